Source: an optimization exercise on an open RTL-to-GDS flow (aim: small area and a short achievable clock period). Production flows keep margins and buffers that such runs may drop.
The RTL was checked by simulation tests, not by an equivalence proof against the original design.
Runs are listed by start time; runs that overlapped did not see each other's results, and the first one shown may already differ from the original design.
Not every run is shown, and edits may drop behaviour that the tests do not exercise.

$ cat config.mk
export PLATFORM = sky130hd
export DESIGN_NAME = gnss_baseband_top
export DESIGN_NICKNAME = gnss_baseband_top
export VERILOG_FILES = /design/flow/design.v
export SDC_FILE = /design/flow/constraint.sdc
export NUM_CORES = 4
export LEC_CHECK = 0
export CAP_MARGIN = 20
export CORE_MARGIN = 2
export CORE_UTILIZATION = 35
export PLACE_DENSITY = 0.5
export SLEW_MARGIN = 20
$ cat constraint.sdc
create_clock -name core_clock -period 7.0 [get_ports {clk}]
set_input_delay 1.4000 -clock core_clock [delete_from_list [all_inputs] [get_ports {clk}]]
set_output_delay 1.4000 -clock core_clock [all_outputs]
set_load 0.01 [all_outputs]
$ cat design.v
`timescale 1ns/1ps
module code_ram (
    input  logic                         clk,
    input  logic                         rst_n,
    input  logic                         we,
    input  logic [32-1:0]      wr_data,
    input  logic [10-1:0] rd_addr,
    output logic                         chip
);
    localparam int BIT_W  = $clog2(32);
    localparam int WIDX_W = $clog2(32);
    logic [32-1:0] mem [32];
    logic [WIDX_W-1:0]       wr_idx;
    always_ff @(posedge clk or negedge rst_n) begin
        if (!rst_n) begin
            wr_idx <= '0;
        end else if (we) begin
            wr_idx <= wr_idx + 1'b1;
        end else begin
            wr_idx <= '0;
        end
    end
    always_ff @(posedge clk) begin
        if (we) begin
            mem[wr_idx] <= wr_data;
        end
    end
    always_ff @(posedge clk or negedge rst_n) begin
        if (!rst_n) begin
            chip <= 1'b0;
        end else begin
            chip <= mem[rd_addr[10-1:BIT_W]][rd_addr[BIT_W-1:0]];
        end
    end
endmodule
`timescale 1ns/1ps
module code_phase_gen (
    input  logic                         clk,
    input  logic                         rst_n,
    input  logic                         code_tick,
    input  logic [10-1:0] code_delay,
    output logic [10-1:0] rd_addr
);
    localparam logic [10-1:0] CODE_LAST = 10'(1023);
    localparam logic [10-1:0] CODE_FIRST = 10'(1);
    logic [10-1:0] chip_cnt;
    always_ff @(posedge clk or negedge rst_n) begin
        if (!rst_n) begin
            chip_cnt <= CODE_FIRST;
        end else if (code_tick) begin
            if (chip_cnt == CODE_LAST) begin
                chip_cnt <= CODE_FIRST;
            end else begin
                chip_cnt <= chip_cnt + 1'b1;
            end
        end
    end
    always_comb begin
        if (chip_cnt > code_delay) begin
            rd_addr = chip_cnt - code_delay;
        end else begin
            rd_addr = CODE_LAST - code_delay + chip_cnt;
        end
    end
endmodule
`timescale 1ns/1ps
module ctrl_word_ram (
    input  logic                    clk,
    input  logic                    rst_n,
    input  logic                    we,
    input  logic [32-1:0] wr_data,
    input  logic [1:0]              rd_idx,
    output logic [32-1:0] rd_word
);
    logic [32-1:0] mem [4];
    logic [1:0]              wr_idx;
    always_ff @(posedge clk or negedge rst_n) begin
        if (!rst_n) begin
            wr_idx <= 2'd0;
        end else if (we) begin
            wr_idx <= wr_idx + 2'd1;
        end else begin
            wr_idx <= 2'd0;
        end
    end
    always_ff @(posedge clk) begin
        if (we) begin
            mem[wr_idx] <= wr_data;
        end
    end
    always_ff @(posedge clk) begin
        rd_word <= mem[rd_idx];
    end
endmodule
`timescale 1ns/1ps
module ctrl_update_seq (
    input  logic                        clk,
    input  logic                        rst_n,
    input  logic                        busy,
    output logic [1:0]                  rd_idx,
    output logic [4-1:0] load_sel
);
    localparam int DIV_W = $clog2(10000);
    logic [DIV_W-1:0] div_cnt;
    logic             upd_tick;
    logic             seq_active;
    logic [1:0]       seq_step;
    assign upd_tick = (div_cnt == DIV_W'(10000 - 1));
    always_ff @(posedge clk or negedge rst_n) begin
        if (!rst_n) begin
            div_cnt <= '0;
        end else if (upd_tick) begin
            div_cnt <= '0;
        end else begin
            div_cnt <= div_cnt + 1'b1;
        end
    end
    always_ff @(posedge clk or negedge rst_n) begin
        if (!rst_n) begin
            seq_active <= 1'b0;
            seq_step   <= 2'd0;
            load_sel   <= '0;
        end else begin
            load_sel <= seq_active ? (4'(1) << seq_step) : '0;
            if (seq_active) begin
                seq_step <= seq_step + 2'd1;      
                if (seq_step == 2'd3) begin
                    seq_active <= 1'b0;
                end
            end else if (upd_tick && !busy) begin
                seq_active <= 1'b1;               
            end
        end
    end
    assign rd_idx = seq_step;
endmodule
`timescale 1ns/1ps
module gnss_channel (
    input  logic                          clk,
    input  logic                          rst_n,
    input  logic [32-1:0]       wr_data,
    input  logic                          code_we,
    input  logic                          ctrl_we,
    input  logic                          code_tick,
    input  logic [1:0]                    rd_idx,
    input  logic [4-1:0]   load_sel,
    output logic [3*32-1:0]     params,
    output logic                          code_bit
);
    localparam int CTRL_CARRIER    = 0;
    localparam int CTRL_CODE_FREQ  = 1;
    localparam int CTRL_CODE_PHASE = 2;
    localparam int CTRL_DELAY      = 3;
    logic [32-1:0]      rd_word;
    logic [32-1:0]      carrier_freq;
    logic [32-1:0]      code_freq;
    logic [32-1:0]      code_phase;
    logic [10-1:0] code_delay;
    logic [10-1:0] code_addr;
    assign params = {carrier_freq, code_freq, code_phase};
    ctrl_word_ram ctrl_word_ram_i (
        .clk     (clk),
        .rst_n   (rst_n),
        .we      (ctrl_we),
        .wr_data (wr_data),
        .rd_idx  (rd_idx),
        .rd_word (rd_word)
    );
    always_ff @(posedge clk or negedge rst_n) begin
        if (!rst_n) begin
            carrier_freq <= 32'd0;
            code_freq    <= 32'd2746095;
            code_phase   <= 32'd0;
            code_delay   <= 10'd0;
        end else begin
            if (load_sel[CTRL_CARRIER]) begin
                carrier_freq <= rd_word;
            end
            if (load_sel[CTRL_CODE_FREQ]) begin
                code_freq <= rd_word;
            end
            if (load_sel[CTRL_CODE_PHASE]) begin
                code_phase <= rd_word;
            end
            if (load_sel[CTRL_DELAY]) begin
                code_delay <= rd_word[10-1:0];   
            end
        end
    end
    code_phase_gen code_phase_gen_i (
        .clk        (clk),
        .rst_n      (rst_n),
        .code_tick  (code_tick),
        .code_delay (code_delay),
        .rd_addr    (code_addr)
    );
    code_ram code_ram_i (
        .clk     (clk),
        .rst_n   (rst_n),
        .we      (code_we),
        .wr_data (wr_data),
        .rd_addr (code_addr),
        .chip    (code_bit)
    );
endmodule
`timescale 1ns/1ps
module gnss_baseband_top (
    input  logic                                     clk,
    input  logic                                     rst_n,
    input  logic [32-1:0]                  wr_data,
    input  logic [2*4-1:0]              wr_en,
    input  logic [4-1:0]                code_tick,
    output logic [3*32*4-1:0] params,
    output logic [4-1:0]                code_bit
);
    localparam int PARAMS_W = 3 * 32;
    logic [1:0]                  rd_idx;
    logic [4-1:0] load_sel;
    logic                        busy;
    assign busy = |wr_en;
    ctrl_update_seq ctrl_update_seq_i (
        .clk      (clk),
        .rst_n    (rst_n),
        .busy     (busy),
        .rd_idx   (rd_idx),
        .load_sel (load_sel)
    );
    for (genvar ch = 0; ch < 4; ch++) begin : g_chan
        gnss_channel gnss_channel_i (
            .clk       (clk),
            .rst_n     (rst_n),
            .wr_data   (wr_data),
            .code_we   (wr_en[4 + ch]),
            .ctrl_we   (wr_en[ch]),
            .code_tick (code_tick[ch]),
            .rd_idx    (rd_idx),
            .load_sel  (load_sel),
            .params    (params[ch*PARAMS_W +: PARAMS_W]),
            .code_bit  (code_bit[ch])
        );
    end
endmodule
$ cat run.sh
#!/bin/bash
# synth_recipe.tcl (not shown) runs the flow's synth.tcl, then flattens the netlist and writes it again
# the make line also repeats each setting of config.mk as NAME=value (left out here)
make -C /OpenROAD-flow-scripts/flow DESIGN_CONFIG=/design/flow/config.mk WORK_HOME=/design/flow/orfs CLKGATE_MAP_FILE= SYNTH_SCRIPT=/design/flow/synth_recipe.tcl finish
==> out/results.tsv, run 1 <==
metric	value	unit
status	timing/DRC/antenna clean	
CP most frequent cell	a21oi_1	
crit-path max FO	22	
CP endpoint kind	flip-flop	
number of synthesized flops with an enable pin	4608	
fin crit share	87.8	%
final WL	682000	um
CP Cell Sequence	ha_1 > a21oi_1 > o21ai_1 > mux2_2 > nor3_2 > mux2i_1 > nor2_4 > buf_4 > nor2_1 > a221oi_1 > a21oi_1 > nand4_1 > o21ai_0 > o32a_1	
nets@finish	14408	
Die Ht	773	um
maximum buffer depth of the clock tree	4	
xor-xnor portion of the synthesized cell area	0.381	%
share of cells above drive strength 1	16.1	%
IO Pins	434	
largest family of logic cells by synthesized area	simple AND/OR/NAND/NOR gates	
Reg2Reg Depth	14	
max-cap violation count	0	
largest net degree at the start of global routing	121	
Final WS setup	857	ps
Initial Utilization	35.1	%
IO buf count	433	
Post-DP HPWL	404000	um
final instance area	242000	um2
Die Wd	773	um
first-pass GRT wire length	959000	um
HP Class	input pin to asynchronous set/reset pin	
Detailed Routing Iterations Pass 1	6	
antenna violations before repair	64	
clock sinks	5253	
Yosys top cell area share	66.8	%
post-synth cell types	105	
Area growth, synth to finish	16.8	%
Worst Setup Start Kind	flip-flop	
synthesized area	207000	um2
Max H-tree Level	6	
DRT iter0 DRCs	15130	
Synth Flop Type	edfxtp_1	
Post-CTS Setup Bufs	0	
placement row count	282	
worst skew pair latency	1070	ps
# setup viols final	0	
actual transition at the worst max-transition pin	1190	ps
RSZ-0062 raised after global routing	false	
DP Area	223000	um2
slowest cell delay on critical path	840	ps
final setup TNS	0	ps
M1 WL	291000	um
vias in the first global route	121438	
# DRC	0	
Adder-Cell Fraction of Synth Area	0.591	%
GP Congestion	0.875	
syn nets	13754	
compound-gate portion of the synthesized area	6.52	%
CTS clk-pin slew, worst paths	60	ps
Gate Count Post-Synth	13615	
Synth warnings	5	
top sig layer	met5	
final critical-path required period	6140	ps
final hold slack	366	ps
CTS Hold Bufs	0	
aggregate global routing overflow	0	
ys async rst share	9.84	%
DRT antenna net count	0	
Syn Area/Cell	15.2	um2
final hold vios	0	
Resize count post-CTS	0	
crit path DAT	7090	ps
total global-route track usage	22.1	%
Vias per Instance	5.56	
Critical Path RT	7950	ps
clk root buf	clkbuf_16	
simple logic cell fraction of the synthesized area	9.25	%
pre-CTS WS	1020	ps
metal3 WL	52500	um
slew margin rel.	19.4	%
Slowest cell on crit path	a221oi_1	
Vias	125626	
Die Area	598000	um2
Max Transition Viols Final	0	
Area contributors post-synth	edfxtp_1 (67%), dfrtp_1 (5.5%), nand2_1 (4.6%), mux4_2 (3.4%), mux2_2 (2.2%)	
CTS tree	built	
sequential element share of the synthesized area	74.3	%
Yosys reg bits	5253	
cell taking the most area after synthesis	edfxtp_1	
skew final	41.3	ps
met2 WL	318000	um
Core Region	590000	um2
mean routed wirelength per cell	30.2	um
Max Clk Rate	163	MHz
CTS buffer count	582	
mux cell area share after synthesis	6.81	%
CP Class	flip-flop to flip-flop	
layout by cell type (no fill, tap or decap), drive strengths merged, types with 271 or more instances in the layout:
cell | Yosys | layout
and3 | 385 | 385
a21oi | 453 | 453
a311oi | 271 | 271
edfxtp | 4608 | 4608
clkbuf | 368 | 769
clkdlybuf4s50 | 0 | 400
dfrtp | 453 | 453
mux4 | 316 | 316
nand2 | 2541 | 2541
buf | 510 | 548
nand3 | 696 | 696
nor2 | 284 | 284
mux2 | 404 | 404
Yosys cell counts (all sizes together) (129+ instances only):
library cell	instances
a221oi	157
a211oi	239
o21ai	191
edfxtp	4608
clkbuf	368
and3	385
buf	510
nor2	284
nand2	2541
mux2i	243
a311oi	271
dfrtp	453
mux4	316
nor3	129
mux2	404
a21oi	453
nand3	696
a31oi	221
sequential cells by signal (all words and copies together), names as in the netlist:
register,count
g_chan.gnss_channel_i.carrier_freq,128
ctrl_update_seq_i.seq_step,2
g_chan.gnss_channel_i.code_ram_i.chip,4
g_chan.gnss_channel_i.ctrl_word_ram_i.rd_word,128
g_chan.gnss_channel_i.ctrl_word_ram_i.wr_idx,8
g_chan.gnss_channel_i.code_phase_gen_i.chip_cnt,40
g_chan.gnss_channel_i.code_ram_i.mem,4096
g_chan.gnss_channel_i.code_delay,40
g_chan.gnss_channel_i.code_phase,128
ctrl_update_seq_i.load_sel,4
g_chan.gnss_channel_i.code_freq,128
g_chan.gnss_channel_i.code_ram_i.wr_idx,20
g_chan.gnss_channel_i.ctrl_word_ram_i.mem,512
ctrl_update_seq_i.div_cnt,14
ctrl_update_seq_i.seq_active,1
critical path: cells and delay by family (launching register included):
kind / cells / cell delay, ps
AO/OA/AOI/OAI: 6 / 2240
adder cells (fa/ha/maj): 1 / 690
buffers and inverters: 1 / 520
flip-flops: 1 / 420
multiplexers: 2 / 570
AND/OR/NAND/NOR: 4 / 1560
worst paths after layout:
check                                                                     endpoint  slack (ps)
worst min register to register  g_chan[0].gnss_channel_i.ctrl_word_ram_i.wr_idx[0]         490
worst max-delay path                      g_chan[2].gnss_channel_i.code_ram_i.chip         860
min in group core_clock         g_chan[0].gnss_channel_i.ctrl_word_ram_i.wr_idx[0]         490
max in group asynchronous                  g_chan[3].gnss_channel_i.code_phase[13]        5240
worst max register to register            g_chan[2].gnss_channel_i.code_ram_i.chip         860
worst min-delay path                     g_chan[0].gnss_channel_i.carrier_freq[19]         370
kinds of logic (layout without fill, tap and decap cells):
group           count (synthesis)  after routing
compound gates               1926           1926
xor+xnor                       90             90
fa+ha+maj                      93             93
buf+inv                       968           2105
flops                        5253           5253
mux                           963            963
other cells                     0             18
simple gates                 4322           4322
routing by layer:
layer	vias up	GRT usage [%]
li1	53788	-
met1	65681	31.2
met2	5213	35.3
met3	932	3.52
met4	12	6.28
met5	-	0
metrics by stage:
step / utilization (%) / cells
after floorplan: - / 13615
after global placement: 37.9 / 21494
after detailed placement: 37.9 / 21495
after CTS: 41.0 / 22562
after global routing: 41.0 / 22564
final: 41.0 / 22580
cell type report:
class	count	area, um2
clock inverter	298	2740
clock buffer	769	15600
sequential	5253	154000
multi-input combinational	7394	50100
fill	53575	348000
inverter	90	338
antenna	18	45.0
tap	7810	9770
timing repair buffer	948	9280
Power of run 1 is not shown: the default activity estimate is doubtful for this run.
==> run 2, diff against run 1 <==
==> design.v (replaced) <==
`timescale 1ns/1ps
module code_ram (
    input  logic                         clk,
    input  logic                         rst_n,
    input  logic                         we,
    input  logic [32-1:0]      wr_data,
    input  logic [10-1:0] rd_addr,
    output logic                         chip
);
    localparam int NW = 32;
    localparam int WW = 32;
    logic [4:0]    wr_idx;
    logic [NW-1:0] wsel;
    logic [NW-1:0] wdec;
    logic [WW-1:0] bdec;
    logic [WW-1:0] col;
    logic          rd_bit;
    always_ff @(posedge clk or negedge rst_n) begin
        if (!rst_n) begin
            wr_idx <= '0;
        end else if (we) begin
            wr_idx <= wr_idx + 1'b1;
        end else begin
            wr_idx <= '0;
        end
    end
    always_comb begin
        for (int w = 0; w < NW; w++) begin
            wsel[w] = we && (wr_idx == 5'(w));
            wdec[w] = (rd_addr[9:5] == 5'(w));
        end
        for (int b = 0; b < WW; b++) begin
            bdec[b] = (rd_addr[4:0] == 5'(b));
        end
    end
    logic [WW-1:0] mem [NW];
    for (genvar w = 0; w < NW; w++) begin : g_word
        for (genvar b = 0; b < WW; b++) begin : g_bit
            if (w == 0 && b == 0) begin : g_none
                assign mem[w][b] = 1'b0;
            end else begin : g_ff
                logic q;
                always_ff @(posedge clk) begin
                    q <= (wsel[w] & wr_data[b]) | (~wsel[w] & q);
                end
                assign mem[w][b] = q;
            end
        end
    end
    always_comb begin
        for (int b = 0; b < WW; b++) begin
            col[b] = 1'b0;
            for (int w = 0; w < NW; w++) begin
                col[b] = col[b] | (wdec[w] & mem[w][b]);
            end
        end
        rd_bit = |(bdec & col);
    end
    always_ff @(posedge clk or negedge rst_n) begin
        if (!rst_n) begin
            chip <= 1'b0;
        end else begin
            chip <= rd_bit;
        end
    end
endmodule
`timescale 1ns/1ps
module code_phase_gen (
    input  logic                         clk,
    input  logic                         rst_n,
    input  logic                         code_tick,
    input  logic                         delay_load,
    input  logic [10-1:0] delay_new,
    output logic [10-1:0] rd_addr
);
    localparam int AW = 10;
    logic [AW-1:0] chip_cnt;
    logic [AW-1:0] chip_inc;
    logic [AW-1:0] addr_inc;
    logic [AW-1:0] sub_now;
    logic [AW-1:0] sub_inc;
    function automatic logic [AW-1:0] inc1023(input logic [AW-1:0] x);
        inc1023 = (x == 10'd1023) ? 10'd1 : x + 10'd1;
    endfunction
    function automatic logic [AW-1:0] sub1023(input logic [AW-1:0] x, input logic [AW-1:0] m);
        logic [AW:0] s;
        s = {1'b0, x} + {1'b0, ~m};
        sub1023 = s[AW-1:0] + {{(AW-1){1'b0}}, s[AW]};
    endfunction
    assign chip_inc = inc1023(chip_cnt);
    assign addr_inc = inc1023(rd_addr);
    assign sub_now  = sub1023(chip_cnt, delay_new);
    assign sub_inc  = sub1023(chip_inc, delay_new);
    always_ff @(posedge clk or negedge rst_n) begin
        if (!rst_n) begin
            chip_cnt <= 10'd1;
            rd_addr  <= 10'd1;
        end else begin
            if (code_tick) begin
                chip_cnt <= chip_inc;
            end
            if (delay_load) begin
                rd_addr <= code_tick ? sub_inc : sub_now;
            end else if (code_tick) begin
                rd_addr <= addr_inc;
            end
        end
    end
endmodule
`timescale 1ns/1ps
module ctrl_word_ram (
    input  logic                         clk,
    input  logic                         rst_n,
    input  logic                         we,
    input  logic [32-1:0]      wr_hold,
    output logic [32-1:0]      word0,
    output logic [32-1:0]      word1,
    output logic [32-1:0]      word2,
    output logic [10-1:0] word3
);
    logic [1:0] wr_idx;
    logic [3:0] wr_pend;
    always_ff @(posedge clk or negedge rst_n) begin
        if (!rst_n) begin
            wr_idx <= 2'd0;
        end else if (we) begin
            wr_idx <= wr_idx + 2'd1;
        end else begin
            wr_idx <= 2'd0;
        end
    end
    always_ff @(posedge clk) begin
        for (int k = 0; k < 4; k++) begin
            wr_pend[k] <= we && (wr_idx == 2'(k));
        end
    end
    always_ff @(posedge clk) begin
        word0 <= ({32{wr_pend[0]}} & wr_hold) | ({32{~wr_pend[0]}} & word0);
        word1 <= ({32{wr_pend[1]}} & wr_hold) | ({32{~wr_pend[1]}} & word1);
        word2 <= ({32{wr_pend[2]}} & wr_hold) | ({32{~wr_pend[2]}} & word2);
        word3 <= ({10{wr_pend[3]}} & wr_hold[10-1:0])
               | ({10{~wr_pend[3]}} & word3);
    end
endmodule
`timescale 1ns/1ps
module ctrl_update_seq (
    input  logic                        clk,
    input  logic                        rst_n,
    input  logic                        busy,
    output logic [4-1:0] load_sel
);
    localparam int DIV_W = $clog2(10000);
    logic [DIV_W-1:0] div_cnt;
    logic             upd_tick;
    logic             seq_start;
    assign upd_tick = (div_cnt == DIV_W'(10000 - 1));
    always_ff @(posedge clk or negedge rst_n) begin
        if (!rst_n) begin
            div_cnt <= '0;
        end else if (upd_tick) begin
            div_cnt <= '0;
        end else begin
            div_cnt <= div_cnt + 1'b1;
        end
    end
    always_ff @(posedge clk or negedge rst_n) begin
        if (!rst_n) begin
            seq_start <= 1'b0;
            load_sel  <= '0;
        end else begin
            seq_start <= upd_tick && !busy;
            load_sel  <= {load_sel[4-2:0], seq_start};
        end
    end
endmodule
`timescale 1ns/1ps
module gnss_channel (
    input  logic                          clk,
    input  logic                          rst_n,
    input  logic [32-1:0]       wr_data,
    input  logic [32-1:0]       wr_hold,
    input  logic                          code_we,
    input  logic                          ctrl_we,
    input  logic                          code_tick,
    input  logic [4-1:0]   load_sel,
    output logic [3*32-1:0]     params,
    output logic                          code_bit
);
    localparam int W = 32;
    logic [W-1:0]                 word0, word1, word2;
    logic [10-1:0] word3;
    logic [W-1:0]                 carrier_freq;
    logic [W-1:0]                 code_freq;
    logic [W-1:0]                 code_phase;
    logic [10-1:0] code_addr;
    localparam logic [W-1:0] CODE_FREQ_RST = 32'd2746095;
    assign params = {carrier_freq, code_freq, code_phase};
    ctrl_word_ram ctrl_word_ram_i (
        .clk     (clk),
        .rst_n   (rst_n),
        .we      (ctrl_we),
        .wr_hold (wr_hold),
        .word0   (word0),
        .word1   (word1),
        .word2   (word2),
        .word3   (word3)
    );
    always_ff @(posedge clk or negedge rst_n) begin
        if (!rst_n) begin
            carrier_freq <= 32'd0;
            code_freq    <= 32'd2746095;
            code_phase   <= 32'd0;
        end else begin
            carrier_freq <= ({W{load_sel[0]}} & word0) | ({W{~load_sel[0]}} & carrier_freq);
            code_freq    <= ({W{load_sel[1]}} & word1) | ({W{~load_sel[1]}} & code_freq);
            code_phase   <= ({W{load_sel[2]}} & word2) | ({W{~load_sel[2]}} & code_phase);
        end
    end
    code_phase_gen code_phase_gen_i (
        .clk        (clk),
        .rst_n      (rst_n),
        .code_tick  (code_tick),
        .delay_load (load_sel[3]),
        .delay_new  (word3),
        .rd_addr    (code_addr)
    );
    code_ram code_ram_i (
        .clk     (clk),
        .rst_n   (rst_n),
        .we      (code_we),
        .wr_data (wr_data),
        .rd_addr (code_addr),
        .chip    (code_bit)
    );
endmodule
`timescale 1ns/1ps
module gnss_baseband_top (
    input  logic                                     clk,
    input  logic                                     rst_n,
    input  logic [32-1:0]                  wr_data,
    input  logic [2*4-1:0]              wr_en,
    input  logic [4-1:0]                code_tick,
    output logic [3*32*4-1:0] params,
    output logic [4-1:0]                code_bit
);
    localparam int PARAMS_W = 3 * 32;
    logic [4-1:0] load_sel;
    logic                        busy;
    logic [32-1:0]     wr_hold;
    assign busy = |wr_en;
    always_ff @(posedge clk) begin
        wr_hold <= wr_data;
    end
    ctrl_update_seq ctrl_update_seq_i (
        .clk      (clk),
        .rst_n    (rst_n),
        .busy     (busy),
        .load_sel (load_sel)
    );
    for (genvar ch = 0; ch < 4; ch++) begin : g_chan
        gnss_channel gnss_channel_i (
            .clk       (clk),
            .rst_n     (rst_n),
            .wr_data   (wr_data),
            .wr_hold   (wr_hold),
            .code_we   (wr_en[4 + ch]),
            .ctrl_we   (wr_en[ch]),
            .code_tick (code_tick[ch]),
            .load_sel  (load_sel),
            .params    (params[ch*PARAMS_W +: PARAMS_W]),
            .code_bit  (code_bit[ch])
        );
    end
endmodule
==> run 2 against run 1 <==
  * Sequential share of layout area increased by 3.2 points
  * Critical path depth grew 9
  * Routed wire length increased by 4.8%
  * Register-to-register slack better by 160 ps
  * Still clean on timing, DRC and antenna
  * Clock skew grew 35 ps
  * Clock-buffer cell count is 56 lower
==> out/results.tsv, run 2 <==
metric	value	unit	change
CTS buffer count	548		-5.8%
CTS Hold Bufs	0		unchanged
Post-DP HPWL	410000	um	+1.5%
Reg2Reg Depth	23		+9
Max Clk Rate	167	MHz	+2.7%
crit-path max FO	6		-73%
largest net degree at the start of global routing	130		+7.4%
xor-xnor portion of the synthesized cell area	0.856	%	+0.48 points
Critical Path RT	7950	ps	about the same
synthesized area	190000	um2	-8.2%
Synth warnings	7		+2
Yosys top cell area share	71.3	%	+4.5 points
CP Cell Sequence	ha_1 > and3_1 > and3_1 > and3_1 > nand3_1 > nand2_1 > ha_1 > inv_1 > fa_1 > nor2b_1 > o21ai_0 > a21oi_1 > nor4_1 > nor2_1 > a21o_1 > a21o_1 > ha_1 > nand3_1 > or4b_2 > nor4b_1 > nand3_1 > xnor2_1 > o221ai_1		
Die Area	549000	um2	-8.2%
slew margin rel.	16.0	%	-3.3 points
final hold vios	0		unchanged
CP Class	flip-flop to flip-flop		
sequential element share of the synthesized area	78.7	%	+4.4 points
Max Transition Viols Final	0		unchanged
nets@finish	12030		-17%
Adder-Cell Fraction of Synth Area	1.17	%	+0.58 points
final WL	715000	um	+4.8%
clk root buf	clkbuf_16		
share of cells above drive strength 1	16.9	%	+0.85 points
Area contributors post-synth	edfxtp_1 (71%), dfrtp_1 (5.9%), a22oi_1 (5.4%), mux2_2 (2.4%), and3_1 (1.6%)		
Slowest cell on crit path	or4b_2		
vias in the first global route	112025		-7.8%
actual transition at the worst max-transition pin	1260	ps	+65.2 ps
final setup TNS	0	ps	unchanged
aggregate global routing overflow	0		unchanged
max-cap violation count	0		unchanged
syn nets	11149		-19%
Finished Core Util	41.4	%	+0.34 points
first-pass GRT wire length	965000	um	+0.60%
Post-synth top cells	edfxtp_1 (4516), a22oi_1 (1369), and3_1 (479)		
Resize count post-CTS	0		unchanged
Detailed Routing Iterations Pass 1	8		+2
Yosys reg bits	5079		-3.3%
most numerous cell in the Yosys netlist	edfxtp_1		
maximum buffer depth of the clock tree	4		unchanged
Gate Count Post-Synth	10930		-20%
DRT iter0 DRCs	18637		+23%
crit path DAT	6930	ps	-160 ps
ys async rst share	10.1	%	+0.30 points
status	timing/DRC/antenna clean		
post-synth cell types	98		-6.7%
placement row count	270		-4.3%
Vias	116921		-6.9%
Synth Flop Type	edfxtp_1		
DP Area	206000	um2	-7.7%
Area growth, synth to finish	17.7	%	
RSZ-0062 raised after global routing	false		
clock sinks	5079		-3.3%
Initial Utilization	35.1	%	about the same
Die Wd	741	um	-4.2%
compound-gate portion of the synthesized area	9.22	%	+2.7 points
simple logic cell fraction of the synthesized area	6.03	%	-3.2 points
IO buf count	433		unchanged
most common cell after layout, fill and taps aside	edfxtp_1		
# DRC	0		unchanged
FF-to-FF setup slack	1020	ps	+160 ps
fin crit share	85.4	%	-2.3 points
Post-CTS Setup Bufs	0		unchanged
CTS tree	built		
Worst Setup Start Kind	flip-flop		
antenna violations before repair	57		-11%
final instance area	224000	um2	-7.5%
total global-route track usage	25.2	%	+3.1 points
worst skew pair latency	1110	ps	+40 ps
Vias per Instance	6.00		+7.8%
# setup viols final	0		unchanged
Die Ht	741	um	-4.2%
cell taking the most area after synthesis	edfxtp_1		
final hold slack	319	ps	-47.3 ps
CP endpoint kind	flip-flop		
IO Pins	434		unchanged
DRT antenna net count	0		unchanged
GP Congestion	0.841		-4.0%
Syn Area/Cell	17.4	um2	+14%
mean routed wirelength per cell	36.7	um	+21%
final critical-path required period	5980	ps	-164 ps
skew final	76.5	ps	+35.2 ps
number of synthesized flops with an enable pin	4516		-2.0%
largest family of logic cells by synthesized area	compound AO/OA/AOI/OAI gates		
Core Region	541000	um2	-8.3%
slowest cell delay on critical path	680	ps	-160 ps
HP Class	input pin to asynchronous set/reset pin		
mux cell area share after synthesis	2.56	%	-4.2 points
CTS clk-pin slew, worst paths	60	ps	about the same
Max H-tree Level	6		unchanged
most frequent cells in the layout	edfxtp_1 (4516), a22oi_1 (1369), clkbuf_16 (556), and3_1 (471), buf_4 (461)		
==> run 2: cells by family (layout without fill, tap and decap cells) <==
group / count (synthesis) / count (layout)
xor gates and xnor gates: 181 / 181
DFF: 5079 / 5079
adders and majority gates: 173 / 173
and+or+nand+nor: 2123 / 2123
AOI/OAI and AO/OA: 2273 / 2273
muxes: 425 / 425
buffers and inverters: 676 / 1989
other: 0 / 40
==> run 2: worst max path at each step <==
stage | slack [ps] | cells after the start | to | start
detailed placement | 1120 | 23 | flip-flop | flip-flop
CTS | 1080 | 23 | flip-flop | flip-flop
global route | 610 | 23 | flip-flop | flip-flop
global placement | 530 | 23 | flip-flop | flip-flop
floorplan | 2060 | 23 | flip-flop | flip-flop
finish | 1020 | 23 | flip-flop | flip-flop
==> run 2: metal layers <==
metal	up-vias	global-route usage (%)	wire (um)
met1	61897	35.4	290000
met3	1235	4.40	71800
li1	46223	-	-
met4	12	7.83	25300
met5	-	0	84
met2	7554	39.9	328000
==> run 2: through the flow <==
step	setup WS, ps	cells
2_1_floorplan	2060	10930
3_3_place_gp	534	18456
3_5_place_dp	1120	18468
4_1_cts	1080	19450
5_1_grt	615	19475
6_report	1020	19491
==> run 2: area by class of cell <==
class	instances	area (um2)
Inverter	125	469
Tap cell	7208	9020
Antenna cell	40	100
Sequential cell	5079	150000
Multi-Input combinational cell	5175	39300
Clock buffer	713	14700
Timing Repair Buffer	882	7920
Fill cell	48124	317000
Clock inverter	269	2590
==> run 2: critical path: cells and delay by family, from the launching register on <==
kind                     cells  cell delay, ps
adder cells (fa/ha/maj)      4            1080
AND/OR/NAND/NOR             12            3030
buffers and inverters        1              80
flip-flops                   1             590
XOR/XNOR                     1             200
AO/OA/AOI/OAI                5             880
Power of run 2 is not shown: the default activity estimate is doubtful for this run.
==> run 3, diff against run 2 <==
--- a/design.v
+++ b/design.v
@@ -3,18 +3,23 @@
     input  logic                         clk,
     input  logic                         rst_n,
     input  logic                         we,
-    input  logic [32-1:0]      wr_data,
-    input  logic [10-1:0] rd_addr,
+    input  logic [32-1:0]      wr_hold,
+    input  logic [32-1:0]  rd_word,
+    input  logic [32-1:0]      rd_bit,
     output logic                         chip
 );
     localparam int NW = 32;
     localparam int WW = 32;
     logic [4:0]    wr_idx;
+    logic [3:0]    wr_phi;
+    logic [7:0]    wr_plo;
+    logic [3:0]    wr_phi_n;
+    logic [7:0]    wr_plo_n;
     logic [NW-1:0] wsel;
-    logic [NW-1:0] wdec;
-    logic [WW-1:0] bdec;
+    logic [NW-1:0] whold;
     logic [WW-1:0] col;
-    logic          rd_bit;
+    logic          fwd;
+    logic          rd_q;
     always_ff @(posedge clk or negedge rst_n) begin
         if (!rst_n) begin
             wr_idx <= '0;
@@ -24,13 +29,20 @@
             wr_idx <= '0;
         end
     end
+    always_ff @(posedge clk) begin
+        for (int i = 0; i < 4; i++) begin
+            wr_phi[i]   <= we && (wr_idx[4:3] == 2'(i));
+            wr_phi_n[i] <= !(we && (wr_idx[4:3] == 2'(i)));
+        end
+        for (int i = 0; i < 8; i++) begin
+            wr_plo[i]   <= (wr_idx[2:0] == 3'(i));
+            wr_plo_n[i] <= (wr_idx[2:0] != 3'(i));
+        end
+    end
     always_comb begin
         for (int w = 0; w < NW; w++) begin
-            wsel[w] = we && (wr_idx == 5'(w));
-            wdec[w] = (rd_addr[9:5] == 5'(w));
-        end
-        for (int b = 0; b < WW; b++) begin
-            bdec[b] = (rd_addr[4:0] == 5'(b));
+            wsel[w]  = wr_phi[w / 8] && wr_plo[w % 8];
+            whold[w] = wr_phi_n[w / 8] || wr_plo_n[w % 8];
         end
     end
     logic [WW-1:0] mem [NW];
@@ -41,7 +53,7 @@
             end else begin : g_ff
                 logic q;
                 always_ff @(posedge clk) begin
-                    q <= (wsel[w] & wr_data[b]) | (~wsel[w] & q);
+                    q <= (wsel[w] & wr_hold[b]) | (whold[w] & q);
                 end
                 assign mem[w][b] = q;
             end
@@ -51,16 +63,17 @@
         for (int b = 0; b < WW; b++) begin
             col[b] = 1'b0;
             for (int w = 0; w < NW; w++) begin
-                col[b] = col[b] | (wdec[w] & mem[w][b]);
+                col[b] = col[b] | (rd_word[w] & mem[w][b]);
             end
         end
-        rd_bit = |(bdec & col);
+        fwd  = |(wsel & rd_word);
+        rd_q = fwd ? |(rd_bit & wr_hold) : |(rd_bit & col);
     end
     always_ff @(posedge clk or negedge rst_n) begin
         if (!rst_n) begin
             chip <= 1'b0;
         end else begin
-            chip <= rd_bit;
+            chip <= rd_q;
         end
     end
 endmodule
@@ -71,38 +84,99 @@
     input  logic                         code_tick,
     input  logic                         delay_load,
     input  logic [10-1:0] delay_new,
-    output logic [10-1:0] rd_addr
+    output logic [32-1:0]  rd_word,
+    output logic [32-1:0]      rd_bit
 );
     localparam int AW = 10;
+    localparam int NW = 32;
+    localparam int WW = 32;
     logic [AW-1:0] chip_cnt;
-    logic [AW-1:0] chip_inc;
-    logic [AW-1:0] addr_inc;
-    logic [AW-1:0] sub_now;
-    logic [AW-1:0] sub_inc;
+    logic [AW-1:0] diff;
+    logic          tick_d;
+    logic [AW-1:0] load_addr;
     function automatic logic [AW-1:0] inc1023(input logic [AW-1:0] x);
-        inc1023 = (x == 10'd1023) ? 10'd1 : x + 10'd1;
+        logic [AW-1:0] r;
+        for (int i = 0; i < AW; i++) begin
+            r[i] = x[i] ^ ((x & ((10'd1 << i) - 10'd1)) == ((10'd1 << i) - 10'd1));
+        end
+        r[0] = r[0] | (&x);
+        inc1023 = r;
+    endfunction
+    function automatic logic [AW-1:0] inc2_1023(input logic [AW-1:0] x);
+        logic [AW-1:0] r;
+        r[0] = x[0];
+        for (int i = 1; i < AW; i++) begin
+            r[i] = x[i] ^ ((x & ((10'd1 << i) - 10'd2)) == ((10'd1 << i) - 10'd2));
+        end
+        if (&x[AW-1:1]) begin
+            r = {8'd0, x[0], ~x[0]};
+        end
+        inc2_1023 = r;
     endfunction
     function automatic logic [AW-1:0] sub1023(input logic [AW-1:0] x, input logic [AW-1:0] m);
-        logic [AW:0] s;
-        s = {1'b0, x} + {1'b0, ~m};
-        sub1023 = s[AW-1:0] + {{(AW-1){1'b0}}, s[AW]};
+        logic [AW-1:0] y, p, g, h, gg, hh, gn, hn, r;
+        logic          gall;
+        y  = ~m;
+        p  = x ^ y;
+        g  = x & y;
+        h  = x | y;
+        gg = g;
+        hh = h;
+        for (int d = 1; d < AW; d = d * 2) begin
+            gn = gg;
+            hn = hh;
+            for (int i = d; i < AW; i++) begin
+                gn[i] = gg[i] | (hh[i] & gg[i-d]);
+                hn[i] = hh[i] & hh[i-d];
+            end
+            gg = gn;
+            hh = hn;
+        end
+        gall = gg[AW-1];
+        r[0] = p[0] ^ gall;
+        for (int i = 1; i < AW; i++) begin
+            r[i] = p[i] ^ (gg[i-1] | (hh[i-1] & gall));
+        end
+        sub1023 = r;
     endfunction
-    assign chip_inc = inc1023(chip_cnt);
-    assign addr_inc = inc1023(rd_addr);
-    assign sub_now  = sub1023(chip_cnt, delay_new);
-    assign sub_inc  = sub1023(chip_inc, delay_new);
+    always_ff @(posedge clk) begin
+        diff <= sub1023(chip_cnt, delay_new);
+    end
+    always_comb begin
+        if (code_tick) begin
+            load_addr = tick_d ? inc2_1023(diff) : inc1023(diff);
+        end else begin
+            load_addr = tick_d ? inc1023(diff) : diff;
+        end
+    end
     always_ff @(posedge clk or negedge rst_n) begin
         if (!rst_n) begin
             chip_cnt <= 10'd1;
-            rd_addr  <= 10'd1;
+            tick_d   <= 1'b0;
+            rd_word  <= NW'(1);
+            rd_bit   <= WW'(2);
         end else begin
+            tick_d <= code_tick;
             if (code_tick) begin
-                chip_cnt <= chip_inc;
+                chip_cnt <= inc1023(chip_cnt);
             end
             if (delay_load) begin
-                rd_addr <= code_tick ? sub_inc : sub_now;
+                for (int i = 0; i < NW; i++) begin
+                    rd_word[i] <= (load_addr[9:5] == 5'(i));
+                end
+                for (int i = 0; i < WW; i++) begin
+                    rd_bit[i] <= (load_addr[4:0] == 5'(i));
+                end
             end else if (code_tick) begin
-                rd_addr <= addr_inc;
+                if (rd_word[NW-1] && rd_bit[WW-1]) begin
+                    rd_word <= NW'(1);
+                    rd_bit  <= WW'(2);
+                end else begin
+                    rd_bit <= {rd_bit[WW-2:0], rd_bit[WW-1]};
+                    if (rd_bit[WW-1]) begin
+                        rd_word <= {rd_word[NW-2:0], rd_word[NW-1]};
+                    end
+                end
             end
         end
     end
@@ -177,7 +251,6 @@
 module gnss_channel (
     input  logic                          clk,
     input  logic                          rst_n,
-    input  logic [32-1:0]       wr_data,
     input  logic [32-1:0]       wr_hold,
     input  logic                          code_we,
     input  logic                          ctrl_we,
@@ -192,7 +265,8 @@
     logic [W-1:0]                 carrier_freq;
     logic [W-1:0]                 code_freq;
     logic [W-1:0]                 code_phase;
-    logic [10-1:0] code_addr;
+    logic [32-1:0]  code_word;
+    logic [32-1:0]      code_sel;
     localparam logic [W-1:0] CODE_FREQ_RST = 32'd2746095;
     assign params = {carrier_freq, code_freq, code_phase};
     ctrl_word_ram ctrl_word_ram_i (
@@ -222,14 +296,16 @@
         .code_tick  (code_tick),
         .delay_load (load_sel[3]),
         .delay_new  (word3),
-        .rd_addr    (code_addr)
+        .rd_word    (code_word),
+        .rd_bit     (code_sel)
     );
     code_ram code_ram_i (
         .clk     (clk),
         .rst_n   (rst_n),
         .we      (code_we),
-        .wr_data (wr_data),
-        .rd_addr (code_addr),
+        .wr_hold (wr_hold),
+        .rd_word (code_word),
+        .rd_bit  (code_sel),
         .chip    (code_bit)
     );
 endmodule
@@ -261,7 +337,6 @@
         gnss_channel gnss_channel_i (
             .clk       (clk),
             .rst_n     (rst_n),
-            .wr_data   (wr_data),
             .wr_hold   (wr_hold),
             .code_we   (wr_en[4 + ch]),
             .ctrl_we   (wr_en[ch]),
--- a/config.mk
+++ b/config.mk
@@ -8,5 +8,8 @@
 export CAP_MARGIN = 20
 export CORE_MARGIN = 2
 export CORE_UTILIZATION = 35
+export CTS_CLUSTER_DIAMETER = 80
+export CTS_CLUSTER_SIZE = 25
 export PLACE_DENSITY = 0.5
+export SETUP_SLACK_MARGIN = 4
 export SLEW_MARGIN = 20
==> run 3 against run 2 <==
  * Sequential share of layout area is 15 points lower
  * Clock-buffer cell count is 361 lower
  * Non-clock buffer count increased by 370
  * Design area rose by 1.6%
  * Via count increased by 43%
  * Global-route usage increased by 7.5 points
  * Area after synthesis increased by 6.0%
  * Maximum frequency increased by 81%
  * Final cell count increased by 26%
  * Largest cell class unchanged
==> out/results.tsv, run 3 <==
metric	value	unit	change
status	timing/DRC/antenna clean		
sequential element share of the synthesized area	58.0	%	-21 points
final setup TNS	0	ps	unchanged
CTS Hold Bufs	0		unchanged
synthesized area	201000	um2	+6.0%
clk root buf	clkbuf_16		
final critical-path required period	3290	ps	-2680 ps
slew margin rel.	17.4	%	+1.4 points
fin crit share	47.1	%	-38 points
vias in the first global route	154693		+38%
Core Region	573000	um2	+6.0%
antenna violations before repair	63		+11%
nets@finish	16999		+41%
crit-path max FO	11		+5
# DRC	0		unchanged
post-synth cell types	76		-22%
RSZ-0062 raised after global routing	true		
crit path DAT	4180	ps	-2750 ps
Syn Area/Cell	11.6	um2	-34%
final WL	1000000	um	+40%
Worst Setup Start Kind	flip-flop		
total global-route track usage	32.6	%	+7.5 points
GP Congestion	0.907		+7.9%
Area contributors post-synth	dfxtp_1 (42%), a22o_1 (19%), dfrtp_1 (8.2%), edfxtp_1 (6.3%), a22oi_1 (6.1%)		
Max Transition Viols Final	0		unchanged
number of synthesized flops with an enable pin	424		-91%
Die Area	582000	um2	+6.0%
share of cells above drive strength 1	17.2	%	+0.24 points
Detailed Routing Iterations Pass 1	7		-1
CP Cell Sequence	buf_12 > a22oi_1 > nand4_1 > o41ai_4 > nand4_1 > or4_1 > nor3_2 > a21oi_1		
WP buf/inv	1		unchanged
DRT antenna net count	0		unchanged
actual transition at the worst max-transition pin	1240	ps	-20.6 ps
slowest cell delay on critical path	730	ps	+50 ps
Synth Flop Type	dfxtp_1		
Vias	166897		+43%
aggregate global routing overflow	0		unchanged
IO Pins	434		unchanged
Synth warnings	7		unchanged
CP top delay family	simple AND/OR/NAND/NOR gates		
CTS tree	built		
Initial Utilization	35.1	%	about the same
placement row count	278		+3.0%
worst skew pair latency	1060	ps	-50 ps
CTS buffer count	295		-46%
DRT iter0 DRCs	25984		+39%
Die Wd	763	um	+2.9%
Die Ht	763	um	+2.9%
Critical Path RT	7890	ps	-60 ps
Max Clk Rate	304	MHz	+81%
Post-DP HPWL	544000	um	+33%
Slowest cell on crit path	o41ai_4		
CP endpoint kind	flip-flop		
CP Class	flip-flop to flip-flop		
CTS clk-pin slew, worst paths	100	ps	+40 ps
maximum buffer depth of the clock tree	4		unchanged
Post-synth top cells	a22o_1 (4407), dfxtp_1 (4276), clkbuf_1 (1964)		
most common cell after layout, fill and taps aside	a22o_1		
most frequent cells in the layout	a22o_1 (4407), dfxtp_1 (4220), a22oi_1 (1612), buf_4 (674), dfrtp_1 (530)		
IO buf count	433		unchanged
most numerous cell in the Yosys netlist	a22o_1		
Vias per Instance	6.79		+13%
# setup viols final	0		unchanged
Yosys top cell area share	42.5	%	-29 points
mean routed wirelength per cell	40.7	um	+11%
final hold vios	0		unchanged
max-cap violation count	0		unchanged
syn nets	17647		+58%
first-pass GRT wire length	1350000	um	+40%
HP Class	input pin to asynchronous set/reset pin		
ys async rst share	13.5	%	+3.4 points
Area growth, synth to finish	12.8	%	
Gate Count Post-Synth	17428		+59%
clock sinks	5435		+7.0%
Max H-tree Level	5		-1
largest net degree at the start of global routing	146		+12%
skew final	71.5	ps	-5.00 ps
CP most frequent cell	nand4_1		
cell taking the most area after synthesis	dfxtp_1		
Yosys reg bits	5435		+7.0%
-- run 3: cell count changes in the layout (fill, tap and decap cells not counted), sizes merged, moves of 134 or more --
| cell | change |
|---|---|
| edfxtp | -4092 |
| clkdlybuf4s50 | -359 |
| a221oi | +167 |
| dfxtp | +4228 |
| and3 | -452 |
| a22oi | +259 |
| a2111oi | -143 |
| clkbuf | -358 |
| a22o | +4235 |
| dfrtp | +216 |
| buf | +725 |
| inv | +134 |
| o21ai | +242 |
| clkinv | -157 |
-- run 3: path summary, 6_finish.rpt --
kind	from	endpoint	slack, ps	cells after the start
worst min-delay path	rst_n	asynchronous set/reset pin	320	1
min in group core_clock	ctrl_update_seq_i.seq_start	ctrl_update_seq_i.load_sel[0]	360	0
max in group asynchronous	rst_n	asynchronous set/reset pin	4880	3
worst max-delay path	flip-flop	g_chan[2].gnss_channel_i.code_ram_i.chip	3710	8
worst min register to register	ctrl_update_seq_i.seq_start	ctrl_update_seq_i.load_sel[0]	360	0
worst max register to register	flip-flop	g_chan[2].gnss_channel_i.code_ram_i.chip	3710	8
-- run 3: layout make-up --
type                       count  area (um2)
antenna                       44         110
clock buffer                 352        7760
clock inverter               138        1700
fill                       54414      346000
inverter                     217         816
multi-input combinational   9579       78100
sequential                  5435      117000
tap                         7560        9460
timing repair buffer        1252       11900
-- run 3: routing by layer --
layer | global-route usage (%) | share of wire [%] | vias to the layer above
li1 | - | - | 65665
met1 | 44.0 | 40 | 85671
met2 | 47.9 | 42 | 12583
met3 | 8.41 | 12 | 2954
met4 | 17.2 | 6.4 | 24
met5 | 0 | 0.021 | -
-- run 3: kinds of logic (layout without fill, tap and decap cells) --
kind of cell               count (synthesis)  count (layout)  synth area share, %
buffers and inverters                   2414            1959                 4.63
and+or+nand+nor                         1760            1760                 4.52
other                                      0              44                    0
muxes                                    401             401                 2.23
xor gates and xnor gates                  87              87                0.378
adders and majority gates                186             186                 1.15
DFF                                     5435            5435                 58.0
AOI/OAI and AO/OA                       7145            7145                 29.1
-- run 3: metrics by stage --
step	cells	cell area (um2)	hold slack (ps)	setup WS [ps]	utilization, %
after floorplan	17428	202000	331	3950	-
after global placement	23728	212000	335	2750	36.9
after detailed placement	23728	212000	336	2870	36.9
after CTS	24444	225000	296	3770	39.3
after global routing	24540	227000	343	3810	39.6
final	24577	227000	322	3710	39.6
-- run 3: repair_timing --
action,4_1_cts,5_1_grt
resized for setup,2622,208
pin swaps,88,88
setup buffers,224,85
setup endpoints to repair,612,543
cloned,2,0
-- run 3: worst register-to-register path, delay by kind of cell (launching register included) --
family,cells,cell delay [ps]
AND/OR/NAND/NOR,4,1270
flip-flops,1,600
AO/OA/AOI/OAI,3,1090
buffers and inverters,1,200
Power of run 3 is not shown: the default activity estimate is doubtful for this run.
==> run 4, diff against run 3 <==
--- a/design.v
+++ b/design.v
@@ -5,7 +5,7 @@
     input  logic                         we,
     input  logic [32-1:0]      wr_hold,
     input  logic [32-1:0]  rd_word,
-    input  logic [32-1:0]      rd_bit,
+    input  logic [4:0]                   rd_lo,
     output logic                         chip
 );
     localparam int NW = 32;
@@ -18,6 +18,7 @@
     logic [NW-1:0] wsel;
     logic [NW-1:0] whold;
     logic [WW-1:0] col;
+    logic [WW-1:0] rd_bit;
     logic          fwd;
     logic          rd_q;
     always_ff @(posedge clk or negedge rst_n) begin
@@ -61,6 +62,9 @@
     end
     always_comb begin
         for (int b = 0; b < WW; b++) begin
+            rd_bit[b] = (rd_lo == 5'(b));
+        end
+        for (int b = 0; b < WW; b++) begin
             col[b] = 1'b0;
             for (int w = 0; w < NW; w++) begin
                 col[b] = col[b] | (rd_word[w] & mem[w][b]);
@@ -85,7 +89,7 @@
     input  logic                         delay_load,
     input  logic [10-1:0] delay_new,
     output logic [32-1:0]  rd_word,
-    output logic [32-1:0]      rd_bit
+    output logic [4:0]                   rd_lo
 );
     localparam int AW = 10;
     localparam int NW = 32;
@@ -154,7 +158,7 @@
             chip_cnt <= 10'd1;
             tick_d   <= 1'b0;
             rd_word  <= NW'(1);
-            rd_bit   <= WW'(2);
+            rd_lo    <= 5'd1;
         end else begin
             tick_d <= code_tick;
             if (code_tick) begin
@@ -164,16 +168,14 @@
                 for (int i = 0; i < NW; i++) begin
                     rd_word[i] <= (load_addr[9:5] == 5'(i));
                 end
-                for (int i = 0; i < WW; i++) begin
-                    rd_bit[i] <= (load_addr[4:0] == 5'(i));
-                end
+                rd_lo <= load_addr[4:0];
             end else if (code_tick) begin
-                if (rd_word[NW-1] && rd_bit[WW-1]) begin
+                if (rd_word[NW-1] && (&rd_lo)) begin
                     rd_word <= NW'(1);
-                    rd_bit  <= WW'(2);
+                    rd_lo   <= 5'd1;
                 end else begin
-                    rd_bit <= {rd_bit[WW-2:0], rd_bit[WW-1]};
-                    if (rd_bit[WW-1]) begin
+                    rd_lo <= rd_lo + 5'd1;
+                    if (&rd_lo) begin
                         rd_word <= {rd_word[NW-2:0], rd_word[NW-1]};
                     end
                 end
@@ -221,7 +223,8 @@
     input  logic                        clk,
     input  logic                        rst_n,
     input  logic                        busy,
-    output logic [4-1:0] load_sel
+    output logic [4-1:0] load_sel,
+    output logic [4-1:0] load_hold
 );
     localparam int DIV_W = $clog2(10000);
     logic [DIV_W-1:0] div_cnt;
@@ -241,9 +244,11 @@
         if (!rst_n) begin
             seq_start <= 1'b0;
             load_sel  <= '0;
+            load_hold <= '1;
         end else begin
             seq_start <= upd_tick && !busy;
             load_sel  <= {load_sel[4-2:0], seq_start};
+            load_hold <= {load_hold[4-2:0], !seq_start};
         end
     end
 endmodule
@@ -256,6 +261,7 @@
     input  logic                          ctrl_we,
     input  logic                          code_tick,
     input  logic [4-1:0]   load_sel,
+    input  logic [4-1:0]   load_hold,
     output logic [3*32-1:0]     params,
     output logic                          code_bit
 );
@@ -264,10 +270,12 @@
     logic [10-1:0] word3;
     logic [W-1:0]                 carrier_freq;
     logic [W-1:0]                 code_freq;
+    logic [W-1:0]                 code_freq_x;
     logic [W-1:0]                 code_phase;
     logic [32-1:0]  code_word;
-    logic [32-1:0]      code_sel;
+    logic [4:0]                   code_lo;
     localparam logic [W-1:0] CODE_FREQ_RST = 32'd2746095;
+    assign code_freq = code_freq_x ^ CODE_FREQ_RST;
     assign params = {carrier_freq, code_freq, code_phase};
     ctrl_word_ram ctrl_word_ram_i (
         .clk     (clk),
@@ -282,12 +290,12 @@
     always_ff @(posedge clk or negedge rst_n) begin
         if (!rst_n) begin
             carrier_freq <= 32'd0;
-            code_freq    <= 32'd2746095;
+            code_freq_x  <= '0;
             code_phase   <= 32'd0;
         end else begin
-            carrier_freq <= ({W{load_sel[0]}} & word0) | ({W{~load_sel[0]}} & carrier_freq);
-            code_freq    <= ({W{load_sel[1]}} & word1) | ({W{~load_sel[1]}} & code_freq);
-            code_phase   <= ({W{load_sel[2]}} & word2) | ({W{~load_sel[2]}} & code_phase);
+            carrier_freq <= ({W{load_sel[0]}} & word0) | ({W{load_hold[0]}} & carrier_freq);
+            code_freq_x  <= ({W{load_sel[1]}} & (word1 ^ CODE_FREQ_RST)) | ({W{load_hold[1]}} & code_freq_x);
+            code_phase   <= ({W{load_sel[2]}} & word2) | ({W{load_hold[2]}} & code_phase);
         end
     end
     code_phase_gen code_phase_gen_i (
@@ -297,7 +305,7 @@
         .delay_load (load_sel[3]),
         .delay_new  (word3),
         .rd_word    (code_word),
-        .rd_bit     (code_sel)
+        .rd_lo      (code_lo)
     );
     code_ram code_ram_i (
         .clk     (clk),
@@ -305,7 +313,7 @@
         .we      (code_we),
         .wr_hold (wr_hold),
         .rd_word (code_word),
-        .rd_bit  (code_sel),
+        .rd_lo   (code_lo),
         .chip    (code_bit)
     );
 endmodule
@@ -321,6 +329,7 @@
 );
     localparam int PARAMS_W = 3 * 32;
     logic [4-1:0] load_sel;
+    logic [4-1:0] load_hold;
     logic                        busy;
     logic [32-1:0]     wr_hold;
     assign busy = |wr_en;
@@ -331,7 +340,8 @@
         .clk      (clk),
         .rst_n    (rst_n),
         .busy     (busy),
-        .load_sel (load_sel)
+        .load_sel  (load_sel),
+        .load_hold (load_hold)
     );
     for (genvar ch = 0; ch < 4; ch++) begin : g_chan
         gnss_channel gnss_channel_i (
@@ -342,6 +352,7 @@
             .ctrl_we   (wr_en[ch]),
             .code_tick (code_tick[ch]),
             .load_sel  (load_sel),
+            .load_hold (load_hold),
             .params    (params[ch*PARAMS_W +: PARAMS_W]),
             .code_bit  (code_bit[ch])
         );
--- a/config.mk
+++ b/config.mk
@@ -7,9 +7,9 @@
 export LEC_CHECK = 0
 export CAP_MARGIN = 20
 export CORE_MARGIN = 2
-export CORE_UTILIZATION = 35
+export CORE_UTILIZATION = 55
 export CTS_CLUSTER_DIAMETER = 80
 export CTS_CLUSTER_SIZE = 25
-export PLACE_DENSITY = 0.5
+export PLACE_DENSITY = 0.65
 export SETUP_SLACK_MARGIN = 4
 export SLEW_MARGIN = 20
==> run 4 against run 3 <==
  * Die area down 37%
  * Worst setup slack better by 150 ps
  * Sequential cell count down 105
  * Routed wire length down 13%
  * Register-to-register slack better by 150 ps
  * First-iteration DRC count up 8.6%
  * Global-route usage up 13 points
  * Worst hold slack better by 12 ps
  * Clock-buffer cell count down 33
  * Non-clock buffer count up 193
  * Area after synthesis down 2.0%
  * Utilization up 21 points
==> out/results.tsv, run 4 <==
metric	value	unit	change
status	timing/DRC/antenna clean		
Core Region	358000	um2	-38%
first-pass GRT wire length	1200000	um	-11%
Vias per Instance	7.74		+14%
CTS tree	built		
largest net degree at the start of global routing	150		+2.7%
Detailed Routing Iterations Pass 1	9		+2
IO buf count	433		unchanged
placement row count	220		-21%
nets@finish	16866		-0.78%
final critical-path required period	3140	ps	-153 ps
post-synth cell types	79		+3.9%
CTS clk-pin slew, worst paths	100	ps	about the same
skew final	63.8	ps	-7.72 ps
vias in the first global route	152630		-1.3%
Worst Setup Start Kind	flip-flop		
GP Congestion	0.943		+4.0%
# setup viols final	0		unchanged
Initial Utilization	55.1	%	+20 points
FF-to-FF setup slack	3860	ps	+150 ps
Vias	166693		-0.12%
Yosys reg bits	5330		-1.9%
Max H-tree Level	4		-1
number of synthesized flops with an enable pin	424		unchanged
total global-route track usage	45.8	%	+13 points
DRT antenna net count	0		unchanged
final instance area	216000	um2	-4.8%
fin crit share	44.9	%	-2.2 points
antenna violations before repair	54		-14%
Post-DP HPWL	470000	um	-14%
Synth Flop Type	dfxtp_1		
mean routed wirelength per cell	40.6	um	-0.16%
Syn Area/Cell	11.5	um2	-0.72%
CTS buffer count	243		-18%
clock sinks	5330		-1.9%
Max Clk Rate	318	MHz	+4.9%
final hold vios	0		unchanged
most frequent cells in the layout	a22o_1 (4960), dfxtp_1 (4224), a22oi_1 (1060), buf_4 (879), a221oi_1 (495)		
cell taking the most area after synthesis	dfxtp_1		
DRT iter0 DRCs	28216		+8.6%
Max Transition Viols Final	0		unchanged
DP Area	203000	um2	-3.9%
sequential element share of the synthesized area	57.8	%	-0.20 points
final hold slack	334	ps	+12.3 ps
Post-synth top cells	a22o_1 (4960), dfxtp_1 (4276), clkbuf_1 (2043)		
CP Class	flip-flop to flip-flop		
max reg flops	4092		
RSZ-0062 raised after global routing	true		
most common cell after layout, fill and taps aside	a22o_1		
final setup TNS	0	ps	unchanged
largest register by flop count	g_chan.gnss_channel_i.code_ram_i.g_word.g_bit.g_ff.q		
Reg2Reg Depth	9		+1
most numerous cell in the Yosys netlist	a22o_1		
synthesized area	197000	um2	-2.0%
Die Wd	603	um	-21%
Critical Path RT	7930	ps	+40 ps
worst r2r dst	g_chan[1].gnss_channel_i.code_ram_i.chip		
worst skew pair latency	1070	ps	about the same
clk root buf	clkbuf_16		
share of cells above drive strength 1	14.3	%	-2.9 points
Area contributors post-synth	dfxtp_1 (43%), a22o_1 (22%), dfrtp_1 (7.8%), edfxtp_1 (6.4%), a22oi_1 (4.0%)		
HP Class	input pin to asynchronous set/reset pin		
Die Ht	603	um	-21%
Die Area	364000	um2	-37%
Yosys top cell area share	43.4	%	+0.86 points
slew margin rel.	12.2	%	-5.2 points
crit path DAT	4070	ps	-110 ps
# DRC	0		unchanged
Gate Count Post-Synth	17207		-1.3%
syn nets	17450		-1.1%
crit-path max FO	17		+6
Synth warnings	7		unchanged
maximum buffer depth of the clock tree	4		unchanged
ys async rst share	11.8	%	-1.7 points
IO Pins	434		unchanged
Area growth, synth to finish	9.53	%	
final WL	875000	um	-13%
max-cap violation count	0		unchanged
aggregate global routing overflow	0		unchanged
CP endpoint kind	flip-flop		
actual transition at the worst max-transition pin	1320	ps	+78.0 ps
==> run 4: cell families (layout without fill, tap and decap cells) <==
| family | count (synthesis) | count (layout) | synth area share (%) |
|---|---|---|---|
| compound gates | 7313 | 7313 | 30.8 |
| simple gates | 1676 | 1679 | 4.48 |
| mux | 43 | 43 | 0.240 |
| flops | 5330 | 5330 | 57.8 |
| other cells | 0 | 34 | 0 |
| xor+xnor | 83 | 83 | 0.368 |
| fa+ha+maj | 209 | 209 | 1.32 |
| buf+inv | 2553 | 2073 | 5.00 |
==> run 4: worst max-delay path by stage <==
stage,startpoint,endpoint,slack (ps),depth (start not counted)
5_1_grt,g_chan[1].gnss_channel_i.code_ram_i.chip,code_bit[1],3900,1
4_1_cts,g_chan[2].gnss_channel_i.code_ram_i.chip,code_bit[2],3900,1
2_1_floorplan,code_tick[3],flip-flop,4030,8
6_report,flip-flop,g_chan[1].gnss_channel_i.code_ram_i.chip,3860,9
3_5_place_dp,code_tick[3],flip-flop,2510,8
3_3_place_gp,code_tick[3],flip-flop,2520,8
==> run 4: what timing repair did <==
| action | CTS | global route |
|---|---|---|
| endpoints found under the setup margin | 460 | 497 |
| cloned | 1 | 3 |
| resized for setup | 2290 | 322 |
| setup buffers | 266 | 247 |
| hold buffers | 0 | 0 |
| pin swaps | 22 | 73 |
==> run 4: cell type report <==
cell class                 instances  area [um2]
fill                           29091      142000
inverter                         276        1040
sequential                      5330      115000
clock buffer                     319        6510
antenna                           34        85.1
tap                             4773        5970
clock inverter                    33         349
multi-input combinational       9327       74900
timing repair buffer            1445       12800
==> run 4: critical path, stage by stage, from the launching register on <==
cell and delay (ps):
dfrtp_4 500, buf_4 260, a22o_1 260, a221oi_1 450
nand4_1 500, o31ai_2 440, o221ai_1 180, nand3_1 110
and4_1 200, a31oi_1 90
==> run 4: metal layers <==
metal | global-route usage (%) | routed length, um
met3 | 15.9 | 137000
met5 | 0.410 | 373
met1 | 59.8 | 314000
met4 | 29.8 | 73400
met2 | 64.1 | 351000
==> run 4: per-stage QoR <==
| step | utilization (%) | cells | setup slack (ps) |
|---|---|---|---|
| 6_report | 60.4 | 21537 | 3860 |
| 5_1_grt | 60.4 | 21513 | 3900 |
| 4_1_cts | 59.5 | 21251 | 3900 |
| 3_5_place_dp | 56.8 | 20632 | 2510 |
| 3_3_place_gp | 56.8 | 20632 | 2520 |
| 2_1_floorplan | - | 17207 | 4030 |
Power of run 4 is not shown: the default activity estimate is doubtful for this run.
==> run 5, diff against run 4 <==
--- a/config.mk
+++ b/config.mk
@@ -7,9 +7,9 @@
 export LEC_CHECK = 0
 export CAP_MARGIN = 20
 export CORE_MARGIN = 2
-export CORE_UTILIZATION = 55
+export CORE_UTILIZATION = 45
 export CTS_CLUSTER_DIAMETER = 80
-export CTS_CLUSTER_SIZE = 25
-export PLACE_DENSITY = 0.65
+export CTS_CLUSTER_SIZE = 20
+export PLACE_DENSITY = 0.6
 export SETUP_SLACK_MARGIN = 4
 export SLEW_MARGIN = 20
==> run 5 against run 4 <==
  * Sequential cell count stayed put
  * Still clean
  * Largest cell class unchanged
  * Via count is 0.13% lower
  * Die area is 22% higher
==> out/results.tsv, run 5 <==
metric	value	unit	change
Slowest cell on crit path	a222oi_1		
crit-path max FO	20		+3
RSZ-0062 raised after global routing	true		
DRT iter0 DRCs	27933		-1.0%
WP buf/inv	2		+1
Area contributors post-synth	dfxtp_1 (43%), a22o_1 (22%), dfrtp_1 (7.8%), edfxtp_1 (6.4%), a22oi_1 (4.0%)		
max-cap violation count	0		unchanged
Die Area	444000	um2	+22%
most numerous cell in the Yosys netlist	a22o_1		
# setup viols final	0		unchanged
post-synth cell types	79		unchanged
slowest cell delay on critical path	920	ps	+420 ps
CP Class	flip-flop to flip-flop		
DRT antenna net count	0		unchanged
Syn Area/Cell	11.5	um2	unchanged
Post-DP HPWL	496000	um	+5.6%
# DRC	0		unchanged
clock sinks	5330		unchanged
first-pass GRT wire length	1250000	um	+4.0%
sequential cell area	115000	um2	about the same
GP Congestion	0.939		-0.48%
Multi-input gate area	75100	um2	+0.19%
ys async rst share	11.8	%	unchanged
cell taking the most area after synthesis	dfxtp_1		
Worst Setup Start Kind	flip-flop		
syn nets	17450		unchanged
final setup TNS	0	ps	unchanged
largest net degree at the start of global routing	123		-18%
CTS tree	built		
largest register by flop count	g_chan.gnss_channel_i.code_ram_i.g_word.g_bit.g_ff.q		
share of cells above drive strength 1	13.9	%	-0.38 points
fin crit share	45.8	%	+0.94 points
max reg flops	4092		unchanged
Area growth, synth to finish	10.1	%	
worst skew pair latency	1060	ps	about the same
Vias per Instance	7.42		-4.2%
FF-to-FF setup slack	3790	ps	-70 ps
Vias	166478		-0.13%
Gate Count Post-Synth	17207		unchanged
final critical-path required period	3210	ps	+65.5 ps
Synth Flop Type	dfxtp_1		
most frequent cells in the layout	a22o_1 (4960), dfxtp_1 (4224), a22oi_1 (1057), buf_4 (730), a221oi_1 (494)		
most common cell after layout, fill and taps aside	a22o_1		
mean routed wirelength per cell	40.5	um	-0.33%
Core Region	438000	um2	+22%
placement row count	243		+10%
status	timing/DRC/antenna clean		
number of synthesized flops with an enable pin	424		unchanged
IO buf count	433		unchanged
Max Clk Rate	312	MHz	-2.0%
Filler cells	38490		+32%
Reg2Reg Depth	7		-2
Max Transition Viols Final	0		unchanged
nets@finish	16755		-0.66%
CTS buffer count	311		+28%
CP endpoint kind	flip-flop		
HP Class	input pin to asynchronous set/reset pin		
IO Pins	434		unchanged
slew margin rel.	13.9	%	+1.7 points
Synth warnings	7		unchanged
vias in the first global route	153196		+0.37%
Yosys top cell area share	43.4	%	unchanged
Detailed Routing Iterations Pass 1	10		+1
maximum buffer depth of the clock tree	4		unchanged
Post-synth top cells	a22o_1 (4960), dfxtp_1 (4276), clkbuf_1 (2043)		
Max H-tree Level	5		+1
total global-route track usage	39.0	%	-6.8 points
sequential element share of the synthesized area	57.8	%	unchanged
worst r2r dst	g_chan[0].gnss_channel_i.code_ram_i.chip		
actual transition at the worst max-transition pin	1290	ps	-25.3 ps
skew final	99.5	ps	+35.7 ps
Critical Path RT	7910	ps	-20 ps
CP Cell Sequence	buf_4 > inv_4 > ha_1 > a222oi_1 > nand3_1 > nor4b_4 > a41oi_1		
synthesized area	197000	um2	unchanged
aggregate global routing overflow	0		unchanged
antenna violations before repair	60		+11%
Initial Utilization	45.1	%	-10 points
final WL	909000	um	+3.9%
crit path DAT	4120	ps	+50 ps
final hold vios	0		unchanged
CTS clk-pin slew, worst paths	90	ps	about the same
Yosys reg bits	5330		unchanged
Die Wd	666	um	+10%
Die Ht	666	um	+10%
clk root buf	clkbuf_16		
CTS Hold Bufs	0		unchanged
CP top delay family	compound AO/OA/AOI/OAI gates		
## run 5: how the worst max path moves through the flow
stage	endpoint	start	slack [ps]	cells after the start
final	g_chan[0].gnss_channel_i.code_ram_i.chip	flip-flop	3790	7
after global routing	g_chan[0].gnss_channel_i.code_ram_i.chip	flip-flop	3890	7
after detailed placement	flip-flop	code_tick[3]	2920	8
after global placement	flip-flop	code_tick[3]	2930	8
after CTS	code_bit[0]	g_chan[0].gnss_channel_i.code_ram_i.chip	3890	1
after floorplan	flip-flop	code_tick[3]	4030	8
## run 5: routing by layer
| layer | wire length [um] | share of wire [%] | track usage (%) |
|---|---|---|---|
| met1 | 339000 | 37 | 51.8 |
| met2 | 368000 | 40 | 55.5 |
| met3 | 131000 | 14 | 11.8 |
| met4 | 71400 | 7.9 | 23.9 |
| met5 | 230 | 0.025 | 0 |
## run 5: area by class of cell
type / count / share of cell area [%]
Sequential cell: 5330 / 52.7
Multi-Input combinational cell: 9326 / 34.5
Timing Repair Buffer: 1267 / 4.84
Clock buffer: 407 / 3.87
Tap cell: 5757 / 3.31
Inverter: 276 / 0.478
Clock inverter: 33 / 0.188
Antenna cell: 54 / 0.0621
## run 5: logic make-up after synthesis
logic type               synth area share (%)
AO/OA/AOI/OAI                            30.8
XOR/XNOR                                0.368
adder cells (fa/ha/maj)                  1.32
buffers and inverters                    5.00
flip-flops                               57.8
multiplexers                            0.240
AND/OR/NAND/NOR                          4.48
## run 5: worst reg2reg max path, cell delays in order (launching register included)
cell	delay, ps
dfrtp_1	340
buf_4	380
inv_4	210
ha_1	330
a222oi_1	920
nand3_1	260
nor4b_4	540
a41oi_1	90
## run 5: metrics by stage
stage | cells | setup slack [ps] | hold WS [ps] | cell area, um2 | util, %
after floorplan | 17207 | 4030 | 352 | 197000 | -
after global placement | 21632 | 2930 | 366 | 205000 | 46.8
after detailed placement | 21633 | 2920 | 364 | 205000 | 46.8
after CTS | 22271 | 3890 | 369 | 215000 | 49.1
after global routing | 22430 | 3890 | 393 | 217000 | 49.7
final | 22450 | 3790 | 346 | 217000 | 49.7
## run 5: repair_timing
| action | CTS | global route |
|---|---|---|
| gates resized for setup | 2082 | 294 |
| setup endpoints to repair | 461 | 213 |
| setup buffers | 197 | 122 |
| gates cloned | 1 | 2 |
| pin swaps | 23 | 66 |
| endpoints found under the hold margin | 0 | 0 |
Power of run 5 is not shown: the default activity estimate is doubtful for this run.
==> run 6, diff against run 5 <==
--- a/config.mk
+++ b/config.mk
@@ -11,5 +11,5 @@
 export CTS_CLUSTER_DIAMETER = 80
 export CTS_CLUSTER_SIZE = 20
 export PLACE_DENSITY = 0.6
-export SETUP_SLACK_MARGIN = 4
+export SETUP_SLACK_MARGIN = 4.3
 export SLEW_MARGIN = 20
==> run 6 against run 5 <==
  * Design area is 2.4% higher
  * Area after synthesis stayed put
  * Synthesized cell count stayed put
  * Worst hold slack better by 39 ps
  * Sequential cell count stayed put
  * Register-to-register slack better by 70 ps
  * Routed wire length is 0.91% higher
  * First-iteration DRC count is 1.5% higher
  * Global-route usage is 0.27 points higher
==> out/results.tsv, run 6 <==
metric	value	unit	change
syn nets	17450		unchanged
share of cells above drive strength 1	16.4	%	+2.5 points
CTS tree	built		
Synth warnings	7		unchanged
Post-DP HPWL	486000	um	-2.0%
Vias per Instance	7.39		-0.30%
ys async rst share	11.8	%	unchanged
CTS Hold Bufs	0		unchanged
Reg2Reg Depth	10		+3
Filler cells	38106		-1.0%
CP Cell Sequence	buf_12 > buf_12 > buf_4 > a22oi_1 > nand4_1 > o41ai_1 > o21ai_0 > nand2_1 > and4_1 > a31oi_1		
CP most frequent cell	buf_12		
worst skew pair latency	1050	ps	about the same
CTS buffer count	309		-0.64%
DRT antenna net count	0		unchanged
max reg flops	4092		unchanged
# DRC	0		unchanged
Max Clk Rate	319	MHz	+2.3%
simple logic cell fraction of the synthesized area	4.48	%	unchanged
maximum buffer depth of the clock tree	4		unchanged
number of synthesized flops with an enable pin	424		unchanged
Yosys top cell area share	43.4	%	unchanged
Worst Setup Start Kind	flip-flop		
worst r2r dst	g_chan[1].gnss_channel_i.code_ram_i.chip		
slowest cell delay on critical path	640	ps	-280 ps
crit path DAT	4050	ps	-70 ps
Max H-tree Level	5		unchanged
synthesized area	197000	um2	unchanged
xor-xnor portion of the synthesized cell area	0.368	%	unchanged
Die Area	444000	um2	unchanged
final hold vios	0		unchanged
compound-gate portion of the synthesized area	30.8	%	unchanged
post-synth cell types	79		unchanged
first-pass GRT wire length	1250000	um	+0.49%
Critical Path RT	7920	ps	about the same
RSZ-0062 raised after global routing	true		
Detailed Routing Iterations Pass 1	9		-1
skew final	58.8	ps	-40.7 ps
max-cap violation count	0		unchanged
largest net degree at the start of global routing	139		+13%
Post-synth top cells	a22o_1 (4960), dfxtp_1 (4276), clkbuf_1 (2043)		
hold endpoint	ctrl_update_seq_i.load_sel[0]		
fin crit share	44.8	%	-1.0 points
IO buf count	433		unchanged
Max Transition Viols Final	0		unchanged
most numerous cell in the Yosys netlist	a22o_1		
largest register by flop count	g_chan.gnss_channel_i.code_ram_i.g_word.g_bit.g_ff.q		
HP Class	flip-flop to flip-flop		
vias in the first global route	153805		+0.40%
sequential element share of the synthesized area	57.8	%	unchanged
CP Class	flip-flop to flip-flop		
Synth Flop Type	dfxtp_1		
most common cell after layout, fill and taps aside	a22o_1		
actual transition at the worst max-transition pin	1300	ps	+9.50 ps
DRT iter0 DRCs	28361		+1.5%
Area contributors post-synth	dfxtp_1 (43%), a22o_1 (22%), dfrtp_1 (7.8%), edfxtp_1 (6.4%), a22oi_1 (4.0%)		
Syn Area/Cell	11.5	um2	unchanged
crit-path max FO	7		-65%
antenna violations before repair	64		+6.7%
mean routed wirelength per cell	40.4	um	-0.34%
Vias	168067		+0.95%
most frequent cells in the layout	a22o_1 (4960), dfxtp_1 (4215), a22oi_1 (1054), buf_4 (936), dfrtp_1 (482)		
largest family of logic cells by synthesized area	compound AO/OA/AOI/OAI gates		
CTS clk-pin slew, worst paths	100	ps	about the same
# setup viols final	0		unchanged
Adder-Cell Fraction of Synth Area	1.32	%	unchanged
IO Pins	434		unchanged
Die Wd	666	um	unchanged
slew margin rel.	13.2	%	-0.63 points
aggregate global routing overflow	0		unchanged
cell taking the most area after synthesis	dfxtp_1		
Slowest cell on crit path	o41ai_1		
Initial Utilization	45.1	%	unchanged
nets@finish	17063		+1.8%
hold-critical path depth	0		
final critical-path required period	3140	ps	-72.0 ps
final WL	918000	um	+0.91%
Area growth, synth to finish	12.7	%	
placement row count	243		unchanged
Hold Path Origin	ctrl_update_seq_i.seq_start		
status	timing/DRC/antenna clean		
FF-to-FF setup slack	3860	ps	+70 ps
GP Congestion	0.924		-1.5%
CP endpoint kind	flip-flop		
Core Region	438000	um2	unchanged
clk root buf	clkbuf_16		
Gate Count Post-Synth	17207		unchanged
Yosys reg bits	5330		unchanged
mux cell area share after synthesis	0.240	%	unchanged
total global-route track usage	39.3	%	+0.27 points
clock sinks	5330		unchanged
Die Ht	666	um	unchanged
final setup TNS	0	ps	unchanged
==> run 6: changes by cell type in the layout (fill, tap and decap cells not counted), sizes merged <==
cell,change
clkdlybuf4s15,+1
a21oi,+1
inv,-2
buf,+295
clkinv,-5
bufbuf,+12
diode,-18
bufinv,-2
==> run 6: layer usage <==
| layer | wire length, um | track usage [%] | share of wire (%) | vias up |
|---|---|---|---|---|
| li1 | - | - | - | 65576 |
| met1 | 342000 | 52.0 | 37 | 83875 |
| met2 | 363000 | 54.8 | 40 | 14628 |
| met3 | 136000 | 13.1 | 15 | 3948 |
| met4 | 75900 | 24.7 | 8.3 | 40 |
| met5 | 410 | 0.152 | 0.045 | - |
==> run 6: stage by stage <==
step	hold slack (ps)	instances	worst slack, ps	util (%)	area [um2]
CTS	390	22517	3890	50.3	220000
global route	402	22706	3900	50.9	223000
finish	385	22732	3860	50.9	223000
detailed placement	368	21638	2890	46.8	205000
global placement	375	21636	2930	46.8	205000
floorplan	352	17207	4230	-	198000
==> run 6: how the worst max path moves through the flow <==
stage                                                     endpoint
after CTS                                              code_bit[0]
final                     g_chan[1].gnss_channel_i.code_ram_i.chip
after floorplan                                          flip-flop
after global placement                                   flip-flop
after global routing      g_chan[1].gnss_channel_i.code_ram_i.chip
after detailed placement                                 flip-flop
==> run 6: final cells by class <==
type	count	area [um2]	area share (%)
Antenna cell	36	90.1	0.0405
Clock buffer	406	8440	3.79
Clock inverter	24	254	0.114
Inverter	276	1040	0.467
Multi-Input combinational cell	9327	76100	34.2
Sequential cell	5330	115000	51.5
Tap cell	5757	7200	3.24
Timing Repair Buffer	1576	14700	6.62
==> run 6: cells by family after synthesis <==
family | count (synthesis)
AO/OA/AOI/OAI | 7313
buffers and inverters | 2553
multiplexers | 43
adder cells (fa/ha/maj) | 209
XOR/XNOR | 83
flip-flops | 5330
AND/OR/NAND/NOR | 1676
==> run 6: what timing repair did <==
item / 4_1_cts / 5_1_grt
pin swaps: 93 / 110
hold endpoints to repair: 0 / 0
endpoints found under the setup margin: 531 / 529
setup buffers: 434 / 173
gates resized for setup: 2649 / 294
cloned: 15 / 4
==> run 6: worst max-delay path: cells and delay by family (launching register included) <==
| family | cells | cell delay, ps |
|---|---|---|
| flip-flops | 1 | 570 |
| AO/OA/AOI/OAI | 4 | 1400 |
| buffers and inverters | 3 | 480 |
| AND/OR/NAND/NOR | 3 | 560 |
Power of run 6 is not shown: the default activity estimate is doubtful for this run.
==> run 7, diff against run 6 <==
--- a/config.mk
+++ b/config.mk
@@ -9,7 +9,7 @@
 export CORE_MARGIN = 2
 export CORE_UTILIZATION = 45
 export CTS_CLUSTER_DIAMETER = 80
-export CTS_CLUSTER_SIZE = 20
+export CTS_CLUSTER_SIZE = 25
 export PLACE_DENSITY = 0.6
-export SETUP_SLACK_MARGIN = 4.3
+export SETUP_SLACK_MARGIN = 4
 export SLEW_MARGIN = 20
==> run 7 against run 6 <==
  * Global-route usage fell by 0.37 points
  * Area after synthesis is the same
  * Maximum frequency fell by 2.8%
  * Largest cell class unchanged
  * Clock-buffer cell count is 73 lower
  * Critical endpoint is now g_chan[0].gnss_channel_i.code_ram_i.chip
  * Via count down 0.91%
  * Worst hold slack worse by 110 ps
  * Clock skew is 38 ps higher
==> out/results.tsv, run 7 <==
metric	value	unit	change
Vias	166532		-0.91%
CP endpoint kind	flip-flop		
post-synth cell types	79		unchanged
final hold vios	0		unchanged
maximum buffer depth of the clock tree	4		unchanged
Initial Utilization	45.1	%	unchanged
max reg flops	4092		unchanged
Synth warnings	7		unchanged
final instance area	218000	um2	-2.3%
Slowest cell on crit path	nor3_1		
fin crit share	46.1	%	+1.3 points
max-cap violation count	0		unchanged
Vias per Instance	7.39		about the same
status	timing/DRC/antenna clean		
# DRC	0		unchanged
Yosys reg bits	5330		unchanged
HP Class	input pin to asynchronous set/reset pin		
IO Pins	434		unchanged
CTS tree	built		
Die Wd	666	um	unchanged
Worst Setup Start Kind	flip-flop		
nets@finish	16841		-1.3%
crit-path max FO	27		+20
CTS buffer count	245		-21%
final critical-path required period	3230	ps	+90.8 ps
most numerous cell in the Yosys netlist	a22o_1		
Post-DP HPWL	496000	um	+2.1%
CP top delay family	compound AO/OA/AOI/OAI gates		
worst r2r dst	g_chan[0].gnss_channel_i.code_ram_i.chip		
final hold slack	278	ps	-107 ps
final WL	908000	um	-1.0%
Detailed Routing Iterations Pass 1	11		+2
actual transition at the worst max-transition pin	1300	ps	+2.77 ps
clock sinks	5330		unchanged
Area contributors post-synth	dfxtp_1 (43%), a22o_1 (22%), dfrtp_1 (7.8%), edfxtp_1 (6.4%), a22oi_1 (4.0%)		
Critical Path RT	7940	ps	+20 ps
Area growth, synth to finish	10.2	%	
FF-to-FF setup slack	3770	ps	-90 ps
placement row count	243		unchanged
crit path DAT	4170	ps	+120 ps
clk root buf	clkbuf_16		
final setup TNS	0	ps	unchanged
Die Area	444000	um2	unchanged
aggregate global routing overflow	0		unchanged
# setup viols final	0		unchanged
ys async rst share	11.8	%	unchanged
Yosys top cell area share	43.4	%	unchanged
cell taking the most area after synthesis	dfxtp_1		
DRT iter0 DRCs	28037		-1.1%
largest register by flop count	g_chan.gnss_channel_i.code_ram_i.g_word.g_bit.g_ff.q		
mean routed wirelength per cell	40.3	um	-0.18%
vias in the first global route	152740		-0.69%
sequential element share of the synthesized area	57.8	%	unchanged
Synth Flop Type	dfxtp_1		
CP Class	flip-flop to flip-flop		
syn nets	17450		unchanged
share of cells above drive strength 1	14.4	%	-2.1 points
DRT antenna net count	0		unchanged
most common cell after layout, fill and taps aside	a22o_1		
Post-synth top cells	a22o_1 (4960), dfxtp_1 (4276), clkbuf_1 (2043)		
skew final	97.3	ps	+38.5 ps
Crit. path cell count	7		-3
largest net degree at the start of global routing	123		-12%
RSZ-0062 raised after global routing	true		
Worst setup endpoint	g_chan[0].gnss_channel_i.code_ram_i.chip		
synthesized area	197000	um2	unchanged
number of synthesized flops with an enable pin	424		unchanged
DP Area	205000	um2	-0.10%
Filler cells	38523		+1.1%
worst skew pair latency	1110	ps	+60 ps
WP buf/inv	1		-2
Gate Count Post-Synth	17207		unchanged
Max H-tree Level	4		-1
first-pass GRT wire length	1240000	um	-0.74%
antenna violations before repair	69		+7.8%
Die Ht	666	um	unchanged
Syn Area/Cell	11.5	um2	unchanged
CTS Hold Bufs	0		unchanged
total global-route track usage	38.9	%	-0.37 points
CTS clk-pin slew, worst paths	110	ps	about the same
CP Cell Sequence	buf_6 > a221oi_1 > nand4_1 > nor3_1 > o2111ai_1 > o211ai_1 > a41oi_1		
slowest cell delay on critical path	740	ps	+100 ps
Core Region	438000	um2	unchanged
IO buf count	433		unchanged
most frequent cells in the layout	a22o_1 (4960), dfxtp_1 (4222), a22oi_1 (1057), buf_4 (866), a221oi_1 (497)		
Reg2Reg Depth	7		-3
Max Clk Rate	310	MHz	-2.8%
GP Congestion	0.939		+1.6%
Max Transition Viols Final	0		unchanged
slew margin rel.	13.1	%	-0.18 points
[run 7: cell counts after synthesis]
No cell type changed its count.
[run 7: how the worst min path moves through the flow]
stage	to	depth (start not counted)	start
after floorplan	ctrl_update_seq_i.load_sel[2]	0	ctrl_update_seq_i.load_sel[1]
after global placement	ctrl_update_seq_i.load_sel[0]	0	ctrl_update_seq_i.seq_start
final	g_chan[1].gnss_channel_i.code_freq_x[17]	1	rst_n
after global routing	g_chan[1].gnss_channel_i.code_freq_x[17]	1	rst_n
after CTS	g_chan[1].gnss_channel_i.code_freq_x[17]	1	rst_n
after detailed placement	ctrl_update_seq_i.load_sel[0]	0	ctrl_update_seq_i.seq_start
[run 7: logic make-up (layout without fill, tap and decap cells)]
family / Yosys count / count (layout) / share of synthesized area [%]
other: 0 / 60 / 0
buffers and inverters: 2553 / 2066 / 5.00
flip-flops: 5330 / 5330 / 57.8
adder cells (fa/ha/maj): 209 / 209 / 1.32
AND/OR/NAND/NOR: 1676 / 1677 / 4.48
XOR/XNOR: 83 / 83 / 0.368
AO/OA/AOI/OAI: 7313 / 7313 / 30.8
multiplexers: 43 / 43 / 0.240
[run 7: final cells by class]
cell class,instances,area (um2),share of cell area [%]
flip-flops and latches,5330,115000,52.7
multi-input cells,9325,74900,34.4
repair buffers,1420,12500,5.75
well taps,5757,7200,3.31
clock buffers,333,6680,3.07
inverters,276,1040,0.477
clock inverters,37,423,0.194
diodes,60,150,0.0690
[run 7: per-stage QoR]
step / std cells / util (%) / setup WS [ps]
finish: 22538 / 49.7 / 3770
global route: 22498 / 49.7 / 3830
CTS: 22266 / 49.0 / 3830
detailed placement: 21633 / 46.8 / 2920
global placement: 21632 / 46.8 / 2930
floorplan: 17207 / - / 4030
[run 7: per-layer routing]
layer / GRT usage [%] / vias up / part of all wire (%) / routed length [um]
li1: - / 65088 / - / -
met1: 51.6 / 83429 / 37 / 338000
met2: 55.6 / 14213 / 41 / 369000
met3: 11.4 / 3774 / 14 / 129000
met4: 23.9 / 28 / 7.9 / 71300
met5: 0 / - / 0.022 / 203
[run 7: what timing repair did]
item	CTS	global route
setup endpoints to repair	458	525
setup buffers	262	209
resized for setup	2324	271
gates cloned	1	0
pin swaps	22	47
Power of run 7 is not shown: the default activity estimate is doubtful for this run.

## port drivers added, routing unchanged
The flow's constraints put no driver on any port. The routed layouts listed below were extracted and timed again, unchanged, in two steps.
Step 1, drivers: a clkbuf_16 drives clk and a buf_2 each remaining input, both assumed.
Step 2 adds t to the input delays and takes it off the output delays; t is the mean of the earliest and latest rising clock arrival at the registers after step 1. Input paths then give back, and output paths get back, about the clock's delay inside the block.
Slacks: no drivers / after step 1 / after step 2; pairs: no drivers / after step 1.
| run | t (ns) | setup WS [ns] | hold WS [ns] | latest minus earliest clock arrival (ns) | worst register clock-pin slew, ns |
|---|---|---|---|---|---|
| run 1 | 1.174 | 0.857 / 0.857 / 0.857 | 0.366 / 0.299 / 0.493 | 0.058 / 0.058 | 0.07 / 0.07 |
| run 2 | 1.204 | 1.021 / 1.021 / 1.021 | 0.319 / 0.242 / 0.353 | 0.083 / 0.083 | 0.07 / 0.07 |
| run 3 | 1.153 | 3.705 / 3.679 / 2.853 | 0.322 / 0.247 / 0.358 | 0.081 / 0.081 | 0.12 / 0.12 |
| run 4 | 1.153 | 3.858 / 3.770 / 3.140 | 0.334 / 0.276 / 0.408 | 0.074 / 0.074 | 0.11 / 0.11 |
| run 5 | 1.129 | 3.793 / 3.755 / 3.245 | 0.346 / 0.279 / 0.385 | 0.108 / 0.108 | 0.10 / 0.10 |
| run 6 | 1.145 | 3.865 / 3.772 / 3.195 | 0.385 / 0.328 / 0.385 | 0.065 / 0.065 | 0.10 / 0.10 |
| run 7 | 1.176 | 3.774 / 3.679 / 3.144 | 0.278 / 0.214 / 0.379 | 0.129 / 0.130 | 0.12 / 0.12 |
After both steps every run listed still meets setup and hold. The setup slack of run 3, which loses most, moves by -0.026 ns with the drivers and by -0.852 ns with both steps.
